What follows belongs to an exercise in optimizing a design on an open flow for small area and a short achievable clock period; a production flow would make more cautious choices. Only simulation tests tie the RTL to the original design; equivalence was not proved. The runs stand in the order in which they began. Some may have run side by side, so a run need not build on the results above it, and the first need not be the original design. Some runs may be left out. An edit can pass the tests and still lose a function that they never use. Power and IR drop assume default switching activity.

==> flow/run.sh <==
#!/bin/bash
# synth_recipe.tcl (not shown) runs the flow's synth.tcl, then flattens the netlist and writes it again
# the make line also repeats each setting of config.mk as NAME=value (left out here)
make -C /OpenROAD-flow-scripts/flow DESIGN_CONFIG=/design/flow/config.mk WORK_HOME=/design/flow/orfs CLKGATE_MAP_FILE= SYNTH_SCRIPT=/design/flow/synth_recipe.tcl finish
==> flow/config.mk <==
export PLATFORM = sky130hd
export DESIGN_NAME = fft_ucode_seq
export DESIGN_NICKNAME = fft_ucode_seq
export VERILOG_FILES = /design/flow/design.v
export SDC_FILE = /design/flow/constraint.sdc
export NUM_CORES = 4
export LEC_CHECK = 0
export CAP_MARGIN = 20
export CORE_MARGIN = 2
export CORE_UTILIZATION = 40
export SLEW_MARGIN = 20
==> flow/constraint.sdc <==
create_clock -name core_clock -period 5.0 [get_ports {clk}]
set_input_delay 1.0000 -clock core_clock [delete_from_list [all_inputs] [get_ports {clk}]]
set_output_delay 1.0000 -clock core_clock [all_outputs]
set_load 0.01 [all_outputs]
==> flow/design.v <==
module fft_ucode_seq #(
   parameter int CW    = 15,
   parameter int AW    = 8,
   parameter int DEPTH = 203,
   parameter int NFW   = 4
) (
   input  logic           clk,
   input  logic           rst,
   input  logic           start,
   input  logic [NFW-1:0] nframes,
   input  logic [AW-1:0]  last_addr,
   input  logic           stall,
   input  logic           abort,
   input  logic           prog_we,
   input  logic [AW-1:0]  prog_addr,
   input  logic [CW-1:0]  prog_data,
   output logic [CW-1:0]  ctrl,
   output logic           ctrl_valid,
   output logic           frame_done,
   output logic           busy,
   output logic           done
);
   typedef enum logic {IDLE, RUN} state_t;
   localparam logic [AW-1:0] LAST_MAX = AW'(DEPTH - 1);
   state_t         state, state_n;
   logic [AW-1:0]  pc, pc_n, la, la_n;
   logic [NFW-1:0] frem, frem_n;
   logic           valid_n, fd_n, busy_n, done_n;
   logic           accept, adv, at_last, more, wr_ok;
   logic [CW-1:0]  mem [DEPTH];
   assign accept  = (state == IDLE) && start && !busy;
   assign adv     = (state == RUN) && !abort && !stall;
   assign at_last = (pc == la);
   assign more    = (frem > NFW'(1));
   assign wr_ok   = prog_we && !busy && !rst && (32'(prog_addr) < DEPTH);
   always_ff @(posedge clk) begin
      if (wr_ok) mem[prog_addr] <= prog_data;
   end
   always_ff @(posedge clk) begin
      if (rst)
         ctrl <= '0;
      else if (adv)
         ctrl <= mem[pc];
      else if (state == IDLE || abort)
         ctrl <= '0;
   end
   always_ff @(posedge clk) begin
      if (rst) begin
         state      <= IDLE;
         pc         <= '0;
         frem       <= '0;
         la         <= '0;
         ctrl_valid <= 1'b0;
         frame_done <= 1'b0;
         busy       <= 1'b0;
         done       <= 1'b0;
      end else begin
         state      <= state_n;
         pc         <= pc_n;
         frem       <= frem_n;
         la         <= la_n;
         ctrl_valid <= valid_n;
         frame_done <= fd_n;
         busy       <= busy_n;
         done       <= done_n;
      end
   end
   always_comb begin
      state_n = state;
      unique case (state)
         IDLE: if (accept) state_n = RUN;
         RUN:  if (abort || (adv && at_last && !more)) state_n = IDLE;
      endcase
   end
   always_comb begin
      pc_n    = pc;
      frem_n  = frem;
      la_n    = la;
      valid_n = 1'b0;
      fd_n    = 1'b0;
      busy_n  = busy;
      done_n  = 1'b0;
      unique case (state)
         IDLE: begin
            busy_n = accept;
            done_n = frame_done;
            if (accept) begin
               pc_n   = '0;
               la_n   = (last_addr > LAST_MAX) ? LAST_MAX : last_addr;
               frem_n = (nframes == '0) ? NFW'(1) : nframes;
            end
         end
         RUN: begin
            if (abort) begin
               busy_n = 1'b0;
            end else if (!stall) begin
               valid_n = 1'b1;
               if (!at_last) begin
                  pc_n = pc + 1'b1;
               end else begin
                  fd_n = 1'b1;
                  if (more) begin
                     frem_n = frem - 1'b1;
                     pc_n   = '0;
                  end
               end
            end
         end
      endcase
   end
endmodule
==> Implementation_results.wiki, run 1 <==
{| class="wikitable"
! Metric !! Value
|-
| Yosys warns || 1
|-
| Post-DR vias/cell || 5.91
|-
| Placeable core region || 0.297 mm2
|-
| Class of the tightest hold or removal check || flip-flop to flip-flop
|-
| Worst-path clk slew || 0.07 ns
|-
| Die Y-Extent || 550 um
|-
| Top-level I/O count || 60
|-
| Slew Limit Fails || 0
|-
| Kind of end point of the critical path || flip-flop
|-
| Starting Density || 0.402
|-
| Total count of hold-check failures in the final report || 0
|-
| Worst setup margin || 0.691 ns
|-
| Post-synthesis cell type with the largest combined area || sky130_fd_sc_hd__edfxtp_1
|-
| Ratio of total power to cell area || 403 mW/mm2
|-
| Kind of critical path || flip-flop to flip-flop
|-
| Total track usage || 0.223
|-
| Number of DRC markers in iteration 0 || 9146
|-
| Final Skew || 0.0657 ns
|-
| Syn Inst Count || 5706
|-
| Root cell of the clock tree || sky130_fd_sc_hd__clkbuf_16
|-
| Slowest Stage Delay on Critical Path || 0.90 ns
|-
| Number of H-tree branching levels || 5
|-
| Via count of the first global-routing pass || 60600
|-
| Arr. time, crit path || 5.08 ns
|-
| Mean instance size in the synthesized netlist || 20.9 um2
|-
| Total of hold buffers inserted after clock tree synthesis || 0
|-
| Post-synthesis async set-or-reset flop share || 0
|-
| HPWL after DPL || 217 mm
|-
| Largest net degree at the start of global routing || 114
|-
| Overall via count from detail_route || 61500
|-
| Most used DFF post-synth || sky130_fd_sc_hd__edfxtp_1
|-
| Count of buffer and inverter cells on the critical path || 1
|-
| Crit start category || flip-flop
|-
| Total nets after synthesis || 5750
|-
| Synth Cell Area || 0.119 mm2
|-
| Total of max-cap violations || 0
|-
| Total Negative Setup Slacks || 0 ns
|-
| Post-CTS setup buffers || 0
|-
| Total leakage power || 0.0417 uW
|-
| Worst slack, placed || 0.594 ns
|-
| Antenna viol nets, final || 0
|-
| Worst path cell trace || buf_4, and2_2, a22oi_1, a31oi_1, o311ai_0, nand2_1, nand3_1, a32o_1
|-
| First drt pass iteration count || 6
|-
| Largest voltage drop on the vdd net || 0.000273 V
|-
| Minimum clock period after layout || 4.31 ns
|-
| Number of DRC violations after detailed routing || 0
|-
| Result of the run || timing/DRC/antenna clean
|-
| Fraction of final layout cells with drive strength greater than 1 || 0.249
|-
| Total number of clock tree sinks || 3093
|-
| Max frequency || 232 MHz
|-
| Number of register bits inferred by synthesis || 3093
|-
| Maximum clock insertion buffer count || 4
|-
| Number of buffers inserted during clock tree synthesis || 319
|-
| Max FO, Critical Path || 21
|-
| Distinct cells, synth || 69
|-
| Library cell contributing the largest single delay on the critical path || sky130_fd_sc_hd__dfxtp_4
|-
| Commonest non-fill, non-tap cell in the layout || sky130_fd_sc_hd__edfxtp_1
|-
| Top cell type's share of synthesized area || 0.768
|-
| Die area || 0.302 mm2
|-
| Area Overhead vs Synth || 15.2%
|-
| Die W || 550 um
|-
| Tightest Pin Transition || 1.28 ns
|-
| Initial antenna violation count || 24
|-
| EDFF count, synth || 3045
|-
| Data required time of the critical path || 5.77 ns
|-
| CTS tree || done
|-
| Final layout net count || 6257
|-
| Kind of cell adding the most delay to the critical path || simple AND/OR/NAND/NOR gates
|-
| Highest-count cells in the layout ignoring fill and taps || 3045 x sky130_fd_sc_hd__edfxtp_1, 614 x sky130_fd_sc_hd__mux4_2, 415 x sky130_fd_sc_hd__buf_4
|-
| Aggregate global routing overflow || 0
|-
| Setup repair after global routing missed its margin || no
|-
| Clock latency on the worst-skew pair || 0.89 ns
|-
| PortBufs || 59
|-
| Global-route wire length before repair || 475 mm
|-
| Headroom to the max-slew limit || 0.136
|-
| Routed WL per cell || 32.7 um
|-
| Number of placement rows || 200
|-
| Sequential area share after synthesis || 0.776
|-
| Setup violators final || 0
|-
| Synth area leaders || sky130_fd_sc_hd__edfxtp_1 77%, sky130_fd_sc_hd__mux4_2 12%, sky130_fd_sc_hd__mux2i_1 2.3%
|-
| Overall routed net length || 340 mm
|-
| Gpl congestion || 0.927
|-
| Resize count post-CTS || 0
|-
| Share of the clock period used by the worst path || 0.862
|}
## tightest hold or removal path: stages, from the launching register on
cell and delay, ns:
sky130_fd_sc_hd__dfxtp_1 0.32, sky130_fd_sc_hd__nand2_1 0.05, sky130_fd_sc_hd__a21oi_1 0.05
## synthesized netlist by cell type, drive strengths merged (11+ instances only)
cell	instances
a211oi	51
a21oi	114
a22oi	238
a31oi	32
a32oi	11
and2	30
buf	204
clkbuf	130
dfxtp	48
edfxtp	3045
inv	13
mux2	32
mux2i	277
mux4	614
nand2	132
nand3	50
nand4	14
nor2	313
nor2b	19
nor3	30
nor4	11
o211ai	18
o21ai	60
o221ai	26
o22ai	62
o311ai	25
xor2	11
## layout make-up
type	count	area (um2)
antenna	8	20.0
clock buffer	372	8310
clock inverter	202	1970
fill	24500	159000
inverter	13	50.0
multi-input combinational	2266	24800
sequential	3093	92400
tap	3939	4930
timing repair buffer	520	4670
## registers in the layout, summed over array words and instances (netlist names), named ones only
register and flops:
la 8, frem 4, ctrl_valid 1, busy 1
state 1, pc 8, frame_done 1, mem 3045
ctrl 15, done 1
## power by group
group / leakage, uW / internal, uW / switching, uW
Sequential: 0.0278 / 28500 / 57.9
Clock: 0.00499 / 13600 / 9940
Combinational: 0.00892 / 1240 / 1900
Total: 0.0417 / 43400 / 11900
## path summary, 6_finish.rpt
check | startpoint | endpoint | slack (ns) | cells after the start
min | la[6] | la[6] | 0.47 | 2
max | flip-flop | ctrl[7] | 0.69 | 8
min reg2reg | la[6] | la[6] | 0.47 | 2
max reg2reg | flip-flop | ctrl[7] | 0.69 | 8
## per-layer routing
layer | up-vias | track usage | routed length (um)
met1 | 32700 | 0.313 | 136000
met4 | 2 | 0.0759 | 12500
met3 | 562 | 0.0417 | 32500
met5 | - | 0 | 13
met2 | 3313 | 0.350 | 159000
li1 | 24900 | - | -
## kinds of logic after synthesis
kind of cell / after synthesis / synth area share
flip-flops: 3093 / 0.776
multiplexers: 923 / 0.142
AO/OA/AOI/OAI: 694 / 0.0407
AND/OR/NAND/NOR: 631 / 0.0232
buffers and inverters: 347 / 0.0165
XOR/XNOR: 15 / 0.00110
adder cells (fa/ha/maj): 3 / 0.000315
## metrics by stage
| stage | instance area (um2) | instances | total power, uW | hold slack [ns] | util |
|---|---|---|---|---|---|
| 6_report | 137000 | 10400 | 55300 | 0.473 | 0.463 |
| 2_1_floorplan | 119000 | 5706 | 31000 | 0.443 | - |
| 3_3_place_gp | 127000 | 9831 | 32200 | 0.463 | 0.428 |
| 4_1_cts | 137000 | 10400 | 55600 | 0.475 | 0.463 |
| 3_5_place_dp | 127000 | 9831 | 32300 | 0.463 | 0.428 |
| 5_1_grt | 137000 | 10400 | 56700 | 0.501 | 0.463 |
==> inputs of run 2 (changes only) <==
--- a/flow/config.mk
+++ b/flow/config.mk
@@ -5,7 +5,10 @@
 export SDC_FILE = /design/flow/constraint.sdc
 export NUM_CORES = 4
 export LEC_CHECK = 0
+export ABC_CLOCK_PERIOD_IN_PS = 2000
 export CAP_MARGIN = 20
 export CORE_MARGIN = 2
 export CORE_UTILIZATION = 40
+export SETUP_SLACK_MARGIN = 2.6
 export SLEW_MARGIN = 20
+export TNS_END_PERCENT = 10
==> run 2 against run 1 <==
  * First-iteration DRC count up 3.6%
  * Die area unchanged
  * Synthesized area unchanged
  * Synthesized cell count unchanged
  * Final area up 4.6%
  * Still clean on timing, DRC and antenna
  * Largest power group unchanged
  * Hold slack worse by 0.11 ns
  * Clock power about the same
  * Highest routed layer unchanged
==> Implementation_results.wiki, run 2 <==
{| class="wikitable"
! Metric !! Value
|-
| Total of hold buffers inserted after clock tree synthesis || 0 (unchanged)
|-
| Result of the run || timing/DRC/antenna clean
|-
| Worst-path clk slew || 0.06 ns (about the same)
|-
| Max FO, Critical Path || 8 (-62%)
|-
| Synth area leaders || sky130_fd_sc_hd__edfxtp_1 77%, sky130_fd_sc_hd__mux4_2 12%, sky130_fd_sc_hd__mux2i_1 2.3%
|-
| Maximum clock insertion buffer count || 4 (unchanged)
|-
| Placed insts || 9643 (-1.9%)
|-
| Global-route wire length before repair || 481 mm (+1.3%)
|-
| Largest net degree at the start of global routing || 127 (+11%)
|-
| Cell with the most instances after synthesis || sky130_fd_sc_hd__edfxtp_1
|-
| Number of flip-flops under the largest register name || 3045 (unchanged)
|-
| EDFF count, synth || 3045 (unchanged)
|-
| Setup repair after global routing missed its margin || yes
|-
| Post-synthesis cell type with the largest combined area || sky130_fd_sc_hd__edfxtp_1
|-
| Worst reg2reg path endpoint || ctrl[11]
|-
| Most used DFF post-synth || sky130_fd_sc_hd__edfxtp_1
|-
| Mean instance size in the synthesized netlist || 20.9 um2 (unchanged)
|-
| Sum of met2 wire segment lengths after detailed routing || 163 mm (+2.6%)
|-
| Number of placement rows || 200 (unchanged)
|-
| Setup violators final || 0 (unchanged)
|-
| Post-DR vias/cell || 5.95 (+0.60%)
|-
| Commonest non-fill, non-tap cell in the layout || sky130_fd_sc_hd__edfxtp_1
|-
| Kind of critical path || flip-flop to flip-flop
|-
| Top Layer Used || met5
|-
| Die Y-Extent || 550 um (unchanged)
|-
| Origin of the worst min-delay path || prog_data[12]
|-
| Largest voltage drop on the vdd net || 0.000286 V (+4.9%)
|-
| Sequential area share after synthesis || 0.776 (unchanged)
|-
| Reg2Reg Depth || 11 (+3)
|-
| Worst path cell trace || buf_12, buf_16, buf_16, buf_4, buf_12, mux4_2, a21oi_2, a21oi_1, a211oi_4, a311oi_2, a22o_1
|-
| Slew Limit Fails || 0 (unchanged)
|-
| Cell depth of the worst min-delay path || 1 (-1)
|-
| Number of DRC markers in iteration 0 || 9472 (+3.6%)
|-
| Initial antenna violation count || 19 (-21%)
|-
| Minimum clock period after layout || 3.13 ns (-1.18 ns)
|-
| Total number of clock tree sinks || 3093 (unchanged)
|-
| Tightest Pin Transition || 1.11 ns (-0.171 ns)
|-
| Top-level I/O count || 60 (unchanged)
|-
| Synth Cell Area || 0.119 mm2 (unchanged)
|-
| Die W || 550 um (unchanged)
|-
| Placeable core region || 0.297 mm2 (unchanged)
|-
| Worst setup margin || 1.87 ns (+1.18 ns)
|-
| Highest-count cells in the layout ignoring fill and taps || 3045 x sky130_fd_sc_hd__edfxtp_1, 614 x sky130_fd_sc_hd__mux4_2, 342 x sky130_fd_sc_hd__clkbuf_16
|-
| DRT met1 WL || 139 mm (+1.9%)
|-
| Post-synthesis async set-or-reset flop share || 0 (unchanged)
|-
| Total track usage || 0.228 (+0.00467)
|-
| Total leakage power || 0.0434 uW (+4.1%)
|-
| Syn Inst Count || 5706 (unchanged)
|-
| Synth top cells by count || 3045 x sky130_fd_sc_hd__edfxtp_1, 614 x sky130_fd_sc_hd__mux4_2, 312 x sky130_fd_sc_hd__nor2_1
|-
| Arr. time, crit path || 3.90 ns (-1.18 ns)
|-
| CTS tree || done
|-
| Yosys warns || 1 (unchanged)
|-
| Total nets after synthesis || 5750 (unchanged)
|-
| Number of H-tree branching levels || 5 (unchanged)
|-
| Number of DRC violations after detailed routing || 0 (unchanged)
|-
| Worst reg-to-reg setup slack || 1.87 ns (+1.18 ns)
|-
| Final layout net count || 6354 (+1.6%)
|-
| Via count of the first global-routing pass || 60400 (-0.27%)
|-
| Kind of end point of the critical path || flip-flop
|-
| Total Negative Setup Slacks || 0 ns (unchanged)
|-
| Headroom to the max-slew limit || 0.260 (+0.125)
|-
| Share of the clock period used by the worst path || 0.625 (-0.237)
|-
| Distinct cells, synth || 69 (unchanged)
|-
| Overall routed net length || 352 mm (+3.6%)
|-
| Total of max-cap violations || 0 (unchanged)
|-
| First drt pass iteration count || 6 (unchanged)
|-
| Routed WL per cell || 33.6 um (+2.7%)
|-
| Leading registers by flop count || mem x3045, ctrl x15
|-
| Overall via count from detail_route || 62500 (+1.5%)
|-
| Area Overhead vs Synth || 20.5%
|-
| Root cell of the clock tree || sky130_fd_sc_hd__clkbuf_16
|-
| Gpl congestion || 0.887 (-4.4%)
|-
| Class of the tightest hold or removal check || input port to flip-flop
|-
| Worst slack, placed || 0.544 ns (-0.0500 ns)
|-
| Antenna viol nets, final || 0 (unchanged)
|-
| Slowest Stage Delay on Critical Path || 0.54 ns (-0.36 ns)
|-
| Starting Density || 0.402 (unchanged)
|-
| End-of-flow core utilization || 0.484 (+0.0214)
|-
| Largest register by flop count || mem
|-
| Ratio of total power to cell area || 391 mW/mm2 (-3.1%)
|-
| Fraction of final layout cells with drive strength greater than 1 || 0.338 (+0.0899)
|-
| Crit start category || flip-flop
|-
| Filler-free cell count of the finished design || 10500 (+0.88%)
|-
| Number of buffers inserted during clock tree synthesis || 324 (+1.6%)
|-
| Clock latency on the worst-skew pair || 0.88 ns (about the same)
|-
| Die area || 0.302 mm2 (unchanged)
|-
| Aggregate global routing overflow || 0 (unchanged)
|-
| Total count of hold-check failures in the final report || 0 (unchanged)
|-
| PortBufs || 59 (unchanged)
|-
| Hold path endpoint || mem[30][12]
|-
| Library cell contributing the largest single delay on the critical path || sky130_fd_sc_hd__mux4_2
|-
| Data required time of the critical path || 5.77 ns (about the same)
|-
| Max frequency || 320 MHz (+38%)
|-
| Final Skew || 0.0572 ns (-0.00850 ns)
|-
| Top cell type's share of synthesized area || 0.768 (unchanged)
|-
| Met3 routed wirelength || 36.0 mm (+11%)
|-
| HPWL after DPL || 209 mm (-3.9%)
|-
| Number of register bits inferred by synthesis || 3093 (unchanged)
|}
-- run 2: final cells by class --
cell class / count / area, um2
Fill cell: 23800 / 153000
Clock inverter: 173 / 1610
Antenna cell: 10 / 25.0
Multi-Input combinational cell: 2266 / 28000
Sequential cell: 3093 / 92500
Inverter: 13 / 52.6
Clock buffer: 399 / 8610
Tap cell: 3939 / 4930
Timing Repair Buffer: 612 / 7830
-- run 2: timing repair --
| item | 4_1_cts | 5_1_grt |
|---|---|---|
| setup endpoints to repair | 3095 | 2765 |
| setup buffers | 127 | 115 |
| cloned | 27 | 11 |
| pin swaps | 66 | 74 |
| resized for setup | 390 | 302 |
-- run 2: stage by stage --
step / hold slack, ns / instance area [um2] / total power [uW]
5_1_grt: 0.332 / 144000 / 57400
3_3_place_gp: 0.463 / 127000 / 32300
4_1_cts: 0.316 / 141000 / 56000
2_1_floorplan: 0.443 / 121000 / 31000
3_5_place_dp: 0.465 / 127000 / 32300
6_report: 0.359 / 144000 / 56100
-- run 2: worst max-delay path, delay by kind of cell (launching register included) --
kind	cells	cell delay, ns
AOI/OAI and AO/OA	5	1.27
buffers and inverters	5	0.77
DFF	1	0.36
muxes	1	0.54
-- run 2: cells by family (layout without fill, tap and decap cells) --
| group | after synthesis | after routing | share of synthesized area |
|---|---|---|---|
| multiplexers | 923 | 923 | 0.142 |
| AO/OA/AOI/OAI | 694 | 694 | 0.0407 |
| XOR/XNOR | 15 | 15 | 0.00110 |
| adder cells (fa/ha/maj) | 3 | 3 | 0.000315 |
| other | 0 | 10 | 0 |
| AND/OR/NAND/NOR | 631 | 631 | 0.0232 |
| buffers and inverters | 347 | 1197 | 0.0165 |
| flip-flops | 3093 | 3093 | 0.776 |
-- run 2: worst max-delay path by stage --
stage,from,endpoint,slack (ns),cells past startpoint
detailed placement,prog_addr[4],mem[88][1],0.54,8
global placement,prog_addr[4],mem[24][10],0.61,8
global route,flip-flop,ctrl[5],1.90,10
floorplan,prog_addr[2],mem[108][0],2.17,8
CTS,flip-flop,ctrl[1],1.91,9
finish,flip-flop,ctrl[11],1.87,11
-- run 2: power by group --
group          total [uW]  switching, uW  internal [uW]
sequential          28500           24.2          28500
clock               23500           9930          13500
combinational        4080           2290           1790
-- run 2: metal layers --
metal,vias to the layer above,track usage
met2,3501,0.351
met3,594,0.0440
met4,4,0.0838
li1,25200,-
met5,-,0
met1,33100,0.322
==> inputs of run 3 (changes only) <==
==> flow/design.v (replaced) <==
module fft_ucode_seq #(
   parameter int CW    = 15,
   parameter int AW    = 8,
   parameter int DEPTH = 203,
   parameter int NFW   = 4
) (
   input  logic           clk,
   input  logic           rst,
   input  logic           start,
   input  logic [NFW-1:0] nframes,
   input  logic [AW-1:0]  last_addr,
   input  logic           stall,
   input  logic           abort,
   input  logic           prog_we,
   input  logic [AW-1:0]  prog_addr,
   input  logic [CW-1:0]  prog_data,
   output logic [CW-1:0]  ctrl,
   output logic           ctrl_valid,
   output logic           frame_done,
   output logic           busy,
   output logic           done
);
   localparam logic [AW-1:0] LAST_MAX = AW'(DEPTH - 1);
   localparam int NH = (DEPTH + 15) / 16;    
   localparam int NG = (DEPTH + 3) / 4;      
   logic           run;             
   logic [AW-1:0]  pc, la;
   logic [NFW-1:0] frem;
   logic           accept, adv, at_last, more, wr_ok, to0, inc, nxg;
   logic [15:0]    wlo;
   logic [NH-1:0]  whi;
   logic [CW-1:0]  wdq;
   logic [CW-1:0]  mem [DEPTH];
   logic [NG-1:0]  ng;              
   logic [CW-1:0]  nb [4];
   logic [CW-1:0]  nb_n [4];
   logic [CW-1:0]  lb [4];
   logic [CW-1:0]  g0 [4];
   assign accept  = !run && start && !busy;
   assign adv     = run && !abort && !stall;
   assign at_last = (pc == la);
   assign more    = (frem > NFW'(1));
   assign wr_ok   = prog_we && !busy && !rst && (32'(prog_addr) < DEPTH);
   assign to0     = accept || (adv && at_last && more);
   assign inc     = adv && !at_last;
   assign nxg     = inc && (pc[1:0] == 2'b11);
   always_ff @(posedge clk) begin
      for (int j = 0; j < 16; j++) wlo[j] <= wr_ok && (prog_addr[3:0] == 4'(j));
      for (int j = 0; j < NH; j++) whi[j] <= (prog_addr[7:4] == 4'(j));
      wdq <= prog_data;
   end
   always_ff @(posedge clk) begin
      for (int i = 0; i < DEPTH; i++)
         if (wlo[i % 16] && whi[i / 16]) mem[i] <= wdq;
   end
   always_comb begin
      for (int k = 0; k < 4; k++) begin
         if (wr_ok && prog_addr == AW'(k)) g0[k] = prog_data;
         else if (wlo[k] && whi[0])        g0[k] = wdq;
         else                              g0[k] = mem[k];
      end
   end
   always_comb begin
      for (int k = 0; k < 4; k++) begin
         nb_n[k] = '0;
         for (int g = 1; g < NG; g++)
            if (4 * g + k < DEPTH && ng[g])
               nb_n[k] = nb_n[k] | mem[4 * g + k];
      end
   end
   always_ff @(posedge clk) begin
      for (int k = 0; k < 4; k++) begin
         nb[k] <= nb_n[k];
         if (to0)
            lb[k] <= g0[k];
         else if (nxg)
            lb[k] <= nb[k];
      end
   end
   always_ff @(posedge clk) begin
      if (rst || to0)
         ng <= NG'(2);
      else if (nxg)
         ng <= {ng[NG-2:0], 1'b0};
   end
   always_ff @(posedge clk) begin
      if (rst)
         ctrl <= '0;
      else if (adv)
         ctrl <= lb[pc[1:0]];
      else if (!run || abort)
         ctrl <= '0;
   end
   always_ff @(posedge clk) begin
      if (rst) begin
         run        <= 1'b0;
         pc         <= '0;
         frem       <= '0;
         la         <= '0;
         ctrl_valid <= 1'b0;
         frame_done <= 1'b0;
         busy       <= 1'b0;
         done       <= 1'b0;
      end else begin
         ctrl_valid <= adv;
         frame_done <= adv && at_last;
         done       <= !run && frame_done;
         if (to0)
            pc <= '0;
         else if (inc)
            pc <= pc + 1'b1;
         if (!run) begin
            busy <= accept;
            if (accept) begin
               run  <= 1'b1;
               la   <= (last_addr > LAST_MAX) ? LAST_MAX : last_addr;
               frem <= (nframes == '0) ? NFW'(1) : nframes;
            end
         end else if (abort) begin
            run  <= 1'b0;
            busy <= 1'b0;
         end else if (!stall) begin
            if (at_last) begin
               if (more) frem <= frem - 1'b1;
               else      run  <= 1'b0;
            end
         end
      end
   end
endmodule
--- a/flow/config.mk
+++ b/flow/config.mk
@@ -8,7 +8,9 @@
 export ABC_CLOCK_PERIOD_IN_PS = 2000
 export CAP_MARGIN = 20
 export CORE_MARGIN = 2
-export CORE_UTILIZATION = 40
-export SETUP_SLACK_MARGIN = 2.6
+export CORE_UTILIZATION = 45
+export CTS_CLUSTER_DIAMETER = 80
+export CTS_CLUSTER_SIZE = 24
+export SETUP_SLACK_MARGIN = 2.5
 export SLEW_MARGIN = 20
 export TNS_END_PERCENT = 10
==> run 3 against run 2 <==
  * Count of clock-buffer cells in the layout decreased by 161
  * Combinational power decreased by 83%
  * Sequential cell count increased by 206
  * Die area decreased by 12%
  * Hold slack improved by 0.12 ns
  * Global-route usage increased by 11 points
==> Implementation_results.wiki, run 3 <==
{| class="wikitable"
! Metric !! Value
|-
| Total of max-cap violations || 0 (unchanged)
|-
| Max FO, Critical Path || 23 (+15)
|-
| Startpoint of the most critical setup path || ng[31]
|-
| EDFF count, synth || 3045 (unchanged)
|-
| Total leakage power || 0.0401 uW (-7.5%)
|-
| Number of DRC violations after detailed routing || 0 (unchanged)
|-
| Post-DR vias/cell || 7.11 (+20%)
|-
| Most used DFF post-synth || sky130_fd_sc_hd__edfxtp_1
|-
| Syn Inst Count || 6505 (+14%)
|-
| Kind of end point of the critical path || flip-flop
|-
| Tightest Pin Transition || 1.17 ns (+0.0645 ns)
|-
| Initial antenna violation count || 33 (+14)
|-
| Number of placement rows || 188 (-6.0%)
|-
| Leading registers by flop count || mem x3045, lb x60, nb x60
|-
| Die Y-Extent || 516 um (-6.1%)
|-
| Post-synthesis cell type with the largest combined area || sky130_fd_sc_hd__edfxtp_1
|-
| Post-synthesis async set-or-reset flop share || 0 (unchanged)
|-
| PortBufs || 59 (unchanged)
|-
| Antenna viol nets, final || 0 (unchanged)
|-
| Commonest non-fill, non-tap cell in the layout || sky130_fd_sc_hd__edfxtp_1
|-
| Mean instance size in the synthesized netlist || 18.1 um2 (-13%)
|-
| Top-level I/O count || 60 (unchanged)
|-
| Fraction of power consumed by combinational cells || 0.015 (-0.058)
|-
| Number of DRC markers in iteration 0 || 14800 (+56%)
|-
| Data required time of the critical path || 5.70 ns (-0.07 ns)
|-
| Via count of the first global-routing pass || 66900 (+11%)
|-
| Synth area leaders || sky130_fd_sc_hd__edfxtp_1 77%, sky130_fd_sc_hd__a22oi_1 5.4%, sky130_fd_sc_hd__dfxtp_1 4.3%
|-
| Source of the worst register-to-register timing path || ng[31]
|-
| Class of the tightest hold or removal check || flip-flop to flip-flop
|-
| HPWL after DPL || 252 mm (+20%)
|-
| Sw frac || 0.206 (-0.0124)
|-
| Total number of clock tree sinks || 3299 (+6.7%)
|-
| Total track usage || 0.336 (+0.109)
|-
| Maximum clock insertion buffer count || 3 (-1)
|-
| Starting Density || 0.451 (+0.0496)
|-
| Synth Cell Area || 0.118 mm2 (-0.91%)
|-
| Power Internal || 36600 uW (-16%)
|-
| Minimum clock period after layout || 3.02 ns (-0.104 ns)
|-
| Share of the clock period used by the worst path || 0.605 (-0.0207)
|-
| Sequential area share after synthesis || 0.818 (+0.0420)
|-
| Total count of hold-check failures in the final report || 0 (unchanged)
|-
| Finished layout cell area || 0.129 mm2 (-9.8%)
|-
| Headroom to the max-slew limit || 0.216 (-0.0441)
|-
| Die W || 516 um (-6.1%)
|-
| Cell with the most instances after synthesis || sky130_fd_sc_hd__edfxtp_1
|-
| Arr. time, crit path || 3.73 ns (-0.17 ns)
|-
| Largest net degree at the start of global routing || 204 (+61%)
|-
| Overall routed net length || 455 mm (+29%)
|-
| Total of hold buffers inserted after clock tree synthesis || 0 (unchanged)
|-
| Final layout net count || 6665 (+4.9%)
|-
| First drt pass iteration count || 6 (unchanged)
|-
| Result of the run || timing/DRC/antenna clean
|-
| Largest voltage drop on the vdd net || 0.000324 V (+13%)
|-
| Aggregate global routing overflow || 0 (unchanged)
|-
| Root cell of the clock tree || sky130_fd_sc_hd__clkbuf_16
|-
| Top cell type's share of synthesized area || 0.775 (+0.00703)
|-
| Placeable core region || 0.262 mm2 (-12%)
|-
| Synth top cells by count || 3045 x sky130_fd_sc_hd__edfxtp_1, 842 x sky130_fd_sc_hd__a22oi_1, 315 x sky130_fd_sc_hd__a221oi_1, 315 x sky130_fd_sc_hd__a22o_1, 301 x sky130_fd_sc_hd__clkbuf_1
|-
| Origin of the worst min-delay path || la[4]
|-
| Placed inst area || 0.124 mm2 (-2.0%)
|-
| Worst-path clk slew || 0.10 ns (+0.04 ns)
|-
| Global-route wire length before repair || 602 mm (+25%)
|-
| Power share of the sequential group || 0.657 (+0.148)
|-
| Overall via count from detail_route || 73000 (+17%)
|-
| Gpl congestion || 0.907 (+2.3%)
|-
| Highest-count cells in the layout ignoring fill and taps || 3045 x sky130_fd_sc_hd__edfxtp_1, 842 x sky130_fd_sc_hd__a22oi_1, 315 x sky130_fd_sc_hd__a22o_1
|-
| Routed WL per cell || 44.4 um (+32%)
|-
| CTS tree || done
|-
| Fraction of final layout cells with drive strength greater than 1 || 0.112 (-0.227)
|-
| Share of total power in the clock network || 0.328 (-0.091)
|-
| Number of H-tree branching levels || 4 (-1)
|-
| Cell depth of the worst min-delay path || 2 (+1)
|-
| Total Negative Setup Slacks || 0 ns (unchanged)
|-
| Final Skew || 0.0488 ns (-0.00838 ns)
|-
| Max frequency || 331 MHz (+3.4%)
|-
| Setup repair after global routing missed its margin || yes
|-
| Area Overhead vs Synth || 9.68%
|-
| Distinct cells, synth || 52 (-25%)
|-
| Yosys warns || 6 (+5)
|-
| Kind of critical path || flip-flop to flip-flop
|-
| Crit start category || flip-flop
|-
| Total nets after synthesis || 6552 (+14%)
|-
| Ratio of total power to cell area || 357 mW/mm2 (-8.7%)
|-
| Clock latency on the worst-skew pair || 0.89 ns (about the same)
|-
| Die area || 0.266 mm2 (-12%)
|-
| Number of flip-flops under the largest register name || 3045 (unchanged)
|-
| Net switching component of the power || 9510 uW (-22%)
|-
| Number of buffers inserted during clock tree synthesis || 159 (-51%)
|-
| Number of register bits inferred by synthesis || 3299 (+6.7%)
|-
| Setup violators final || 0 (unchanged)
|-
| Slew Limit Fails || 0 (unchanged)
|-
| Largest register by flop count || mem
|-
| Reg2Reg Depth || 6 (-5)
|}
-- run 3: cell count changes in the layout (fill, tap and decap cells not counted), sizes merged, moves of 201 or more --
cell / previous run / this run
a221oi: 5 / 315
a22o: 9 / 315
a22oi: 238 / 842
buf: 553 / 329
dfxtp: 48 / 254
mux2i: 277 / 76
mux4: 614 / 0
nand4: 14 / 275
nor2: 313 / 102
-- run 3: cells by family (layout without fill, tap and decap cells) --
logic type                 Yosys count  after routing  share of synthesized area
adders and majority gates            6              6                   0.000636
xor gates and xnor gates            15             15                    0.00111
and+or+nand+nor                    940            943                     0.0429
AOI/OAI and AO/OA                 1664           1664                      0.110
buffers and inverters              445            660                     0.0152
DFF                               3299           3299                      0.818
muxes                              136            136                     0.0122
other                                0             18                          0
-- run 3: path summary, 6_finish.rpt --
kind | slack, ns | end
max | 1.98 | nb[2][2]
min | 0.47 | la[4]
max reg2reg | 1.98 | nb[2][2]
min reg2reg | 0.47 | la[4]
-- run 3: repair_timing --
action	in CTS	in global routing
setup endpoints to repair	238	270
setup buffers	9	3
hold endpoints to repair	0	0
gates cloned	2	1
gates resized for setup	17	10
pin swaps	2	1
-- run 3: area by class of cell --
cell class / count / area, um2
flip-flops and latches: 3299 / 96800
diodes: 18 / 45.0
well taps: 3515 / 4400
multi-input cells: 2764 / 20000
fillers: 21400 / 132000
clock buffers: 238 / 4400
inverters: 7 / 26.3
clock inverters: 28 / 355
repair buffers: 387 / 3450
-- run 3: per-layer routing --
layer	wire length (um)	vias up	track usage
met4	30000	18	0.175
met2	199000	6763	0.501
li1	-	27100	-
met5	146	-	0
met1	157000	37800	0.452
met3	69200	1323	0.0930
-- run 3: per-stage QoR --
stage | power [uW] | hold slack, ns | cells | utilization | worst slack (ns)
after floorplan | 31200 | 0.444 | 6505 | - | 2.20
after global placement | 31600 | 0.455 | 9954 | 0.475 | 1.07
after detailed placement | 31600 | 0.460 | 9956 | 0.475 | 0.987
after CTS | 46100 | 0.478 | 10200 | 0.494 | 2.18
after global routing | 47000 | 0.497 | 10200 | 0.495 | 2.17
final | 46200 | 0.475 | 10300 | 0.495 | 1.98
-- run 3: worst max-delay path, stage by stage, from the launching register on --
cell and delay (ns):
sky130_fd_sc_hd__dfxtp_4 0.58, sky130_fd_sc_hd__buf_4 0.44, sky130_fd_sc_hd__a22o_1 0.28, sky130_fd_sc_hd__a221oi_1 0.22, sky130_fd_sc_hd__nand4_1 0.17, sky130_fd_sc_hd__nor3_1 0.80
sky130_fd_sc_hd__nand4_1 0.26
-- run 3: power groups by stage --
stage / logic [uW] / clock network [uW] / registers, uW
2_1_floorplan: 204 / 0 / 31000
3_3_place_gp: 606 / 0 / 30900
3_5_place_dp: 640 / 0 / 30900
4_1_cts: 644 / 15100 / 30300
5_1_grt: 714 / 16000 / 30300
6_report: 682 / 15200 / 30300
==> inputs of run 4 (changes only) <==
==> flow/design.v (replaced) <==
module fft_ucode_seq #(
   parameter int CW    = 15,
   parameter int AW    = 8,
   parameter int DEPTH = 203,
   parameter int NFW   = 4
) (
   input  logic           clk,
   input  logic           rst,
   input  logic           start,
   input  logic [NFW-1:0] nframes,
   input  logic [AW-1:0]  last_addr,
   input  logic           stall,
   input  logic           abort,
   input  logic           prog_we,
   input  logic [AW-1:0]  prog_addr,
   input  logic [CW-1:0]  prog_data,
   output logic [CW-1:0]  ctrl,
   output logic           ctrl_valid,
   output logic           frame_done,
   output logic           busy,
   output logic           done
);
   localparam logic [AW-1:0] LAST_MAX = AW'(DEPTH - 1);
   logic           run;             
   logic [AW-1:0]  pc, la;
   logic [NFW-1:0] frem;
   logic           accept, adv, at_last, more, wr_ok;
   localparam int NH = (DEPTH + 15) / 16;
   logic [15:0]    wlo;
   logic [NH-1:0]  whi;
   logic [CW-1:0]  wdq;
   logic           byp0;
   logic [CW-1:0]  mem [DEPTH];
   logic [CW-1:0]  rd;
   localparam int NG = (DEPTH + 3) / 4;
   logic [AW-1:0]    pc_n;
   logic [NG-1:0]    og;
   logic             to0, inc;
   logic [CW-1:0]    rg [4];
   assign accept  = !run && start && !busy;
   assign adv     = run && !abort && !stall;
   assign at_last = (pc == la);
   assign more    = (frem > NFW'(1));
   assign wr_ok   = prog_we && !busy && !rst && (32'(prog_addr) < DEPTH);
   always_ff @(posedge clk) begin
      for (int j = 0; j < 16; j++) wlo[j] <= wr_ok && (prog_addr[3:0] == 4'(j));
      for (int j = 0; j < NH; j++) whi[j] <= (prog_addr[7:4] == 4'(j));
      wdq  <= prog_data;
      byp0 <= wr_ok && (prog_addr == '0);
   end
   always_ff @(posedge clk) begin
      for (int i = 0; i < DEPTH; i++)
         if (wlo[i % 16] && whi[i / 16]) mem[i] <= wdq;
   end
   always_comb begin
      for (int k = 0; k < 4; k++) begin
         rg[k] = '0;
         for (int g = 0; g < NG; g++)
            if (4 * g + k < DEPTH && og[g])
               rg[k] = rg[k] | ((g == 0 && k == 0 && byp0) ? wdq : mem[4 * g + k]);
      end
      rd = rg[pc[1:0]];
   end
   always_ff @(posedge clk) begin
      if (rst)
         ctrl <= '0;
      else if (adv)
         ctrl <= rd;
      else if (!run || abort)
         ctrl <= '0;
   end
   always_comb begin
      pc_n = pc;
      if (!run) begin
         if (accept) pc_n = '0;
      end else if (!abort && !stall) begin
         if (!at_last)  pc_n = pc + 1'b1;
         else if (more) pc_n = '0;
      end
   end
   assign to0 = accept || (adv && at_last && more);
   assign inc = adv && !at_last;
   always_ff @(posedge clk) begin
      if (rst || to0)
         og <= NG'(1);
      else if (inc && pc[1:0] == 2'b11)
         og <= {og[NG-2:0], 1'b0};
   end
   always_ff @(posedge clk) begin
      if (rst) begin
         run        <= 1'b0;
         pc         <= '0;
         frem       <= '0;
         la         <= '0;
         ctrl_valid <= 1'b0;
         frame_done <= 1'b0;
         busy       <= 1'b0;
         done       <= 1'b0;
      end else begin
         ctrl_valid <= adv;
         frame_done <= adv && at_last;
         done       <= !run && frame_done;
         pc         <= pc_n;
         if (!run) begin
            busy <= accept;
            if (accept) begin
               run  <= 1'b1;
               la   <= (last_addr > LAST_MAX) ? LAST_MAX : last_addr;
               frem <= (nframes == '0) ? NFW'(1) : nframes;
            end
         end else if (abort) begin
            run  <= 1'b0;
            busy <= 1'b0;
         end else if (!stall) begin
            if (at_last) begin
               if (more) frem <= frem - 1'b1;
               else      run  <= 1'b0;
            end
         end
      end
   end
endmodule
--- a/flow/config.mk
+++ b/flow/config.mk
@@ -6,11 +6,11 @@
 export NUM_CORES = 4
 export LEC_CHECK = 0
 export ABC_CLOCK_PERIOD_IN_PS = 2000
-export CAP_MARGIN = 20
+export CAP_MARGIN = 30
 export CORE_MARGIN = 2
 export CORE_UTILIZATION = 45
 export CTS_CLUSTER_DIAMETER = 80
 export CTS_CLUSTER_SIZE = 24
 export SETUP_SLACK_MARGIN = 2.5
-export SLEW_MARGIN = 20
+export SLEW_MARGIN = 40
 export TNS_END_PERCENT = 10
==> run 4 against run 3 <==
  * Final cell count decreased by 3.8%
  * Count of clock-buffer cells in the layout shrank 28
  * Sequential cell count fell by 118
  * Sequential share of layout area decreased by 2.8 points
  * Global-route usage is 0.80 points higher
  * Critical path depth rose by 2
  * Sequential power fell by 4%
  * Utilization up 2.2 points
  * Largest cell class unchanged
  * Highest routed layer unchanged
==> Implementation_results.wiki, run 4 <==
{| class="wikitable"
! Metric !! Value
|-
| Setup repair after global routing missed its margin || yes
|-
| EDFF count, synth || 3045 (unchanged)
|-
| Count of buffer and inverter cells on the critical path || 2 (+1)
|-
| Area Overhead vs Synth || 14.3%
|-
| Total number of clock tree sinks || 3181 (-3.6%)
|-
| Die W || 509 um (-1.3%)
|-
| Clock latency on the worst-skew pair || 0.90 ns (about the same)
|-
| Kind of critical path || flip-flop to flip-flop
|-
| Worst-path clk slew || 0.10 ns (about the same)
|-
| Routed WL per cell || 46.0 um (+3.7%)
|-
| Most used DFF post-synth || sky130_fd_sc_hd__edfxtp_1
|-
| Startpoint of the most critical setup path || og[8]
|-
| Result of the run || timing/DRC/antenna clean
|-
| Final Skew || 0.0620 ns (+0.0132 ns)
|-
| Top cell type's share of synthesized area || 0.796 (+0.0213)
|-
| PortBufs || 59 (unchanged)
|-
| Placeable core region || 0.254 mm2 (-2.9%)
|-
| Leading registers by flop count || mem x3045, og x51, wlo x16
|-
| Slew Limit Fails || 0 (unchanged)
|-
| Worst path cell trace || buf_4, buf_4, a22o_1, a221oi_1, nand4_1, nor4_1, o21ai_0, and3b_1
|-
| Setup violators final || 0 (unchanged)
|-
| Share of the clock period used by the worst path || 0.577 (-0.0278)
|-
| Ratio of total power to cell area || 343 mW/mm2 (-3.8%)
|-
| Number of H-tree branching levels || 4 (unchanged)
|-
| Root cell of the clock tree || sky130_fd_sc_hd__clkbuf_16
|-
| Source of the worst register-to-register timing path || og[8]
|-
| Post-synthesis async set-or-reset flop share || 0 (unchanged)
|-
| Data required time of the critical path || 5.80 ns (+0.10 ns)
|-
| Largest voltage drop on the vdd net || 0.000356 V (+10%)
|-
| Slowest Stage Delay on Critical Path || 0.64 ns (-0.16 ns)
|-
| Synth area leaders || sky130_fd_sc_hd__edfxtp_1 80%, sky130_fd_sc_hd__a22o_1 4.7%, sky130_fd_sc_hd__a221oi_1 4.7%
|-
| Kind of cell adding the most delay to the critical path || simple AND/OR/NAND/NOR gates
|-
| Number of logic stages on the critical path including buffering || 8 (+2)
|-
| Highest-count cells in the layout ignoring fill and taps || 3045 x sky130_fd_sc_hd__edfxtp_1, 615 x sky130_fd_sc_hd__a22o_1, 473 x sky130_fd_sc_hd__a221oi_1
|-
| Placed inst area || 0.121 mm2 (-2.9%)
|-
| Commonest non-fill, non-tap cell in the layout || sky130_fd_sc_hd__edfxtp_1
|-
| Max FO, Critical Path || 6 (-74%)
|-
| CTS tree || done
|-
| Max frequency || 347 MHz (+4.8%)
|-
| Number of flip-flops under the largest register name || 3045 (unchanged)
|-
| First drt pass iteration count || 8 (+2)
|-
| Number of register bits inferred by synthesis || 3181 (-3.6%)
|-
| Final layout net count || 6441 (-3.4%)
|-
| Kind of end point of the critical path || flip-flop
|-
| Top-level I/O count || 60 (unchanged)
|-
| Total count of hold-check failures in the final report || 0 (unchanged)
|-
| Number of DRC violations after detailed routing || 0 (unchanged)
|-
| Largest net degree at the start of global routing || 151 (-26%)
|-
| Mean instance size in the synthesized netlist || 19.2 um2 (+5.9%)
|-
| Finished layout cell area || 0.131 mm2 (+1.4%)
|-
| Minimum clock period after layout || 2.88 ns (-0.139 ns)
|-
| Number of placement rows || 185 (-1.6%)
|-
| Worst reg2reg path endpoint || ctrl[3]
|-
| Antenna viol nets, final || 0 (unchanged)
|-
| Class of the tightest hold or removal check || flip-flop to flip-flop
|-
| Largest register by flop count || mem
|-
| Sequential area share after synthesis || 0.820 (+0.00190)
|-
| Total of max-cap violations || 0 (unchanged)
|-
| HPWL after DPL || 245 mm (-2.5%)
|-
| Tightest Pin Transition || 0.978 ns (-0.196 ns)
|-
| Total leakage power || 0.0416 uW (+3.7%)
|-
| Crit start category || flip-flop
|-
| Total nets after synthesis || 6023 (-8.1%)
|-
| Post-synthesis cell type with the largest combined area || sky130_fd_sc_hd__edfxtp_1
|-
| Die area || 0.259 mm2 (-2.7%)
|-
| Reg2Reg Depth || 8 (+2)
|-
| Synth top cells by count || 3045 x sky130_fd_sc_hd__edfxtp_1, 616 x sky130_fd_sc_hd__a22o_1, 613 x sky130_fd_sc_hd__a221oi_1
|-
| Yosys warns || 3 (-3)
|-
| Critical path capture point || ctrl[3]
|-
| Overall routed net length || 454 mm (-0.20%)
|-
| Gpl congestion || 0.918 (+1.2%)
|-
| Initial antenna violation count || 46 (+39%)
|-
| Cell repeated most along the worst path || sky130_fd_sc_hd__buf_4
|-
| Distinct cells, synth || 51 (-1.9%)
|-
| Die Y-Extent || 509 um (-1.3%)
|-
| Maximum clock insertion buffer count || 3 (unchanged)
|-
| Headroom to the max-slew limit || 0.347 (+0.131)
|-
| Worst reg-to-reg setup slack || 2.12 ns (+0.14 ns)
|-
| Syn Inst Count || 5976 (-8.1%)
|-
| Post-DR vias/cell || 7.21 (+1.3%)
|-
| Number of DRC markers in iteration 0 || 14600 (-1.1%)
|-
| Total Negative Setup Slacks || 0 ns (unchanged)
|-
| Synth Cell Area || 0.115 mm2 (-2.7%)
|-
| Starting Density || 0.452 (+0.00116)
|-
| Library cell contributing the largest single delay on the critical path || sky130_fd_sc_hd__nor4_1
|-
| Total track usage || 0.344 (+0.00799)
|-
| Arr. time, crit path || 3.68 ns (-0.05 ns)
|-
| Number of buffers inserted during clock tree synthesis || 160 (+0.63%)
|-
| Overall via count from detail_route || 71200 (-2.5%)
|-
| Via count of the first global-routing pass || 64600 (-3.5%)
|-
| Aggregate global routing overflow || 0 (unchanged)
|-
| Global-route wire length before repair || 594 mm (-1.2%)
|-
| Fraction of final layout cells with drive strength greater than 1 || 0.189 (+0.0772)
|-
| Cell with the most instances after synthesis || sky130_fd_sc_hd__edfxtp_1
|}
## run 4: cell families after synthesis
kind of cell,share of synthesized area
flops,0.820
fa+ha+maj,0.000654
compound gates,0.119
xor+xnor,0.000991
mux,0.00591
simple gates,0.0341
buf+inv,0.0201
## run 4: worst reg2reg max path: cells and delay by family, from the launching register on
kind	cells	cell delay, ns
and+or+nand+nor	3	1.26
buffers and inverters	2	0.43
AOI/OAI and AO/OA	3	0.64
DFF	1	0.46
## run 4: repair_timing
action	4_1_cts	5_1_grt
pin swaps	119	49
hold buffers	0	0
setup endpoints to repair	159	90
resized for setup	391	72
cloned	8	1
setup buffers	230	32
## run 4: where the power goes
group	internal (uW)	total, uW	switching, uW
sequential	29100	29200	107
clock	6350	14900	8580
combinational	165	849	684
## run 4: layout make-up
type                    instances  area [um2]
diodes                         31        77.6
clock buffers                 210        4380
clock inverters                31         398
fillers                     19900      123000
inverters                       8        30.0
multi-input cells            2371       20200
flip-flops and latches       3181       94500
well taps                    3366        4210
repair buffers                672        7480
## run 4: worst min path at each step
stage / start / end / slack [ns] / depth (start not counted)
5_1_grt: frame_done / done / 0.49 / 1
3_5_place_dp: frame_done / done / 0.46 / 1
4_1_cts: frame_done / done / 0.48 / 1
6_report: frame_done / done / 0.47 / 1
2_1_floorplan: la[4] / la[4] / 0.44 / 2
3_3_place_gp: frame_done / done / 0.46 / 1
## run 4: through the flow
| stage | hold slack, ns | cells | util | power [uW] | setup slack (ns) |
|---|---|---|---|---|---|
| 3_5_place_dp | 0.465 | 9327 | 0.475 | 30600 | 1.43 |
| 5_1_grt | 0.492 | 9840 | 0.517 | 45800 | 2.16 |
| 3_3_place_gp | 0.462 | 9320 | 0.474 | 30600 | 0.806 |
| 4_1_cts | 0.475 | 9806 | 0.514 | 44900 | 2.28 |
| 6_report | 0.475 | 9870 | 0.517 | 45000 | 2.12 |
| 2_1_floorplan | 0.443 | 5976 | - | 30100 | 2.52 |
## run 4: per-layer routing
| metal | global-route usage | share of wire |
|---|---|---|
| met1 | 0.451 | 0.34 |
| met2 | 0.495 | 0.42 |
| met3 | 0.117 | 0.16 |
| met4 | 0.213 | 0.077 |
| met5 | 0 | 0.00047 |
==> inputs of run 5 (changes only) <==
--- a/flow/design.v
+++ b/flow/design.v
@@ -21,32 +21,33 @@
    output logic           done
 );
    localparam logic [AW-1:0] LAST_MAX = AW'(DEPTH - 1);
+   localparam int NH = (DEPTH + 15) / 16;    
+   localparam int NG = (DEPTH + 3) / 4;      
    logic           run;             
    logic [AW-1:0]  pc, la;
    logic [NFW-1:0] frem;
-   logic           accept, adv, at_last, more, wr_ok;
-   localparam int NH = (DEPTH + 15) / 16;
+   logic           accept, adv, at_last, more, wr_ok, to0, inc, nxg;
    logic [15:0]    wlo;
    logic [NH-1:0]  whi;
    logic [CW-1:0]  wdq;
-   logic           byp0;
    logic [CW-1:0]  mem [DEPTH];
-   logic [CW-1:0]  rd;
-   localparam int NG = (DEPTH + 3) / 4;
-   logic [AW-1:0]    pc_n;
-   logic [NG-1:0]    og;
-   logic             to0, inc;
-   logic [CW-1:0]    rg [4];
+   logic [NG-1:0]  ng, ngn;
+   logic [CW-1:0]  nb [4];
+   logic [CW-1:0]  nb_n [4];
+   logic [CW-1:0]  lb [4];
+   logic [CW-1:0]  g0 [4];
    assign accept  = !run && start && !busy;
    assign adv     = run && !abort && !stall;
    assign at_last = (pc == la);
    assign more    = (frem > NFW'(1));
    assign wr_ok   = prog_we && !busy && !rst && (32'(prog_addr) < DEPTH);
+   assign to0     = accept || (adv && at_last && more);
+   assign inc     = adv && !at_last;
+   assign nxg     = inc && (pc[1:0] == 2'b11);
    always_ff @(posedge clk) begin
       for (int j = 0; j < 16; j++) wlo[j] <= wr_ok && (prog_addr[3:0] == 4'(j));
       for (int j = 0; j < NH; j++) whi[j] <= (prog_addr[7:4] == 4'(j));
-      wdq  <= prog_data;
-      byp0 <= wr_ok && (prog_addr == '0);
+      wdq <= prog_data;
    end
    always_ff @(posedge clk) begin
       for (int i = 0; i < DEPTH; i++)
@@ -54,37 +55,44 @@
    end
    always_comb begin
       for (int k = 0; k < 4; k++) begin
-         rg[k] = '0;
-         for (int g = 0; g < NG; g++)
-            if (4 * g + k < DEPTH && og[g])
-               rg[k] = rg[k] | ((g == 0 && k == 0 && byp0) ? wdq : mem[4 * g + k]);
+         if (wr_ok && prog_addr == AW'(k)) g0[k] = prog_data;
+         else if (wlo[k] && whi[0])        g0[k] = wdq;
+         else                              g0[k] = mem[k];
       end
-      rd = rg[pc[1:0]];
+   end
+   always_comb begin
+      for (int k = 0; k < 4; k++) begin
+         nb_n[k] = '0;
+         for (int g = 1; g < NG; g++)
+            if (4 * g + k < DEPTH && (k < 2 ? ng[g] : !ngn[g]))
+               nb_n[k] = nb_n[k] | mem[4 * g + k];
+      end
+   end
+   always_ff @(posedge clk) begin
+      for (int k = 0; k < 4; k++) begin
+         nb[k] <= nb_n[k];
+         if (to0)
+            lb[k] <= g0[k];
+         else if (nxg)
+            lb[k] <= nb[k];
+      end
+   end
+   always_ff @(posedge clk) begin
+      if (rst || to0) begin
+         ng  <= NG'(2);
+         ngn <= {{(NG - 2){1'b1}}, 2'b01};
+      end else if (nxg) begin
+         ng  <= {ng[NG-2:0], 1'b0};
+         ngn <= {ngn[NG-2:0], 1'b1};
+      end
    end
    always_ff @(posedge clk) begin
       if (rst)
          ctrl <= '0;
       else if (adv)
-         ctrl <= rd;
+         ctrl <= lb[pc[1:0]];
       else if (!run || abort)
          ctrl <= '0;
-   end
-   always_comb begin
-      pc_n = pc;
-      if (!run) begin
-         if (accept) pc_n = '0;
-      end else if (!abort && !stall) begin
-         if (!at_last)  pc_n = pc + 1'b1;
-         else if (more) pc_n = '0;
-      end
-   end
-   assign to0 = accept || (adv && at_last && more);
-   assign inc = adv && !at_last;
-   always_ff @(posedge clk) begin
-      if (rst || to0)
-         og <= NG'(1);
-      else if (inc && pc[1:0] == 2'b11)
-         og <= {og[NG-2:0], 1'b0};
    end
    always_ff @(posedge clk) begin
       if (rst) begin
@@ -100,7 +108,10 @@
          ctrl_valid <= adv;
          frame_done <= adv && at_last;
          done       <= !run && frame_done;
-         pc         <= pc_n;
+         if (to0)
+            pc <= '0;
+         else if (inc)
+            pc <= pc + 1'b1;
          if (!run) begin
             busy <= accept;
             if (accept) begin
==> run 5 against run 4 <==
  * Routed wire length is 2.1% higher
  * Die area grew 4.6%
  * Combinational power is 4.6% lower
  * Register-to-register slack better by 0.02 ns
  * Global-route usage down 1.1 points
  * Hold slack improved by 0.0070 ns
  * Synthesized area grew 4.7%
  * Sequential cell count grew 168
  * Count of clock-buffer cells in the layout rose by 38
  * Synthesized cell count up 12%
  * Sequential power grew 5%
==> Implementation_results.wiki, run 5 <==
{| class="wikitable"
! Metric !! Value
|-
| Fraction of power consumed by combinational cells || 0.017 (-0.002)
|-
| Worst reg2reg path endpoint || nb[1][13]
|-
| Syn Inst Count || 6681 (+12%)
|-
| Number of flip-flops under the largest register name || 3045 (unchanged)
|-
| Number of H-tree branching levels || 4 (unchanged)
|-
| Startpoint of the most critical setup path || ng[42]
|-
| Power share of the sequential group || 0.659 (+0.010)
|-
| Total count of hold-check failures in the final report || 0 (unchanged)
|-
| Library cell contributing the largest single delay on the critical path || sky130_fd_sc_hd__nor3_1
|-
| Number of DRC violations after detailed routing || 0 (unchanged)
|-
| Root cell of the clock tree || sky130_fd_sc_hd__clkbuf_16
|-
| Die area || 0.271 mm2 (+4.6%)
|-
| Largest net degree at the start of global routing || 153 (+1.3%)
|-
| Total of hold buffers inserted after clock tree synthesis || 0 (unchanged)
|-
| Yosys warns || 6 (+3)
|-
| Slew Limit Fails || 0 (unchanged)
|-
| Minimum clock period after layout || 2.87 ns (-0.0161 ns)
|-
| Number of buffers inserted during clock tree synthesis || 159 (-0.63%)
|-
| Sw frac || 0.205 (-0.00319)
|-
| Global routing met3 resource utilization || 0.0917 (-0.0252)
|-
| First drt pass iteration count || 7 (-1)
|-
| Final layout net count || 6957 (+8.0%)
|-
| Max frequency || 349 MHz (+0.56%)
|-
| Worst path cell trace || buf_4, a221oi_1, nand4_1, nor3_1, nand4_1
|-
| Synth area leaders || sky130_fd_sc_hd__edfxtp_1 76%, sky130_fd_sc_hd__dfxtp_1 5.1%, sky130_fd_sc_hd__a22oi_1 3.7%
|-
| Most used DFF post-synth || sky130_fd_sc_hd__edfxtp_1
|-
| Highest-count cells in the layout ignoring fill and taps || 3045 x sky130_fd_sc_hd__edfxtp_1, 586 x sky130_fd_sc_hd__a22oi_1, 420 x sky130_fd_sc_hd__a22o_1
|-
| Crit start category || flip-flop
|-
| Share of the clock period used by the worst path || 0.574 (-0.00321)
|-
| Worst-path clk slew || 0.10 ns (about the same)
|-
| Tightest Pin Transition || 0.983 ns (+0.00485 ns)
|-
| Total leakage power || 0.0420 uW (+0.99%)
|-
| Number of DRC markers in iteration 0 || 14300 (-2.4%)
|-
| Total nets after synthesis || 6728 (+12%)
|-
| Overall routed net length || 464 mm (+2.1%)
|-
| Worst slack, placed || 1.33 ns (-0.108 ns)
|-
| Critical path capture point || nb[1][13]
|-
| Initial antenna violation count || 25 (-46%)
|-
| Total track usage || 0.333 (-0.0110)
|-
| Number of placement rows || 189 (+2.2%)
|-
| Die W || 521 um (+2.3%)
|-
| Kind of end point of the critical path || flip-flop
|-
| Register cell area after layout || 0.0978 mm2 (+3.5%)
|-
| Clock latency on the worst-skew pair || 0.87 ns (-0.03 ns)
|-
| Reg2Reg Depth || 5 (-3)
|-
| Top cell type's share of synthesized area || 0.761 (-0.0355)
|-
| Number of register bits inferred by synthesis || 3349 (+5.3%)
|-
| Largest voltage drop on the vdd net || 0.000407 V (+14%)
|-
| Arr. time, crit path || 3.51 ns (-0.17 ns)
|-
| Final Skew || 0.0392 ns (-0.0229 ns)
|-
| Kind of critical path || flip-flop to flip-flop
|-
| Slowest Stage Delay on Critical Path || 0.74 ns (+0.10 ns)
|-
| Combined area of the multi-input logic cells || 0.0216 mm2 (+6.8%)
|-
| Total of max-cap violations || 0 (unchanged)
|-
| Cell repeated most along the worst path || sky130_fd_sc_hd__nand4_1
|-
| Max FO, Critical Path || 16 (+10)
|-
| Aggregate global routing overflow || 0 (unchanged)
|-
| Synth Cell Area || 0.120 mm2 (+4.7%)
|-
| Routed WL per cell || 44.0 um (-4.5%)
|-
| Starting Density || 0.453 (about the same)
|-
| Total number of clock tree sinks || 3349 (+5.3%)
|-
| Fraction of final layout cells with drive strength greater than 1 || 0.131 (-0.0577)
|-
| Synth top cells by count || 3045 x sky130_fd_sc_hd__edfxtp_1, 587 x sky130_fd_sc_hd__a22oi_1, 420 x sky130_fd_sc_hd__a22o_1
|-
| Area Overhead vs Synth || 10.5%
|-
| Antenna viol nets, final || 0 (unchanged)
|-
| Power Internal || 37000 uW (+3.9%)
|-
| Cell depth of the worst min-delay path || 2 (+1)
|-
| Headroom to the max-slew limit || 0.339 (-0.00739)
|-
| EDFF count, synth || 3045 (unchanged)
|-
| Global-route wire length before repair || 610 mm (+2.7%)
|-
| Result of the run || timing/DRC/antenna clean
|-
| Net switching component of the power || 9550 uW (+1.9%)
|-
| Smallest hold slack || 0.482 ns (+0.00700 ns)
|-
| Total Negative Setup Slacks || 0 ns (unchanged)
|-
| Class of the tightest hold or removal check || flip-flop to flip-flop
|-
| Cell with the most instances after synthesis || sky130_fd_sc_hd__edfxtp_1
|-
| Source of the worst register-to-register timing path || ng[42]
|-
| GR Layer Usage met1 || 0.444 (-0.00613)
|-
| Post-synthesis cell type with the largest combined area || sky130_fd_sc_hd__edfxtp_1
|-
| Share of total power in the clock network || 0.324 (-0.008)
|-
| Count of filler cells inserted in the layout || 21500 (+8.2%)
|-
| Placeable core region || 0.266 mm2 (+4.6%)
|-
| Via count of the first global-routing pass || 68600 (+6.2%)
|-
| Leading registers by flop count || mem x3045, lb x60, nb x60
|-
| Placed inst area || 0.127 mm2 (+5.1%)
|-
| CTS tree || done
|-
| Setup violators final || 0 (unchanged)
|-
| Overall via count from detail_route || 74500 (+4.7%)
|-
| Met2 usage || 0.500 (+0.00585)
|-
| PortBufs || 59 (unchanged)
|-
| Top-level I/O count || 60 (unchanged)
|-
| Maximum clock insertion buffer count || 3 (unchanged)
|-
| Ratio of total power to cell area || 350 mW/mm2 (+2.2%)
|-
| Commonest non-fill, non-tap cell in the layout || sky130_fd_sc_hd__edfxtp_1
|-
| Largest register by flop count || mem
|-
| Data required time of the critical path || 5.64 ns (-0.16 ns)
|-
| Post-DR vias/cell || 7.06 (-2.1%)
|-
| Setup repair after global routing missed its margin || yes
|-
| Worst setup margin || 2.13 ns (+0.0161 ns)
|-
| Finished layout cell area || 0.133 mm2 (+1.2%)
|-
| Gr busiest metal || met2
|-
| Post-synthesis async set-or-reset flop share || 0 (unchanged)
|-
| Gpl congestion || 0.882 (-3.9%)
|-
| Die Y-Extent || 521 um (+2.3%)
|-
| Distinct cells, synth || 58 (+14%)
|-
| Sequential area share after synthesis || 0.811 (-0.00863)
|-
| Worst reg-to-reg setup slack || 2.13 ns (+0.02 ns)
|-
| HPWL after DPL || 263 mm (+7.0%)
|-
| Mean instance size in the synthesized netlist || 18.0 um2 (-6.4%)
|}
-- run 5: changes by cell type after synthesis, sizes merged, moves of 168 or more --
| cell | change |
|---|---|
| a22o | -196 |
| buf | -179 |
| nand2 | +204 |
| a22oi | +373 |
| dfxtp | +168 |
| a221oi | -254 |
-- run 5: how the worst min path moves through the flow --
stage / from / endpoint / slack [ns]
global route: frame_done / done / 0.49
CTS: mem[3][13] / mem[3][13] / 0.48
floorplan: ngn[27] / ngn[28] / 0.44
finish: frem[1] / frem[1] / 0.48
global placement: ngn[28] / ngn[29] / 0.45
detailed placement: mem[0][2] / mem[0][2] / 0.46
-- run 5: power groups by stage --
stage	Clock (uW)	Sequential (uW)	Combinational, uW
after floorplan	0	31400	209
final	15100	30700	810
after CTS	15000	30700	724
after global routing	15900	30700	838
after detailed placement	0	31400	719
after global placement	0	31400	651
-- run 5: layer usage --
metal	share of wire	vias up	routed length [um]
li1	-	27900	-
met1	0.35	38600	163000
met2	0.44	6614	204000
met3	0.14	1355	66800
met4	0.065	10	30200
met5	0.00016	-	72
-- run 5: final cells by class --
cell class,instances,share of cell area
flip-flops and latches,3349,0.736
clock buffers,248,0.0336
repair buffers,444,0.0310
inverters,57,0.00229
multi-input cells,2899,0.162
clock inverters,14,0.00135
diodes,13,0.000245
well taps,3533,0.0333
-- run 5: kinds of logic (layout without fill, tap and decap cells) --
logic type                 after synthesis  after routing  synth area share
muxes                                  135            135            0.0119
AOI/OAI and AO/OA                     1682           1682             0.113
xor gates and xnor gates                13             13          0.000947
and+or+nand+nor                       1060           1063            0.0479
other                                    0             13                 0
adders and majority gates                6              6          0.000624
DFF                                   3349           3349             0.811
buffers and inverters                  436            763            0.0141
-- run 5: worst max-delay path: cells and delay by family (launching register included) --
| family | cells | cell delay (ns) |
|---|---|---|
| DFF | 1 | 0.58 |
| buffers and inverters | 1 | 0.35 |
| AOI/OAI and AO/OA | 1 | 0.38 |
| and+or+nand+nor | 3 | 1.30 |
-- run 5: through the flow --
step | cells | total power, uW | utilization
CTS | 10500 | 46400 | 0.499
detailed placement | 10200 | 32100 | 0.478
floorplan | 6681 | 31600 | -
global route | 10500 | 47400 | 0.500
global placement | 10200 | 32000 | 0.477
finish | 10600 | 46600 | 0.500
-- run 5: repair_timing --
item,in CTS,in global routing
setup endpoints to repair,280,268
cloned,1,4
setup buffers,29,11
gates resized for setup,244,26
pin swaps,30,7
==> inputs of run 6 (changes only) <==
--- a/flow/config.mk
+++ b/flow/config.mk
@@ -11,6 +11,7 @@
 export CORE_UTILIZATION = 45
 export CTS_CLUSTER_DIAMETER = 80
 export CTS_CLUSTER_SIZE = 24
+export PLACE_DENSITY = 0.7
 export SETUP_SLACK_MARGIN = 2.5
 export SLEW_MARGIN = 40
 export TNS_END_PERCENT = 10
==> run 6 against run 5 <==
  * Setup slack worse by 0.042 ns
  * Still clean on timing, DRC and antenna
  * Critical path type unchanged
  * Via count up 1.4%
  * Count of clock-buffer cells in the layout up 3
  * Routed wire length down 4.9%
  * Largest power group unchanged
==> Implementation_results.wiki, run 6 <==
{| class="wikitable"
! Metric !! Value
|-
| Result of the run || timing/DRC/antenna clean
|-
| Kind of end point of the critical path || flip-flop
|-
| Minimum clock period after layout || 2.91 ns (+0.0425 ns)
|-
| Net switching component of the power || 9350 uW (-2.2%)
|-
| Highest-count cells in the layout ignoring fill and taps || 3045 x sky130_fd_sc_hd__edfxtp_1, 585 x sky130_fd_sc_hd__a22oi_1, 417 x sky130_fd_sc_hd__a22o_1
|-
| Total track usage || 0.316 (-0.0170)
|-
| Kind of critical path || flip-flop to flip-flop
|-
| Count of filler cells inserted in the layout || 21000 (-2.4%)
|-
| Starting Density || 0.453 (unchanged)
|-
| Share of the clock period used by the worst path || 0.582 (+0.00850)
|-
| Largest voltage drop on the vdd net || 0.000377 V (-7.5%)
|-
| Total of max-cap violations || 0 (unchanged)
|-
| Total power draw || 46200 uW (-0.78%)
|-
| Die area || 0.271 mm2 (unchanged)
|-
| Root cell of the clock tree || sky130_fd_sc_hd__clkbuf_16
|-
| Sw frac || 0.202 (-0.00290)
|-
| Crit start category || flip-flop
|-
| CTS tree || done
|-
| Largest net degree at the start of global routing || 140 (-8.5%)
|-
| Via count of the first global-routing pass || 69900 (+1.9%)
|-
| First drt pass iteration count || 9 (+2)
|-
| Max frequency || 344 MHz (-1.5%)
|-
| Number of register bits inferred by synthesis || 3349 (unchanged)
|-
| Sequential area share after synthesis || 0.811 (unchanged)
|-
| Yosys warns || 6 (unchanged)
|-
| Top cell type's share of synthesized area || 0.761 (unchanged)
|-
| Total of hold buffers inserted after clock tree synthesis || 0 (unchanged)
|-
| Tightest Pin Transition || 0.993 ns (+0.00957 ns)
|-
| Antenna viol nets, final || 0 (unchanged)
|-
| Syn Inst Count || 6681 (unchanged)
|-
| Number of flip-flops under the largest register name || 3045 (unchanged)
|-
| Die Y-Extent || 521 um (unchanged)
|-
| Area Overhead vs Synth || 10.9%
|-
| Die W || 521 um (unchanged)
|-
| Initial antenna violation count || 31 (+24%)
|-
| Post-synthesis async set-or-reset flop share || 0 (unchanged)
|-
| Number of placement rows || 189 (unchanged)
|-
| Leading registers by flop count || mem x3045, lb x60, nb x60
|-
| Placeable core region || 0.266 mm2 (unchanged)
|-
| Share of total power in the clock network || 0.319 (-0.005)
|-
| EDFF count, synth || 3045 (unchanged)
|-
| Total nets after synthesis || 6728 (unchanged)
|-
| Setup violators final || 0 (unchanged)
|-
| Number of DRC markers in iteration 0 || 16700 (+17%)
|-
| Worst-path clk slew || 0.09 ns (about the same)
|-
| Distinct cells, synth || 58 (unchanged)
|-
| Number of DRC violations after detailed routing || 0 (unchanged)
|-
| Final layout net count || 7008 (+0.73%)
|-
| Total Negative Setup Slacks || 0 ns (unchanged)
|-
| Synth area leaders || sky130_fd_sc_hd__edfxtp_1 76%, sky130_fd_sc_hd__dfxtp_1 5.1%, sky130_fd_sc_hd__a22oi_1 3.7%
|-
| Final Skew || 0.0353 ns (-0.00387 ns)
|-
| Total leakage power || 0.0422 uW (+0.49%)
|-
| Synth Cell Area || 0.120 mm2 (unchanged)
|-
| Data required time of the critical path || 5.65 ns (about the same)
|-
| Cell with the most instances after synthesis || sky130_fd_sc_hd__edfxtp_1
|-
| Fraction of final layout cells with drive strength greater than 1 || 0.135 (+0.00332)
|-
| Global-route wire length before repair || 587 mm (-3.8%)
|-
| Total count of hold-check failures in the final report || 0 (unchanged)
|-
| Power share of the sequential group || 0.664 (+0.005)
|-
| Fraction of power consumed by combinational cells || 0.017 (about the same)
|-
| Aggregate global routing overflow || 0 (unchanged)
|-
| HPWL after DPL || 254 mm (-3.2%)
|-
| Total number of clock tree sinks || 3349 (unchanged)
|-
| Power Internal || 36900 uW (-0.41%)
|-
| Mean instance size in the synthesized netlist || 18.0 um2 (unchanged)
|-
| Setup repair after global routing missed its margin || yes
|-
| Top-level I/O count || 60 (unchanged)
|-
| Clock latency on the worst-skew pair || 0.85 ns (-0.02 ns)
|-
| Headroom to the max-slew limit || 0.338 (-0.00133)
|-
| Post-synthesis cell type with the largest combined area || sky130_fd_sc_hd__edfxtp_1
|-
| Number of H-tree branching levels || 4 (unchanged)
|-
| Gpl congestion || 0.934 (+5.9%)
|-
| Arr. time, crit path || 3.56 ns (+0.05 ns)
|-
| Largest register by flop count || mem
|-
| Overall via count from detail_route || 75600 (+1.4%)
|-
| Number of buffers inserted during clock tree synthesis || 158 (-0.63%)
|-
| Ratio of total power to cell area || 347 mW/mm2 (-1.1%)
|-
| Overall routed net length || 441 mm (-4.9%)
|-
| PortBufs || 59 (unchanged)
|-
| Maximum clock insertion buffer count || 3 (unchanged)
|-
| Post-DR vias/cell || 7.12 (+0.91%)
|-
| Most used DFF post-synth || sky130_fd_sc_hd__edfxtp_1
|-
| Slew Limit Fails || 0 (unchanged)
|-
| Class of the tightest hold or removal check || flip-flop to flip-flop
|-
| Routed WL per cell || 41.6 um (-5.4%)
|-
| Commonest non-fill, non-tap cell in the layout || sky130_fd_sc_hd__edfxtp_1
|-
| Max FO, Critical Path || 18 (+2)
|-
| Synth top cells by count || 3045 x sky130_fd_sc_hd__edfxtp_1, 587 x sky130_fd_sc_hd__a22oi_1, 420 x sky130_fd_sc_hd__a22o_1
|}
[run 6: cell counts after synthesis]
Identical to the previous run, type by type.
[run 6: kinds of logic (layout without fill, tap and decap cells)]
group | count (synthesis) | after routing | synth area share
flops | 3349 | 3349 | 0.811
compound gates | 1682 | 1684 | 0.113
simple gates | 1060 | 1061 | 0.0479
buf+inv | 436 | 813 | 0.0141
mux | 135 | 135 | 0.0119
xor+xnor | 13 | 13 | 0.000947
fa+ha+maj | 6 | 6 | 0.000624
other cells | 0 | 13 | 0
[run 6: final cells by class]
class / count / area, um2 / area share
flip-flops and latches: 3349 / 97800 / 0.733
multi-input cells: 2899 / 21500 / 0.162
repair buffers: 496 / 4700 / 0.0353
clock buffers: 251 / 4430 / 0.0332
well taps: 3533 / 4420 / 0.0332
inverters: 57 / 329 / 0.00247
clock inverters: 9 / 97.6 / 0.000732
diodes: 13 / 32.5 / 0.000244
[run 6: power groups by stage]
stage / registers (uW) / logic (uW) / clock network (uW)
6_report: 30700 / 807 / 14700
4_1_cts: 30700 / 735 / 14500
2_1_floorplan: 31400 / 209 / 0
3_5_place_dp: 31300 / 735 / 0
5_1_grt: 30700 / 829 / 15400
3_3_place_gp: 31400 / 614 / 0
[run 6: path summary, 6_finish.rpt]
path              slack, ns  cells past startpoint      start   endpoint
setup reg to reg       2.09                      6      ng[8]   nb[1][6]
hold reg to reg        0.48                      1  mem[1][1]  mem[1][1]
hold / removal         0.48                      1  mem[1][1]  mem[1][1]
setup / recovery       2.09                      6      ng[8]   nb[1][6]
[run 6: repair_timing]
action                                  4_1_cts  5_1_grt
endpoints found under the setup margin      296      297
endpoints found under the hold margin         0        0
setup buffers                                43       27
gates cloned                                  4        4
pin swaps                                    38       12
gates resized for setup                     246       42
[run 6: metrics by stage]
stage	setup slack [ns]	cells	cell area, um2	utilization	hold slack, ns
3_3_place_gp	1.28	10200	127000	0.477	0.446
6_report	2.09	10600	133000	0.502	0.484
3_5_place_dp	1.33	10300	127000	0.478	0.461
2_1_floorplan	2.21	6681	120000	-	0.443
4_1_cts	2.23	10600	133000	0.500	0.480
5_1_grt	2.19	10600	133000	0.502	0.491
[run 6: layer usage]
layer / vias to the layer above / share of wire / track usage
li1: 28000 / - / -
met5: - / 0.00076 / 0
met4: 36 / 0.074 / 0.177
met1: 37600 / 0.32 / 0.405
met2: 8184 / 0.42 / 0.463
met3: 1725 / 0.18 / 0.120
[run 6: worst max-delay path: stages (launching register included)]
cell and delay, ns:
sky130_fd_sc_hd__dfxtp_2 0.61, sky130_fd_sc_hd__buf_4 0.43, sky130_fd_sc_hd__a22o_1 0.26, sky130_fd_sc_hd__a221oi_1 0.27, sky130_fd_sc_hd__nand4_1 0.25, sky130_fd_sc_hd__nor3_1 0.59, sky130_fd_sc_hd__nand4_1 0.30
==> inputs of run 7 (changes only) <==
==> flow/design.v: back to that of run 4 <==
--- a/flow/config.mk
+++ b/flow/config.mk
@@ -8,10 +8,9 @@
 export ABC_CLOCK_PERIOD_IN_PS = 2000
 export CAP_MARGIN = 30
 export CORE_MARGIN = 2
-export CORE_UTILIZATION = 45
+export CORE_UTILIZATION = 50
 export CTS_CLUSTER_DIAMETER = 80
 export CTS_CLUSTER_SIZE = 24
-export PLACE_DENSITY = 0.7
-export SETUP_SLACK_MARGIN = 2.5
+export SETUP_SLACK_MARGIN = 2.8
 export SLEW_MARGIN = 40
 export TNS_END_PERCENT = 10
==> run 7 against run 6 <==
  * Still clean on timing, DRC and antenna
  * Clock skew rose by 0.016 ns
  * Sequential cell count fell by 168
  * Critical path depth rose by 1
  * Combinational power rose by 3.6%
  * Clock power barely moved
  * Critical path type unchanged
==> Implementation_results.wiki, run 7 <==
{| class="wikitable"
! Metric !! Value
|-
| Top-level I/O count || 60 (unchanged)
|-
| Aggregate global routing overflow || 0 (unchanged)
|-
| Worst reg-to-reg setup slack || 2.11 ns (+0.02 ns)
|-
| Mean instance size in the synthesized netlist || 19.2 um2 (+6.8%)
|-
| Total nets after synthesis || 6023 (-10%)
|-
| Final layout net count || 6418 (-8.4%)
|-
| Total number of clock tree sinks || 3181 (-5.0%)
|-
| Post-synthesis cell type with the largest combined area || sky130_fd_sc_hd__edfxtp_1
|-
| Largest net degree at the start of global routing || 189 (+35%)
|-
| Met3 routed wirelength || 71.1 mm (-10%)
|-
| Cell with the most instances after synthesis || sky130_fd_sc_hd__edfxtp_1
|-
| Source of the worst register-to-register timing path || og[7]
|-
| Share of the clock period used by the worst path || 0.578 (-0.00386)
|-
| Most used DFF post-synth || sky130_fd_sc_hd__edfxtp_1
|-
| Die W || 483 um (-7.2%)
|-
| Die Y-Extent || 483 um (-7.2%)
|-
| First drt pass iteration count || 6 (-3)
|-
| Clock latency on the worst-skew pair || 0.91 ns (+0.06 ns)
|-
| Total track usage || 0.372 (+0.0558)
|-
| Reg2Reg Depth || 7 (+1)
|-
| Number of buffers inserted during clock tree synthesis || 155 (-1.9%)
|-
| Total leakage power || 0.0413 uW (-2.2%)
|-
| Area Overhead vs Synth || 13.3%
|-
| HPWL after DPL || 239 mm (-6.1%)
|-
| Synth area leaders || sky130_fd_sc_hd__edfxtp_1 80%, sky130_fd_sc_hd__a22o_1 4.7%, sky130_fd_sc_hd__a221oi_1 4.7%
|-
| Overall via count from detail_route || 70600 (-6.6%)
|-
| Commonest non-fill, non-tap cell in the layout || sky130_fd_sc_hd__edfxtp_1
|-
| Crit start category || flip-flop
|-
| Arr. time, crit path || 3.70 ns (+0.14 ns)
|-
| Slew Limit Fails || 0 (unchanged)
|-
| EDFF count, synth || 3045 (unchanged)
|-
| Data required time of the critical path || 5.81 ns (+0.16 ns)
|-
| Sequential area share after synthesis || 0.820 (+0.00863)
|-
| Kind of critical path || flip-flop to flip-flop
|-
| Minimum clock period after layout || 2.89 ns (-0.0193 ns)
|-
| Global-route wire length before repair || 583 mm (-0.72%)
|-
| Largest register by flop count || mem
|-
| Max FO, Critical Path || 15 (-3)
|-
| Post-DR vias/cell || 7.43 (+4.3%)
|-
| Number of register bits inferred by synthesis || 3181 (-5.0%)
|-
| Top cell type's share of synthesized area || 0.796 (+0.0355)
|-
| Gpl congestion || 0.899 (-3.7%)
|-
| Number of DRC violations after detailed routing || 0 (unchanged)
|-
| Number of H-tree branching levels || 4 (unchanged)
|-
| Yosys warns || 3 (-3)
|-
| DRT met1 WL || 152 mm (+7.8%)
|-
| Starting Density || 0.504 (+0.0512)
|-
| Number of DRC markers in iteration 0 || 14000 (-16%)
|-
| Class of the tightest hold or removal check || flip-flop to flip-flop
|-
| Total power draw || 44900 uW (-2.8%)
|-
| Highest-count cells in the layout ignoring fill and taps || 3045 x sky130_fd_sc_hd__edfxtp_1, 615 x sky130_fd_sc_hd__a22o_1, 519 x sky130_fd_sc_hd__a221oi_1
|-
| Post-synthesis async set-or-reset flop share || 0 (unchanged)
|-
| Placeable core region || 0.228 mm2 (-14%)
|-
| Number of flip-flops under the largest register name || 3045 (unchanged)
|-
| Via count of the first global-routing pass || 64500 (-7.7%)
|-
| Top Layer Used || met5
|-
| Max frequency || 346 MHz (+0.67%)
|-
| Total Negative Setup Slacks || 0 ns (unchanged)
|-
| Origin of the worst min-delay path || frame_done
|-
| Worst-path clk slew || 0.10 ns (about the same)
|-
| Total of max-cap violations || 0 (unchanged)
|-
| Syn Inst Count || 5976 (-11%)
|-
| Kind of end point of the critical path || flip-flop
|-
| Ratio of total power to cell area || 345 mW/mm2 (-0.37%)
|-
| Largest voltage drop on the vdd net || 0.000295 V (-22%)
|-
| Initial antenna violation count || 37 (+19%)
|-
| Fraction of final layout cells with drive strength greater than 1 || 0.181 (+0.0467)
|-
| Cell depth of the worst min-delay path || 1 (unchanged)
|-
| Die area || 0.234 mm2 (-14%)
|-
| CTS tree || done
|-
| Synth top cells by count || 3045 x sky130_fd_sc_hd__edfxtp_1, 616 x sky130_fd_sc_hd__a22o_1, 613 x sky130_fd_sc_hd__a221oi_1
|-
| Routed WL per cell || 46.8 um (+12%)
|-
| Total count of hold-check failures in the final report || 0 (unchanged)
|-
| Setup repair after global routing missed its margin || yes
|-
| Headroom to the max-slew limit || 0.335 (-0.00264)
|-
| Final Skew || 0.0517 ns (+0.0164 ns)
|-
| Number of placement rows || 175 (-7.4%)
|-
| Antenna viol nets, final || 0 (unchanged)
|-
| Maximum clock insertion buffer count || 3 (unchanged)
|-
| Hold path endpoint || done
|-
| Leading registers by flop count || mem x3045, og x51, wlo x16
|-
| Worst reg2reg path endpoint || ctrl[6]
|-
| Synth Cell Area || 0.115 mm2 (-4.5%)
|-
| PortBufs || 59 (unchanged)
|-
| Distinct cells, synth || 51 (-12%)
|-
| Sum of met2 wire segment lengths after detailed routing || 190 mm (+1.4%)
|-
| Tightest Pin Transition || 0.995 ns (+0.00260 ns)
|-
| Result of the run || timing/DRC/antenna clean
|-
| Setup violators final || 0 (unchanged)
|-
| Overall routed net length || 444 mm (+0.73%)
|-
| Root cell of the clock tree || sky130_fd_sc_hd__clkbuf_16
|}
## run 7: power by group
part | switching, uW | internal [uW] | total [uW]
clock | 8410 | 6450 | 14900
combinational | 650 | 186 | 836
sequential | 117 | 29100 | 29200
total | 9180 | 35800 | 44900
## run 7: cell type report
cell class                      count  area (um2)
Fill cell                       16900       97800
Timing Repair Buffer              653        7160
Sequential cell                  3181       94500
Tap cell                         3009        3760
Clock inverter                     25         340
Multi-Input combinational cell   2372       19900
Inverter                            8        30.0
Clock buffer                      229        4390
Antenna cell                       25        62.6
## run 7: metal layers
metal,vias up,global-route usage
met5,-,0
met2,6712,0.533
li1,26200,-
met1,36300,0.492
met3,1355,0.131
met4,20,0.215
## run 7: repair_timing
item / CTS / global route
gates resized for setup: 364 / 75
hold buffers: 0 / 0
pin swaps: 81 / 39
setup buffers: 220 / 30
setup endpoints to repair: 310 / 284
gates cloned: 5 / 5
## run 7: worst max-delay path by stage
stage | to | cells past startpoint | from
4_1_cts | ctrl[4] | 7 | og[12]
6_report | ctrl[6] | 7 | og[7]
3_5_place_dp | og[20] | 8 | stall
5_1_grt | ctrl[11] | 10 | og[9]
2_1_floorplan | og[40] | 8 | stall
3_3_place_gp | ctrl[3] | 6 | og[7]
## run 7: cell families (layout without fill, tap and decap cells)
family	count (synthesis)	in the layout	share of synthesized area
AND/OR/NAND/NOR	686	688	0.0341
buffers and inverters	425	915	0.0201
XOR/XNOR	13	13	0.000991
flip-flops	3181	3181	0.820
adder cells (fa/ha/maj)	6	6	0.000654
other	0	25	0
multiplexers	66	66	0.00591
AO/OA/AOI/OAI	1599	1599	0.119
## run 7: per-stage QoR
stage	instance area [um2]	instances	hold slack (ns)	utilization	setup slack (ns)
finish	130000	9502	0.483	0.571	2.11
global route	130000	9478	0.502	0.571	2.17
detailed placement	120000	8959	0.467	0.527	1.38
floorplan	115000	5976	0.443	-	2.64
CTS	129000	9438	0.480	0.567	2.26
global placement	120000	8946	0.469	0.525	1.15
## run 7: critical path: stages (launching register included)
cell and delay (ns):
sky130_fd_sc_hd__dfxtp_4 0.44, sky130_fd_sc_hd__buf_4 0.29, sky130_fd_sc_hd__a22o_1 0.27, sky130_fd_sc_hd__a221oi_1 0.39
sky130_fd_sc_hd__nand4_1 0.49, sky130_fd_sc_hd__nor4_4 0.51, sky130_fd_sc_hd__o21ai_0 0.17, sky130_fd_sc_hd__and3b_1 0.20

[what the ideal ports hide]
No port has a modelled driver above. Below, the same layouts with a new extraction and two added sets of constraints. Step 1 (the two cells are an assumption about what drives the block):
set clk [get_ports {clk}]
set_driving_cell -lib_cell sky130_fd_sc_hd__clkbuf_16 $clk
set_driving_cell -lib_cell sky130_fd_sc_hd__buf_2 [delete_from_list [all_inputs] $clk]
Step 2 times the ports against the registers' clock, not the clock port: input delays grow and output delays shrink by t, the midpoint of the rising clock arrivals with the driver on. Three values: no drivers, after step 1, after step 2; two values: the first two.
run | shift t [ns] | setup WS [ns] | hold WS [ns] | cell pins on the clock port's net
run 1 | 0.954 | 0.691 / 0.691 / 0.558 | 0.473 / 0.464 / 0.473 | 1
run 2 | 0.959 | 1.874 / 1.874 / 1.370 | 0.359 / 0.305 / 0.474 | 1
run 3 | 0.982 | 1.977 / 1.977 / 1.457 | 0.475 / 0.475 / 0.475 | 1
run 4 | 0.962 | 2.116 / 2.116 / 1.671 | 0.475 / 0.475 / 0.475 | 1
run 5 | 0.947 | 2.132 / 2.132 / 1.427 | 0.482 / 0.482 / 0.482 | 1
run 6 | 0.922 | 2.090 / 2.090 / 1.515 | 0.484 / 0.484 / 0.484 | 1
run 7 | 0.969 | 2.109 / 2.109 / 1.736 | 0.483 / 0.483 / 0.483 | 1
After both steps setup and hold are still met in every run listed. The setup slack of run 5, which loses most, moves by 0.000 ns with the drivers and by -0.705 ns with both steps.
